From an optimization exercise on the open Yosys and OpenROAD flow, aimed at small area; shortcuts taken in it are not production practice. The RTL was checked by simulation tests, not by an equivalence proof against the original design. The runs stand in the order in which they began. Some may have run side by side, so a run need not build on the results above it, and the first need not be the original design. Not every run is shown, and edits may drop behaviour that the tests do not exercise.

==> flow/design.v <==
package cac_pkg;
    localparam logic [2:0] FUNC_PREPARE   = 3'd0;
    localparam logic [2:0] FUNC_ACCEPT    = 3'd1;
    localparam logic [2:0] FUNC_PERSISTED = 3'd2;
    localparam logic [2:0] FUNC_RECOVER   = 3'd3;
    localparam logic [2:0] FUNC_TICK      = 3'd4;
    localparam logic [2:0] MSG_NONE      = 3'd0;
    localparam logic [2:0] MSG_PROMISE   = 3'd1;
    localparam logic [2:0] MSG_PREP_NACK = 3'd2;
    localparam logic [2:0] MSG_PERMIT    = 3'd3;
    localparam logic [2:0] MSG_ACC_NACK  = 3'd4;
    localparam int CFG_DATA_BITS = 32;
    localparam int TICK_BITS     = 32;
    typedef logic [0:0] cfg_idx_t;
    localparam cfg_idx_t CFG_ACTIVE   = 1'b0;
    localparam cfg_idx_t CFG_LIVENESS = 1'b1;
    localparam logic [TICK_BITS-1:0] LIVENESS_RESET = 32'd1000;
endpackage
module cac_queue #(
    parameter int WIDTH = 8,
    parameter int DEPTH = 4
) (
    input  logic             clk,
    input  logic             rst_n,
    input  logic             push,
    input  logic [WIDTH-1:0] wdata,
    input  logic             pop,
    output logic [WIDTH-1:0] rdata,
    output logic             full,
    output logic             empty
);
    localparam int PTR_BITS = (DEPTH > 1) ? $clog2(DEPTH) : 1;
    localparam int CNT_BITS = $clog2(DEPTH + 1);
    localparam logic [PTR_BITS-1:0] LAST_PTR = PTR_BITS'(DEPTH - 1);
    logic [WIDTH-1:0]    entries_reg [DEPTH];
    logic [PTR_BITS-1:0] wr_ptr_reg, wr_ptr_next;
    logic [PTR_BITS-1:0] rd_ptr_reg, rd_ptr_next;
    logic [CNT_BITS-1:0] count_reg,  count_next;
    assign full  = count_reg == CNT_BITS'(DEPTH);
    assign empty = count_reg == '0;
    assign rdata = entries_reg[rd_ptr_reg];
    always_comb
    begin
        wr_ptr_next = wr_ptr_reg;
        rd_ptr_next = rd_ptr_reg;
        count_next  = count_reg;
        if (push)
            wr_ptr_next = (wr_ptr_reg == LAST_PTR) ? '0 : wr_ptr_reg + PTR_BITS'(1);
        if (pop)
            rd_ptr_next = (rd_ptr_reg == LAST_PTR) ? '0 : rd_ptr_reg + PTR_BITS'(1);
        if (push && !pop)
            count_next = count_reg + CNT_BITS'(1);
        else if (pop && !push)
            count_next = count_reg - CNT_BITS'(1);
    end
    always_ff @(posedge clk or negedge rst_n)
    begin
        if (!rst_n)
        begin
            wr_ptr_reg <= '0;
            rd_ptr_reg <= '0;
            count_reg  <= '0;
        end
        else
        begin
            wr_ptr_reg <= wr_ptr_next;
            rd_ptr_reg <= rd_ptr_next;
            count_reg  <= count_next;
        end
    end
    always_ff @(posedge clk)
    begin
        if (push)
            entries_reg[wr_ptr_reg] <= wdata;
    end
endmodule
module cac_front #(
    parameter int ID_BITS    = 48,
    parameter int VALUE_BITS = 64,
    parameter int UID_BITS   = 16,
    parameter int JOB_BITS   = 3 + 2*UID_BITS + 3*ID_BITS + 2*VALUE_BITS + 3
) (
    input  logic                               clk,
    input  logic                               rst_n,
    input  logic                               req_valid,
    output logic                               req_ready,
    input  logic [2:0]                         req_func,
    input  logic [UID_BITS-1:0]                req_from_uid,
    input  logic [ID_BITS-1:0]                 req_proposal_id,
    input  logic [ID_BITS-1:0]                 req_accepted_in,
    input  logic [VALUE_BITS-1:0]              req_value,
    input  logic                               cfg_we,
    input  cac_pkg::cfg_idx_t                  cfg_index,
    input  logic [cac_pkg::CFG_DATA_BITS-1:0]  cfg_data,
    input  logic                               q_full,
    output logic                               push,
    output logic [JOB_BITS-1:0]                job
);
    typedef struct packed {
        logic [2:0]            kind;
        logic [UID_BITS-1:0]   dest;
        logic [ID_BITS-1:0]    pid;
        logic [ID_BITS-1:0]    other;
        logic [VALUE_BITS-1:0] val;
        logic                  two;
        logic [UID_BITS-1:0]   dest1;
        logic [ID_BITS-1:0]    pid1;
        logic [VALUE_BITS-1:0] val1;
        logic                  persist;
        logic                  expired;
    } job_t;
    logic                  active_reg;
    logic [cac_pkg::TICK_BITS-1:0]  window_reg;
    logic [ID_BITS-1:0]    promised_reg,   promised_next;
    logic [ID_BITS-1:0]    acc_id_reg,     acc_id_next;
    logic [VALUE_BITS-1:0] acc_val_reg,    acc_val_next;
    logic                  prom_pend_reg,  prom_pend_next;
    logic [UID_BITS-1:0]   prom_uid_reg,   prom_uid_next;
    logic                  acc_pend_reg,   acc_pend_next;
    logic [UID_BITS-1:0]   acc_uid_reg,    acc_uid_next;
    logic [cac_pkg::TICK_BITS-1:0]  idle_reg,       idle_next;
    job_t job_d;
    assign req_ready = !q_full;
    assign push      = req_valid && !q_full;
    assign job       = job_d;
    always_ff @(posedge clk or negedge rst_n)
    begin
        if (!rst_n)
        begin
            active_reg <= 1'b1;
            window_reg <= cac_pkg::LIVENESS_RESET;
        end
        else if (cfg_we)
        begin
            unique case (cfg_index)
                cac_pkg::CFG_ACTIVE:   active_reg <= cfg_data[0];
                cac_pkg::CFG_LIVENESS: window_reg <= cfg_data[cac_pkg::TICK_BITS-1:0];
                default:      ;
            endcase
        end
    end
    always_comb
    begin
        promised_next  = promised_reg;
        acc_id_next    = acc_id_reg;
        acc_val_next   = acc_val_reg;
        prom_pend_next = prom_pend_reg;
        prom_uid_next  = prom_uid_reg;
        acc_pend_next  = acc_pend_reg;
        acc_uid_next   = acc_uid_reg;
        idle_next      = idle_reg;
        job_d       = '0;
        job_d.kind  = cac_pkg::MSG_NONE;
        job_d.dest1 = acc_uid_reg;
        job_d.pid1  = acc_id_reg;
        job_d.val1  = acc_val_reg;
        unique case (req_func)
            cac_pkg::FUNC_PREPARE:
            begin
                if (promised_reg != '0 && req_proposal_id == promised_reg)
                begin
                    if (active_reg)
                    begin
                        job_d.kind  = cac_pkg::MSG_PROMISE;
                        job_d.dest  = req_from_uid;
                        job_d.pid   = req_proposal_id;
                        job_d.other = acc_id_reg;
                        job_d.val   = acc_val_reg;
                    end
                end
                else if (promised_reg == '0 || req_proposal_id > promised_reg)
                begin
                    if (!prom_pend_reg)
                    begin
                        promised_next = req_proposal_id;
                        if (active_reg)
                        begin
                            prom_pend_next = 1'b1;
                            prom_uid_next  = req_from_uid;
                        end
                    end
                end
                else if (active_reg)
                begin
                    job_d.kind  = cac_pkg::MSG_PREP_NACK;
                    job_d.dest  = req_from_uid;
                    job_d.pid   = req_proposal_id;
                    job_d.other = promised_reg;
                end
                idle_next = '0;
            end
            cac_pkg::FUNC_ACCEPT:
            begin
                if (acc_id_reg != '0 && req_proposal_id == acc_id_reg
                    && req_value == acc_val_reg)
                begin
                    if (active_reg)
                    begin
                        job_d.kind = cac_pkg::MSG_PERMIT;
                        job_d.dest = req_from_uid;
                        job_d.pid  = req_proposal_id;
                        job_d.val  = req_value;
                    end
                end
                else if (promised_reg == '0 || req_proposal_id >= promised_reg)
                begin
                    if (!acc_pend_reg)
                    begin
                        promised_next = req_proposal_id;
                        acc_id_next   = req_proposal_id;
                        acc_val_next  = req_value;
                        if (active_reg)
                        begin
                            acc_pend_next = 1'b1;
                            acc_uid_next  = req_from_uid;
                        end
                    end
                end
                else if (active_reg)
                begin
                    job_d.kind  = cac_pkg::MSG_ACC_NACK;
                    job_d.dest  = req_from_uid;
                    job_d.pid   = req_proposal_id;
                    job_d.other = promised_reg;
                end
            end
            cac_pkg::FUNC_PERSISTED:
            begin
                if (active_reg)
                begin
                    if (prom_pend_reg)
                    begin
                        job_d.kind  = cac_pkg::MSG_PROMISE;
                        job_d.dest  = prom_uid_reg;
                        job_d.pid   = promised_reg;
                        job_d.other = acc_id_reg;
                        job_d.val   = acc_val_reg;
                        job_d.two   = acc_pend_reg;
                    end
                    else if (acc_pend_reg)
                    begin
                        job_d.kind = cac_pkg::MSG_PERMIT;
                        job_d.dest = acc_uid_reg;
                        job_d.pid  = acc_id_reg;
                        job_d.val  = acc_val_reg;
                    end
                end
                prom_pend_next = 1'b0;
                prom_uid_next  = '0;
                acc_pend_next  = 1'b0;
                acc_uid_next   = '0;
            end
            cac_pkg::FUNC_RECOVER:
            begin
                promised_next = req_proposal_id;
                acc_id_next   = req_accepted_in;
                acc_val_next  = req_value;
            end
            cac_pkg::FUNC_TICK:
            begin
                if (idle_reg != '1)
                    idle_next = idle_reg + 1'b1;
            end
            default: ;
        endcase
        job_d.persist = prom_pend_next || acc_pend_next;
        job_d.expired = idle_next > window_reg;
    end
    always_ff @(posedge clk or negedge rst_n)
    begin
        if (!rst_n)
        begin
            promised_reg  <= '0;
            acc_id_reg    <= '0;
            acc_val_reg   <= '0;
            prom_pend_reg <= 1'b0;
            prom_uid_reg  <= '0;
            acc_pend_reg  <= 1'b0;
            acc_uid_reg   <= '0;
            idle_reg      <= '0;
        end
        else if (push)
        begin
            promised_reg  <= promised_next;
            acc_id_reg    <= acc_id_next;
            acc_val_reg   <= acc_val_next;
            prom_pend_reg <= prom_pend_next;
            prom_uid_reg  <= prom_uid_next;
            acc_pend_reg  <= acc_pend_next;
            acc_uid_reg   <= acc_uid_next;
            idle_reg      <= idle_next;
        end
    end
endmodule
module cac_back #(
    parameter int ID_BITS    = 48,
    parameter int VALUE_BITS = 64,
    parameter int UID_BITS   = 16,
    parameter int JOB_BITS   = 3 + 2*UID_BITS + 3*ID_BITS + 2*VALUE_BITS + 3
) (
    input  logic                clk,
    input  logic                rst_n,
    input  logic [JOB_BITS-1:0] job,
    input  logic                q_empty,
    output logic                pop,
    output logic                  rsp_valid,
    input  logic                  rsp_ready,
    output logic [2:0]            rsp_msg_kind,
    output logic [UID_BITS-1:0]   rsp_dest_uid,
    output logic [ID_BITS-1:0]    rsp_msg_proposal_id,
    output logic [ID_BITS-1:0]    rsp_msg_other_id,
    output logic [VALUE_BITS-1:0] rsp_msg_value,
    output logic                  rsp_persist_needed,
    output logic                  rsp_prepare_expired,
    output logic                  rsp_last
);
    typedef struct packed {
        logic [2:0]            kind;
        logic [UID_BITS-1:0]   dest;
        logic [ID_BITS-1:0]    pid;
        logic [ID_BITS-1:0]    other;
        logic [VALUE_BITS-1:0] val;
        logic                  two;
        logic [UID_BITS-1:0]   dest1;
        logic [ID_BITS-1:0]    pid1;
        logic [VALUE_BITS-1:0] val1;
        logic                  persist;
        logic                  expired;
    } job_t;
    job_t head;
    logic                  out_valid_reg, out_valid_next;
    logic                  second_reg,    second_next;
    logic                  slot_free;
    logic                  load_second;
    logic [2:0]            kind_reg;
    logic [UID_BITS-1:0]   dest_reg;
    logic [ID_BITS-1:0]    pid_reg;
    logic [ID_BITS-1:0]    other_reg;
    logic [VALUE_BITS-1:0] val_reg;
    logic                  persist_reg;
    logic                  expired_reg;
    logic                  last_reg;
    logic [UID_BITS-1:0]   sec_dest_reg;
    logic [ID_BITS-1:0]    sec_pid_reg;
    logic [VALUE_BITS-1:0] sec_val_reg;
    assign head        = job;
    assign slot_free   = !out_valid_reg || rsp_ready;
    assign load_second = slot_free && second_reg;
    assign pop         = slot_free && !second_reg && !q_empty;
    assign rsp_valid           = out_valid_reg;
    assign rsp_msg_kind        = kind_reg;
    assign rsp_dest_uid        = dest_reg;
    assign rsp_msg_proposal_id = pid_reg;
    assign rsp_msg_other_id    = other_reg;
    assign rsp_msg_value       = val_reg;
    assign rsp_persist_needed  = persist_reg;
    assign rsp_prepare_expired = expired_reg;
    assign rsp_last            = last_reg;
    always_comb
    begin
        out_valid_next = out_valid_reg;
        second_next    = second_reg;
        if (pop)
        begin
            out_valid_next = 1'b1;
            second_next    = head.two;
        end
        else if (load_second)
        begin
            out_valid_next = 1'b1;
            second_next    = 1'b0;
        end
        else if (rsp_ready)
            out_valid_next = 1'b0;
    end
    always_ff @(posedge clk or negedge rst_n)
    begin
        if (!rst_n)
        begin
            out_valid_reg <= 1'b0;
            second_reg    <= 1'b0;
        end
        else
        begin
            out_valid_reg <= out_valid_next;
            second_reg    <= second_next;
        end
    end
    always_ff @(posedge clk)
    begin
        if (pop)
        begin
            kind_reg     <= head.kind;
            dest_reg     <= head.dest;
            pid_reg      <= head.pid;
            other_reg    <= head.other;
            val_reg      <= head.val;
            persist_reg  <= head.persist;
            expired_reg  <= head.expired;
            last_reg     <= !head.two;
            sec_dest_reg <= head.dest1;
            sec_pid_reg  <= head.pid1;
            sec_val_reg  <= head.val1;
        end
        else if (load_second)
        begin
            kind_reg  <= cac_pkg::MSG_PERMIT;
            dest_reg  <= sec_dest_reg;
            pid_reg   <= sec_pid_reg;
            other_reg <= '0;
            val_reg   <= sec_val_reg;
            last_reg  <= 1'b1;
        end
    end
endmodule
module consensus_acceptor #(
    parameter int ID_BITS     = 48,
    parameter int VALUE_BITS  = 64,
    parameter int UID_BITS    = 16,
    parameter int QUEUE_DEPTH = 4
) (
    input  logic                               clk,
    input  logic                               rst_n,
    input  logic                               req_valid,
    output logic                               req_ready,
    input  logic [2:0]                         req_func,
    input  logic [UID_BITS-1:0]                req_from_uid,
    input  logic [ID_BITS-1:0]                 req_proposal_id,
    input  logic [ID_BITS-1:0]                 req_accepted_in,
    input  logic [VALUE_BITS-1:0]              req_value,
    output logic                               rsp_valid,
    input  logic                               rsp_ready,
    output logic [2:0]                         rsp_msg_kind,
    output logic [UID_BITS-1:0]                rsp_dest_uid,
    output logic [ID_BITS-1:0]                 rsp_msg_proposal_id,
    output logic [ID_BITS-1:0]                 rsp_msg_other_id,
    output logic [VALUE_BITS-1:0]              rsp_msg_value,
    output logic                               rsp_persist_needed,
    output logic                               rsp_prepare_expired,
    output logic                               rsp_last,
    input  logic                               cfg_we,
    input  cac_pkg::cfg_idx_t                  cfg_index,
    input  logic [cac_pkg::CFG_DATA_BITS-1:0]  cfg_data
);
    localparam int JOB_BITS = 3 + 2*UID_BITS + 3*ID_BITS + 2*VALUE_BITS + 3;
    logic                q_push;
    logic                q_pop;
    logic                q_full;
    logic                q_empty;
    logic [JOB_BITS-1:0] q_wdata;
    logic [JOB_BITS-1:0] q_rdata;
    cac_front #(
        .ID_BITS    (ID_BITS),
        .VALUE_BITS (VALUE_BITS),
        .UID_BITS   (UID_BITS),
        .JOB_BITS   (JOB_BITS)
    ) u_front (
        .clk       (clk),
        .rst_n     (rst_n),
        .req_valid       (req_valid),
        .req_ready       (req_ready),
        .req_func        (req_func),
        .req_from_uid    (req_from_uid),
        .req_proposal_id (req_proposal_id),
        .req_accepted_in (req_accepted_in),
        .req_value       (req_value),
        .cfg_we    (cfg_we),
        .cfg_index (cfg_index),
        .cfg_data  (cfg_data),
        .q_full    (q_full),
        .push      (q_push),
        .job       (q_wdata)
    );
    cac_queue #(
        .WIDTH (JOB_BITS),
        .DEPTH (QUEUE_DEPTH)
    ) u_queue (
        .clk   (clk),
        .rst_n (rst_n),
        .push  (q_push),
        .wdata (q_wdata),
        .pop   (q_pop),
        .rdata (q_rdata),
        .full  (q_full),
        .empty (q_empty)
    );
    cac_back #(
        .ID_BITS    (ID_BITS),
        .VALUE_BITS (VALUE_BITS),
        .UID_BITS   (UID_BITS),
        .JOB_BITS   (JOB_BITS)
    ) u_back (
        .clk     (clk),
        .rst_n   (rst_n),
        .job     (q_rdata),
        .q_empty (q_empty),
        .pop     (q_pop),
        .rsp_valid           (rsp_valid),
        .rsp_ready           (rsp_ready),
        .rsp_msg_kind        (rsp_msg_kind),
        .rsp_dest_uid        (rsp_dest_uid),
        .rsp_msg_proposal_id (rsp_msg_proposal_id),
        .rsp_msg_other_id    (rsp_msg_other_id),
        .rsp_msg_value       (rsp_msg_value),
        .rsp_persist_needed  (rsp_persist_needed),
        .rsp_prepare_expired (rsp_prepare_expired),
        .rsp_last            (rsp_last)
    );
endmodule
==> flow/run.sh <==
#!/bin/bash
# synth_recipe.tcl (not shown) runs the flow's synth.tcl, then flattens the netlist and writes it again
# the make line also repeats each setting of config.mk as NAME=value (left out here)
make -C /OpenROAD-flow-scripts/flow DESIGN_CONFIG=/design/flow/config.mk WORK_HOME=/design/flow/orfs CLKGATE_MAP_FILE= SYNTH_SCRIPT=/design/flow/synth_recipe.tcl finish
==> flow/config.mk <==
export PLATFORM = sky130hd
export DESIGN_NAME = consensus_acceptor
export DESIGN_NICKNAME = consensus_acceptor
export VERILOG_FILES = /design/flow/design.v
export SDC_FILE = /design/flow/constraint.sdc
export NUM_CORES = 4
export LEC_CHECK = 0
export CAP_MARGIN = 20
export CORE_MARGIN = 2
export CORE_UTILIZATION = 40
export SLEW_MARGIN = 20
==> flow/constraint.sdc <==
create_clock -name core_clock -period 10.0 [get_ports {clk}]
set_input_delay 2.0000 -clock core_clock [delete_from_list [all_inputs] [get_ports {clk}]]
set_output_delay 2.0000 -clock core_clock [all_outputs]
set_load 0.01 [all_outputs]
==> reports/qor.yml, run 1 <==
synth_top_area_share_pct: 63.57
reg2reg_from: "u_front.acc_id_reg[0]$_DFFE_PN0P_"
portBuffers: 400
rows: 157
htreeDepth: 4
crit_arrival_ps: 7280
vias: 39740
gp_congestion: 0.8929
cts_root_buffer: "clkbuf_16"
hold_viol: 0
multi_input_area_mm2: 0.01865
register_area_mm2: 0.05327
synth_xor_area_share_pct: 1.710
gr-total-overflow: 0
synth-compound-area-share_pct: 4.978
fillCellCount: 15370
startpoint: "req_proposal_id[0]"
cts-buffers-inserted: 191
die_area_mm2: 0.1865
setup_viol: 0
cts.repair.resized: 0
track_usage_pct: 21.29
crit_end: "u_queue.entries_reg[2][158]$_DFFE_PP_"
fp.dieW_um: 431.8
clkSlewWorstSetupHoldPaths_ps: 60
cp.depth: 9
drtIter0Drc: 3574
synth_area_mm2: 0.07322
fin_skew_ps: 41.72
post_cts_buffers: 0
rrSetupSlack_ps: 4630
period_share_pct: 66.23
start_kind: "input pin"
grt_antenna_before_repair: 25
cp_slowest_cell: "nor4_1"
rsz0062_at_grt: "no"
nets: 4940
synth_warnings: 3
status: "complete, no violations"
synth_cell_types: 65
post-route-min-period_ps: 6623
synthAdderAreaFrac_pct: 1.514
critical_path_required_ps: 10650
worstPathCellList: "clkdlybuf4s50_1, xor2_1, nor4_1, nand3_1, nor4_1, nand3_1, nor2_4, buf_4, a22o_1"
ioPinCount: 401
grt_pass1_wl_um: 286800
critical-path-top-delay-family: "simple AND/OR/NAND/NOR gates"
synthMuxAreaShare_pct: 12.21
antenna_left: 0
ys_ff_latch: 1818
drv_cap: 0
slew_headroom_pct: 8.766
grt_pass1_vias: 40210
core_area_mm2: 0.1825
r2r_end: "u_queue.entries_reg[2][158]$_DFFE_PP_"
yosysTopAreaCell: "edfxtp_1"
final.setup.tns_ps: 0
synth_area_per_cell_um2: 17.46
insertion_delay_ps: 840
slowest_delay_ps: 940
cp_max_fo: 52
wl_um: 199800
die_y_um: 431.8
synthFlopType: "edfxtp_1"
worstSetupPathType: "in2reg"
first_pass_iters: 6
cts_hold_buf: 0
yosys.area_share.simple_pct: 4.880
ys_seq_area_share_pct: 72.74
wire_per_inst_um: 27.74
via_per_inst: 5.517
synth_area_leaders: "edfxtp_1, mux4_2, dfrtp_1, nand2_1, mux2_2"
r2r.worst_path.cells: 8
largest_register_ffs: 1240
cts_tree: "built"
place_hpwl_um: 124800
endpoint_kind: "flip-flop"
fmax_mhz: 151.0
path_buf_inv: 2
hold_class: "reg2reg"
initial_core_util_pct: 40.12
grt_max_degree: 138
area_growth_pct: 18.07
syn-num-nets: 4499
async_reset_ff_share_pct: 14.74
cts.sinks: 1818
clockBufferDepth: 3
synth_edf_count: 1550
worst_pin_slew_ps: 1369
synthCells: 4194
drcViolationCount: 0
synth_comb_area_leader: "multiplexers"
final_layout_size_suffix_gt1_share_pct: 16.95
drv_slew: 0
## worst reg2reg max path, stage by stage, from the launching register on
cell	delay, ps
dfrtp_1	640
xor2_1	280
nor4_1	940
nand3_1	220
nor4_1	870
nand3_1	430
nor2_4	570
buf_4	820
a22o_1	420
## final cells by class
type,count,share of cell area [%]
Multi-Input combinational cell,2011,21.58
Antenna cell,17,0.04921
Sequential cell,1818,61.62
Inverter,153,0.6730
Timing Repair Buffer,460,5.332
Clock buffer,271,6.111
Tap cell,2385,3.452
Clock inverter,88,1.188
## cell families after synthesis
group                      count (synthesis)
DFF                                     1818
adders and majority gates                 88
muxes                                    489
xor gates and xnor gates                 143
AOI/OAI and AO/OA                        510
buffers and inverters                    365
and+or+nand+nor                          781
## through the flow
stage | setup WS (ps) | utilization (%) | hold WS (ps) | area (um2) | instances
3_3_place_gp | 2720 | 43.88 | 468.6 | 80080 | 6826
4_1_cts | 3451 | 47.35 | 488.1 | 86410 | 7186
3_5_place_dp | 2579 | 43.89 | 475.3 | 80100 | 6827
6_report | 3377 | 47.37 | 485.1 | 86450 | 7203
2_1_floorplan | 189.0 | - | 459.0 | 73220 | 4194
5_1_grt | 3418 | 47.36 | 502.6 | 86440 | 7198
## cells in the final DEF, fill, tap and decap left out, types with 62 or more instances in the layout
cell	netlist	routed
edfxtp_1	1550	1550
nand2_1	461	460
clkdlybuf4s50_1	0	399
mux4_2	310	310
dfrtp_1	261	259
clkbuf_16	0	193
inv_1	153	152
a22o_1	134	134
mux2_2	117	117
xor2_1	113	113
o21ai_0	111	111
ha_1	87	87
nor2_1	81	77
a22oi_1	64	64
clkbuf_1	134	62
## per-layer routing
| metal | up-vias | share of wire, % | global-route usage [%] |
|---|---|---|---|
| li1 | 17350 | - | - |
| met1 | 20720 | 40 | 27.38 |
| met2 | 1309 | 49 | 34.46 |
| met3 | 364 | 4.9 | 3.276 |
| met4 | 0 | 6.0 | 12.28 |
| met5 | - | 0 | 0 |
## synth_stat cells (all sizes together), types with 41 or more instances
master   count
o22ai       49
ha          87
mux4       310
a2bb2oi     48
edfxtp    1550
a22oi       64
nand4       41
buf         78
o21ai      112
nand2      461
dfrtp      261
inv        153
mux2i       48
clkbuf     134
nor2        81
mux2       131
and2        53
nor4        61
a22o       134
xor2       113
## how the worst min path moves through the flow
stage	to	cells past startpoint	startpoint
after floorplan	u_front.prom_uid_reg[10]$_DFFE_PN0P_	1	u_front.prom_uid_reg[10]$_DFFE_PN0P_
after global placement	u_front.prom_uid_reg[9]$_DFFE_PN0P_	1	u_front.prom_uid_reg[9]$_DFFE_PN0P_
after detailed placement	u_front.prom_uid_reg[7]$_DFFE_PN0P_	1	u_front.prom_uid_reg[7]$_DFFE_PN0P_
after CTS	u_front.prom_uid_reg[7]$_DFFE_PN0P_	1	u_front.prom_uid_reg[7]$_DFFE_PN0P_
after global routing	u_front.prom_uid_reg[6]$_DFFE_PN0P_	1	u_front.prom_uid_reg[6]$_DFFE_PN0P_
final	u_front.prom_uid_reg[7]$_DFFE_PN0P_	1	u_front.prom_uid_reg[7]$_DFFE_PN0P_
Power of run 1 is not shown: the default activity estimate is doubtful for this run.
==> run 2: changes to the inputs <==
==> flow/design.v (replaced) <==
package cac_pkg;
    localparam logic [2:0] FUNC_PREPARE   = 3'd0;
    localparam logic [2:0] FUNC_ACCEPT    = 3'd1;
    localparam logic [2:0] FUNC_PERSISTED = 3'd2;
    localparam logic [2:0] FUNC_RECOVER   = 3'd3;
    localparam logic [2:0] FUNC_TICK      = 3'd4;
    localparam logic [2:0] MSG_NONE      = 3'd0;
    localparam logic [2:0] MSG_PROMISE   = 3'd1;
    localparam logic [2:0] MSG_PREP_NACK = 3'd2;
    localparam logic [2:0] MSG_PERMIT    = 3'd3;
    localparam logic [2:0] MSG_ACC_NACK  = 3'd4;
    localparam int CFG_DATA_BITS = 32;
    localparam int TICK_BITS     = 32;
    typedef logic [0:0] cfg_idx_t;
    localparam cfg_idx_t CFG_ACTIVE   = 1'b0;
    localparam cfg_idx_t CFG_LIVENESS = 1'b1;
    localparam logic [TICK_BITS-1:0] LIVENESS_RESET = 32'd1000;
endpackage
module cac_queue #(
    parameter int WIDTH = 8
) (
    input  logic             clk,
    input  logic             rst_n,
    input  logic             push,
    input  logic [WIDTH-1:0] wdata,
    input  logic             pop,
    output logic [WIDTH-1:0] rdata,
    output logic             full,
    output logic             empty
);
    logic [WIDTH-1:0] entries_reg [4];
    logic [2:0]       wr_ptr_reg;
    logic [2:0]       rd_ptr_reg;
    assign full  = (wr_ptr_reg ^ rd_ptr_reg) == 3'b100;
    assign empty = wr_ptr_reg == rd_ptr_reg;
    assign rdata = entries_reg[rd_ptr_reg[1:0]];
    always_ff @(posedge clk or negedge rst_n)
    begin
        if (!rst_n)
        begin
            wr_ptr_reg <= '0;
            rd_ptr_reg <= '0;
        end
        else
        begin
            if (push)
                wr_ptr_reg <= wr_ptr_reg + 3'd1;
            if (pop)
                rd_ptr_reg <= rd_ptr_reg + 3'd1;
        end
    end
    always_ff @(posedge clk)
    begin
        if (push)
            entries_reg[wr_ptr_reg[1:0]] <= wdata;
    end
endmodule
module cac_front #(
    parameter int ID_BITS    = 48,
    parameter int VALUE_BITS = 64,
    parameter int UID_BITS   = 16,
    parameter int ENT_BITS   = 4 + 2*ID_BITS + VALUE_BITS
) (
    input  logic                               clk,
    input  logic                               rst_n,
    input  logic                               req_valid,
    output logic                               req_ready,
    input  logic [2:0]                         req_func,
    input  logic [UID_BITS-1:0]                req_from_uid,
    input  logic [ID_BITS-1:0]                 req_proposal_id,
    input  logic [ID_BITS-1:0]                 req_accepted_in,
    input  logic [VALUE_BITS-1:0]              req_value,
    input  logic                               cfg_we,
    input  cac_pkg::cfg_idx_t                  cfg_index,
    input  logic [cac_pkg::CFG_DATA_BITS-1:0]  cfg_data,
    input  logic                               q_full,
    output logic                               push,
    output logic [ENT_BITS-1:0]                ent
);
    logic                          active_reg;
    logic [cac_pkg::TICK_BITS-1:0] window_reg;
    logic [cac_pkg::TICK_BITS-1:0] idle_reg, idle_next;
    logic [1:0]          op;
    logic                flag;
    logic                expired;
    logic [ID_BITS-1:0]  aux;
    assign req_ready = !q_full;
    assign push      = req_valid && !q_full;
    always_ff @(posedge clk or negedge rst_n)
    begin
        if (!rst_n)
        begin
            active_reg <= 1'b1;
            window_reg <= cac_pkg::LIVENESS_RESET;
        end
        else if (cfg_we)
        begin
            if (cfg_index == cac_pkg::CFG_ACTIVE)
                active_reg <= cfg_data[0];
            else
                window_reg <= cfg_data[cac_pkg::TICK_BITS-1:0];
        end
    end
    always_comb
    begin
        idle_next = idle_reg;
        if (req_func == cac_pkg::FUNC_PREPARE)
            idle_next = '0;
        else if (req_func == cac_pkg::FUNC_TICK && idle_reg != '1)
            idle_next = idle_reg + 1'b1;
    end
    assign expired = idle_next > window_reg;
    always_ff @(posedge clk or negedge rst_n)
    begin
        if (!rst_n)
            idle_reg <= '0;
        else if (push)
            idle_reg <= idle_next;
    end
    assign op   = req_func[2] ? 2'd3 : req_func[1:0];
    assign flag = req_func[2] ? 1'b0 : ((req_func[1:0] == 2'd3) ? 1'b1 : active_reg);
    assign aux  = (req_func[1:0] == 2'd3) ? req_accepted_in
                : {req_accepted_in[ID_BITS-1:UID_BITS], req_from_uid};
    assign ent  = {op, flag, expired, req_proposal_id, aux, req_value};
endmodule
module cac_back #(
    parameter int ID_BITS    = 48,
    parameter int VALUE_BITS = 64,
    parameter int UID_BITS   = 16,
    parameter int ENT_BITS   = 4 + 2*ID_BITS + VALUE_BITS
) (
    input  logic                  clk,
    input  logic                  rst_n,
    input  logic [ENT_BITS-1:0]   ent,
    input  logic                  q_empty,
    output logic                  pop,
    output logic                  rsp_valid,
    input  logic                  rsp_ready,
    output logic [2:0]            rsp_msg_kind,
    output logic [UID_BITS-1:0]   rsp_dest_uid,
    output logic [ID_BITS-1:0]    rsp_msg_proposal_id,
    output logic [ID_BITS-1:0]    rsp_msg_other_id,
    output logic [VALUE_BITS-1:0] rsp_msg_value,
    output logic                  rsp_persist_needed,
    output logic                  rsp_prepare_expired,
    output logic                  rsp_last
);
    logic [1:0]            h_op;
    logic                  h_flag;
    logic                  h_exp;
    logic [ID_BITS-1:0]    h_pid;
    logic [ID_BITS-1:0]    h_aux;
    logic [VALUE_BITS-1:0] h_val;
    logic [UID_BITS-1:0]   h_uid;
    assign {h_op, h_flag, h_exp, h_pid, h_aux, h_val} = ent;
    assign h_uid = h_aux[UID_BITS-1:0];
    logic [ID_BITS-1:0]    promised_reg;
    logic [ID_BITS-1:0]    acc_id_reg;
    logic [VALUE_BITS-1:0] acc_val_reg;
    logic                  prom_pend_reg;
    logic                  acc_pend_reg;
    logic [UID_BITS-1:0]   prom_uid_reg;
    logic [UID_BITS-1:0]   acc_uid_reg;
    logic                  out_valid_reg;
    logic                  second_reg;
    logic [2:0]            kind_reg;
    logic                  live_reg;      
    logic                  exp_reg;
    logic [UID_BITS-1:0]   uid_reg;
    logic [ID_BITS-1:0]    pid_reg;
    logic slot_free;
    logic load_second;
    assign slot_free   = !out_valid_reg || rsp_ready;
    assign load_second = slot_free && second_reg;
    assign pop         = slot_free && !second_reg && !q_empty;
    logic pid_eq_prom, pid_lt_prom, prom_zero, dup;
    logic is_prep, is_acc, is_pers, is_rec;
    logic prep_promise, prep_take, prep_nack;
    logic acc_permit, acc_take, acc_nack;
    logic set_prom, set_acc;
    logic [2:0] kind_d;
    logic live_d, two_d;
    assign pid_eq_prom = h_pid == promised_reg;
    assign pid_lt_prom = h_pid < promised_reg;
    assign prom_zero   = promised_reg == '0;
    assign dup         = acc_id_reg != '0 && h_pid == acc_id_reg && h_val == acc_val_reg;
    assign is_prep = h_op == 2'd0;
    assign is_acc  = h_op == 2'd1;
    assign is_pers = h_op == 2'd2;
    assign is_rec  = h_op == 2'd3 && h_flag;
    assign prep_promise = is_prep && pid_eq_prom && !prom_zero;
    assign prep_take    = is_prep && !(pid_eq_prom && !prom_zero) && !pid_lt_prom && !prom_pend_reg;
    assign prep_nack    = is_prep && pid_lt_prom;
    assign acc_permit   = is_acc && dup;
    assign acc_take     = is_acc && !dup && !pid_lt_prom && !acc_pend_reg;
    assign acc_nack     = is_acc && !dup && pid_lt_prom;
    assign set_prom = pop && (prep_take || acc_take || is_rec);
    assign set_acc  = pop && (acc_take || is_rec);
    always_comb
    begin
        kind_d = cac_pkg::MSG_NONE;
        live_d = 1'b0;
        two_d  = 1'b0;
        if (h_flag)
        begin
            if (prep_promise)
                kind_d = cac_pkg::MSG_PROMISE;
            else if (prep_nack)
                kind_d = cac_pkg::MSG_PREP_NACK;
            else if (acc_permit)
                kind_d = cac_pkg::MSG_PERMIT;
            else if (acc_nack)
                kind_d = cac_pkg::MSG_ACC_NACK;
            else if (is_pers)
            begin
                live_d = 1'b1;
                if (prom_pend_reg)
                begin
                    kind_d = cac_pkg::MSG_PROMISE;
                    two_d  = acc_pend_reg;
                end
                else if (acc_pend_reg)
                    kind_d = cac_pkg::MSG_PERMIT;
            end
        end
    end
    always_ff @(posedge clk or negedge rst_n)
    begin
        if (!rst_n)
        begin
            promised_reg  <= '0;
            acc_id_reg    <= '0;
            acc_val_reg   <= '0;
            prom_pend_reg <= 1'b0;
            acc_pend_reg  <= 1'b0;
        end
        else
        begin
            if (set_prom)
                promised_reg <= h_pid;
            if (set_acc)
            begin
                acc_id_reg  <= is_rec ? h_aux : h_pid;
                acc_val_reg <= h_val;
            end
            if (pop && prep_take && h_flag)
                prom_pend_reg <= 1'b1;
            else if (pop && is_pers)
                prom_pend_reg <= 1'b0;
            if (pop && acc_take && h_flag)
                acc_pend_reg <= 1'b1;
            else if (pop && is_pers)
                acc_pend_reg <= 1'b0;
        end
    end
    always_ff @(posedge clk)
    begin
        if (pop && prep_take && h_flag)
            prom_uid_reg <= h_uid;
        if (pop && acc_take && h_flag)
            acc_uid_reg <= h_uid;
    end
    always_ff @(posedge clk or negedge rst_n)
    begin
        if (!rst_n)
        begin
            out_valid_reg <= 1'b0;
            second_reg    <= 1'b0;
        end
        else if (pop)
        begin
            out_valid_reg <= 1'b1;
            second_reg    <= two_d;
        end
        else if (load_second)
        begin
            out_valid_reg <= 1'b1;
            second_reg    <= 1'b0;
        end
        else if (rsp_ready)
            out_valid_reg <= 1'b0;
    end
    always_ff @(posedge clk)
    begin
        if (pop)
        begin
            kind_reg <= kind_d;
            live_reg <= live_d;
            exp_reg  <= h_exp;
            uid_reg  <= h_uid;
            pid_reg  <= h_pid;
        end
        else if (load_second)
            kind_reg <= cac_pkg::MSG_PERMIT;
    end
    logic k_promise, k_permit, k_nack;
    assign k_promise = kind_reg == cac_pkg::MSG_PROMISE;
    assign k_permit  = kind_reg == cac_pkg::MSG_PERMIT;
    assign k_nack    = kind_reg == cac_pkg::MSG_PREP_NACK || kind_reg == cac_pkg::MSG_ACC_NACK;
    assign rsp_valid           = out_valid_reg;
    assign rsp_msg_kind        = kind_reg;
    assign rsp_dest_uid        = !live_reg ? (kind_reg != cac_pkg::MSG_NONE ? uid_reg : '0)
                               : k_promise ? prom_uid_reg
                               : k_permit  ? acc_uid_reg : '0;
    assign rsp_msg_proposal_id = k_promise ? promised_reg
                               : k_permit  ? acc_id_reg
                               : k_nack    ? pid_reg : '0;
    assign rsp_msg_other_id    = k_promise ? acc_id_reg
                               : k_nack    ? promised_reg : '0;
    assign rsp_msg_value       = (k_promise || k_permit) ? acc_val_reg : '0;
    assign rsp_persist_needed  = prom_pend_reg || acc_pend_reg;
    assign rsp_prepare_expired = exp_reg;
    assign rsp_last            = !second_reg;
endmodule
module consensus_acceptor #(
    parameter int ID_BITS     = 48,
    parameter int VALUE_BITS  = 64,
    parameter int UID_BITS    = 16,
    parameter int QUEUE_DEPTH = 4
) (
    input  logic                               clk,
    input  logic                               rst_n,
    input  logic                               req_valid,
    output logic                               req_ready,
    input  logic [2:0]                         req_func,
    input  logic [UID_BITS-1:0]                req_from_uid,
    input  logic [ID_BITS-1:0]                 req_proposal_id,
    input  logic [ID_BITS-1:0]                 req_accepted_in,
    input  logic [VALUE_BITS-1:0]              req_value,
    output logic                               rsp_valid,
    input  logic                               rsp_ready,
    output logic [2:0]                         rsp_msg_kind,
    output logic [UID_BITS-1:0]                rsp_dest_uid,
    output logic [ID_BITS-1:0]                 rsp_msg_proposal_id,
    output logic [ID_BITS-1:0]                 rsp_msg_other_id,
    output logic [VALUE_BITS-1:0]              rsp_msg_value,
    output logic                               rsp_persist_needed,
    output logic                               rsp_prepare_expired,
    output logic                               rsp_last,
    input  logic                               cfg_we,
    input  cac_pkg::cfg_idx_t                  cfg_index,
    input  logic [cac_pkg::CFG_DATA_BITS-1:0]  cfg_data
);
    localparam int ENT_BITS = 4 + 2*ID_BITS + VALUE_BITS;
    logic                q_push;
    logic                q_pop;
    logic                q_full;
    logic                q_empty;
    logic [ENT_BITS-1:0] q_wdata;
    logic [ENT_BITS-1:0] q_rdata;
    cac_front #(
        .ID_BITS    (ID_BITS),
        .VALUE_BITS (VALUE_BITS),
        .UID_BITS   (UID_BITS),
        .ENT_BITS   (ENT_BITS)
    ) u_front (
        .clk             (clk),
        .rst_n           (rst_n),
        .req_valid       (req_valid),
        .req_ready       (req_ready),
        .req_func        (req_func),
        .req_from_uid    (req_from_uid),
        .req_proposal_id (req_proposal_id),
        .req_accepted_in (req_accepted_in),
        .req_value       (req_value),
        .cfg_we          (cfg_we),
        .cfg_index       (cfg_index),
        .cfg_data        (cfg_data),
        .q_full          (q_full),
        .push            (q_push),
        .ent             (q_wdata)
    );
    cac_queue #(
        .WIDTH (ENT_BITS)
    ) u_queue (
        .clk   (clk),
        .rst_n (rst_n),
        .push  (q_push),
        .wdata (q_wdata),
        .pop   (q_pop),
        .rdata (q_rdata),
        .full  (q_full),
        .empty (q_empty)
    );
    cac_back #(
        .ID_BITS    (ID_BITS),
        .VALUE_BITS (VALUE_BITS),
        .UID_BITS   (UID_BITS),
        .ENT_BITS   (ENT_BITS)
    ) u_back (
        .clk                 (clk),
        .rst_n               (rst_n),
        .ent                 (q_rdata),
        .q_empty             (q_empty),
        .pop                 (q_pop),
        .rsp_valid           (rsp_valid),
        .rsp_ready           (rsp_ready),
        .rsp_msg_kind        (rsp_msg_kind),
        .rsp_dest_uid        (rsp_dest_uid),
        .rsp_msg_proposal_id (rsp_msg_proposal_id),
        .rsp_msg_other_id    (rsp_msg_other_id),
        .rsp_msg_value       (rsp_msg_value),
        .rsp_persist_needed  (rsp_persist_needed),
        .rsp_prepare_expired (rsp_prepare_expired),
        .rsp_last            (rsp_last)
    );
endmodule
==> reports/qor.yml, run 2 <==
crit_end: "u_back.acc_uid_reg[13]$_DFFE_PP_"
r2r_end: "u_back.acc_uid_reg[13]$_DFFE_PP_"
cts_root_buffer: "clkbuf_16"
synth_area_per_cell_um2: 15.26
gr-total-overflow: 0
vias: 26860
core_area_mm2: 0.1072
gp_congestion: 0.8810
critical_path_required_ps: 10300
antenna_left: 0
fillCellCount: 9164
async_reset_ff_share_pct: 23.69
hold_viol: 0
synth_cell_types: 57
initial_core_util_pct: 40.40
slew_headroom_pct: 27.68
ys_ff_latch: 992
first_pass_iters: 5
yosysTopAreaCell: "edfxtp_1"
cts-buffers-inserted: 105
synth_edf_count: 757
insertion_delay_ps: 700
rrSetupSlack_ps: 3420
final.setup.tns_ps: 0
status: "complete, no violations"
start_kind: "flip-flop"
syn-num-nets: 3141
synth_area_mm2: 0.04331
synth_warnings: 3
area_growth_pct: 21.49
fin_ws_ps: 3424
synthCells: 2838
rows: 120
drtIter0Drc: 2829
fmax_mhz: 152.1
worst_pin_slew_ps: 1085
synthFlopType: "edfxtp_1"
via_per_inst: 5.669
post-route-min-period_ps: 6576
drv_slew: 0
cp_max_fo: 50
ioPinCount: 401
final_common_cell: "edfxtp_1"
portBuffers: 400
grt_max_degree: 146
synth_top_area_share_pct: 52.49
cts.sinks: 992
ys_seq_area_share_pct: 66.09
clkSlewWorstSetupHoldPaths_ps: 60
endpoint_kind: "flip-flop"
setup_viol: 0
cts_hold_buf: 0
synth.most_common_cell: "edfxtp_1"
largest_register_ffs: 656
htreeDepth: 3
drv_cap: 0
rsz0062_at_grt: "no"
post_cts_buffers: 0
grt_antenna_before_repair: 29
preCtsSetupSlack_ps: 3600
cts_tree: "built"
fp.dieW_um: 333.0
track_usage_pct: 22.96
die_y_um: 333.0
layout_common_cells: "edfxtp_1, clkdlybuf4s50_1, dfrtp_1, nand2_1, mux4_2"
place_hpwl_um: 86660
synth_common_cells: "edfxtp_1, dfrtp_1, nand2_1"
cts.repair.resized: 0
die_area_mm2: 0.1109
drcViolationCount: 0
grt_pass1_vias: 27030
grt_pass1_wl_um: 186900
hold_class: "reg2reg"
wire_per_inst_um: 27.22
startpoint: "u_queue.rd_ptr_reg[1]$_DFFE_PN0P_"
reg2reg_from: "u_queue.rd_ptr_reg[1]$_DFFE_PN0P_"
period_share_pct: 65.76
nets: 3542
worstSetupPathType: "reg2reg"
r2r.worst_path.cells: 10
synth_area_leaders: "edfxtp_1, dfrtp_1, mux4_2, mux2_2, ha_1"
fin_skew_ps: 43.70
clockBufferDepth: 3
final_layout_size_suffix_gt1_share_pct: 16.30
wl_um: 128900
crit_arrival_ps: 6870
run 2: changes by cell type in the layout (fill, tap and decap cells not counted), moves of 31 or more:
cell and delta:
o21ai_0 +47, nor2_1 +66, clkbuf_16 -87, nand2_1 -283, o21a_1 +31, xor2_1 -85
dfrtp_1 -33, clkbuf_1 -43, a2bb2oi_1 -48, a22o_1 -86, inv_1 -34, xnor2_1 +92
mux4_2 -146, edfxtp_1 -793
run 2: worst max-delay path: stages, from the launching register on:
cell	delay, ps
dfrtp_4	880
buf_4	740
mux4_2	510
ha_1	340
nand4_1	160
nor4_1	490
nand2_1	270
o21ai_0	870
and4_2	380
buf_4	580
and2_1	820
run 2: through the flow:
step                instance area [um2]  hold slack (ps)  std cells  util, %
floorplan                         43310            460.4       2838        -
global placement                  48910            477.4       4535    45.62
detailed placement                48910            475.9       4535    45.62
CTS                               52600            488.1       4735    49.07
global route                      52610            502.5       4736    49.08
finish                            52610            487.5       4737    49.08
run 2: layer usage:
| metal | up-vias | share of wire [%] | track usage (%) | wire length [um] |
|---|---|---|---|---|
| met5 | - | 0.18 | 0 | 233 |
| met4 | 36 | 2.3 | 5.988 | 2996 |
| met3 | 189 | 8.5 | 5.913 | 11010 |
| met2 | 1070 | 48 | 37.04 | 61290 |
| met1 | 13890 | 41 | 30.98 | 53420 |
| li1 | 11680 | - | - | - |
run 2: worst min path at each step:
stage                                                  from                           endpoint  slack (ps)  cells after the start
final                     u_queue.wr_ptr_reg[2]$_DFFE_PN0P_  u_queue.wr_ptr_reg[2]$_DFFE_PN0P_         490                      1
after global routing      u_queue.rd_ptr_reg[2]$_DFFE_PN0P_  u_queue.rd_ptr_reg[2]$_DFFE_PN0P_         500                      1
after detailed placement  u_queue.wr_ptr_reg[2]$_DFFE_PN0P_  u_queue.wr_ptr_reg[2]$_DFFE_PN0P_         480                      1
after global placement    u_queue.wr_ptr_reg[2]$_DFFE_PN0P_  u_queue.wr_ptr_reg[2]$_DFFE_PN0P_         480                      1
after floorplan           u_queue.wr_ptr_reg[2]$_DFFE_PN0P_  u_queue.wr_ptr_reg[2]$_DFFE_PN0P_         460                      1
after CTS                 u_queue.wr_ptr_reg[2]$_DFFE_PN0P_  u_queue.wr_ptr_reg[2]$_DFFE_PN0P_         490                      1
run 2: area by class of cell:
type	instances	area, um2	share of cell area, %
diodes	2	5.005	0.009512
repair buffers	438	4339	8.247
inverters	118	442.9	0.8419
clock buffers	134	2848	5.413
well taps	1403	1755	3.336
multi-input cells	1584	13750	26.13
flip-flops and latches	992	28630	54.41
clock inverters	66	844.6	1.605
run 2: logic make-up (layout without fill, tap and decap cells):
logic type / after synthesis / after routing / share of synthesized area [%]
DFF: 992 / 992 / 66.09
and+or+nand+nor: 571 / 571 / 6.351
AOI/OAI and AO/OA: 432 / 432 / 6.512
muxes: 345 / 345 / 13.14
buffers and inverters: 262 / 756 / 2.384
xor gates and xnor gates: 150 / 150 / 3.034
adders and majority gates: 86 / 86 / 2.485
other: 0 / 2 / 0
Power of run 2 is not shown: the default activity estimate is doubtful for this run.
==> run 3: changes to the inputs <==
--- a/flow/design.v
+++ b/flow/design.v
@@ -61,3 +61,4 @@
     parameter int UID_BITS   = 16,
-    parameter int ENT_BITS   = 4 + 2*ID_BITS + VALUE_BITS
+    parameter int POOL_BITS  = ID_BITS - UID_BITS,
+    parameter int ENT_BITS   = 5 + ID_BITS + UID_BITS + VALUE_BITS
 ) (
@@ -77,3 +78,5 @@
     output logic                               push,
-    output logic [ENT_BITS-1:0]                ent
+    output logic [ENT_BITS-1:0]                ent,
+    output logic [POOL_BITS-1:0]               pool0,
+    output logic [POOL_BITS-1:0]               pool1
 );
@@ -85,3 +88,8 @@
     logic                expired;
-    logic [ID_BITS-1:0]  aux;
+    logic [UID_BITS-1:0] aux;
+    logic                is_rec;
+    logic                last_rec_reg;
+    logic                cur_reg;
+    logic                slot;
+    logic [POOL_BITS-1:0] pool_reg [2];
     assign req_ready = !q_full;
@@ -121,5 +129,27 @@
     assign flag = req_func[2] ? 1'b0 : ((req_func[1:0] == 2'd3) ? 1'b1 : active_reg);
-    assign aux  = (req_func[1:0] == 2'd3) ? req_accepted_in
-                : {req_accepted_in[ID_BITS-1:UID_BITS], req_from_uid};
-    assign ent  = {op, flag, expired, req_proposal_id, aux, req_value};
+    assign is_rec = req_func == cac_pkg::FUNC_RECOVER;
+    assign slot   = last_rec_reg ? cur_reg : !cur_reg;
+    assign aux    = is_rec ? req_accepted_in[UID_BITS-1:0] : req_from_uid;
+    assign ent    = {op, flag, expired, slot, req_proposal_id, aux, req_value};
+    assign pool0  = pool_reg[0];
+    assign pool1  = pool_reg[1];
+    always_ff @(posedge clk or negedge rst_n)
+    begin
+        if (!rst_n)
+        begin
+            last_rec_reg <= 1'b0;
+            cur_reg      <= 1'b0;
+        end
+        else if (push)
+        begin
+            last_rec_reg <= is_rec;
+            if (is_rec)
+                cur_reg <= slot;
+        end
+    end
+    always_ff @(posedge clk)
+    begin
+        if (push && is_rec)
+            pool_reg[slot] <= req_accepted_in[ID_BITS-1:UID_BITS];
+    end
 endmodule
@@ -129,3 +159,4 @@
     parameter int UID_BITS   = 16,
-    parameter int ENT_BITS   = 4 + 2*ID_BITS + VALUE_BITS
+    parameter int POOL_BITS  = ID_BITS - UID_BITS,
+    parameter int ENT_BITS   = 5 + ID_BITS + UID_BITS + VALUE_BITS
 ) (
@@ -134,2 +165,4 @@
     input  logic [ENT_BITS-1:0]   ent,
+    input  logic [POOL_BITS-1:0]  pool0,
+    input  logic [POOL_BITS-1:0]  pool1,
     input  logic                  q_empty,
@@ -151,7 +184,8 @@
     logic [ID_BITS-1:0]    h_pid;
-    logic [ID_BITS-1:0]    h_aux;
-    logic [VALUE_BITS-1:0] h_val;
+    logic                  h_slot;
     logic [UID_BITS-1:0]   h_uid;
-    assign {h_op, h_flag, h_exp, h_pid, h_aux, h_val} = ent;
-    assign h_uid = h_aux[UID_BITS-1:0];
+    logic [VALUE_BITS-1:0] h_val;
+    logic [ID_BITS-1:0]    h_acc;
+    assign {h_op, h_flag, h_exp, h_slot, h_pid, h_uid, h_val} = ent;
+    assign h_acc = {h_slot ? pool1 : pool0, h_uid};
     logic [ID_BITS-1:0]    promised_reg;
@@ -242,3 +276,3 @@
             begin
-                acc_id_reg  <= is_rec ? h_aux : h_pid;
+                acc_id_reg  <= is_rec ? h_acc : h_pid;
                 acc_val_reg <= h_val;
@@ -343,3 +377,4 @@
 );
-    localparam int ENT_BITS = 4 + 2*ID_BITS + VALUE_BITS;
+    localparam int POOL_BITS = ID_BITS - UID_BITS;
+    localparam int ENT_BITS  = 5 + ID_BITS + UID_BITS + VALUE_BITS;
     logic                q_push;
@@ -350,2 +385,4 @@
     logic [ENT_BITS-1:0] q_rdata;
+    logic [POOL_BITS-1:0] pool0;
+    logic [POOL_BITS-1:0] pool1;
     cac_front #(
@@ -354,2 +391,3 @@
         .UID_BITS   (UID_BITS),
+        .POOL_BITS  (POOL_BITS),
         .ENT_BITS   (ENT_BITS)
@@ -370,3 +408,5 @@
         .push            (q_push),
-        .ent             (q_wdata)
+        .ent             (q_wdata),
+        .pool0           (pool0),
+        .pool1           (pool1)
     );
@@ -388,2 +428,3 @@
         .UID_BITS   (UID_BITS),
+        .POOL_BITS  (POOL_BITS),
         .ENT_BITS   (ENT_BITS)
@@ -393,2 +434,4 @@
         .ent                 (q_rdata),
+        .pool0               (pool0),
+        .pool1               (pool1),
         .q_empty             (q_empty),
==> reports/qor.yml, run 3 <==
status: "complete, no violations"
worstSetupPathType: "reg2out"
fp.dieW_um: 326.2
post_cts_buffers: 0
fmax_mhz: 147.5
slowest_delay_ps: 900
first_pass_iters: 5
clockBufferDepth: 3
via_per_inst: 5.541
cts.repair.resized: 0
hp-start: "u_queue.wr_ptr_reg[2]$_DFFE_PN0P_"
yosysTopAreaCell: "edfxtp_1"
clkSlewWorstSetupHoldPaths_ps: 70
synthFlopType: "edfxtp_1"
die_area_mm2: 0.1064
cp.depth: 6
rsz0062_at_grt: "no"
rrSetupSlack_ps: 3540
synth_cell_types: 57
portBuffers: 400
synth_area_leaders: "edfxtp_1, dfrtp_1, mux4_2, mux2_2, ha_1"
fin_skew_ps: 28.98
worst_pin_slew_ps: 1045
largest_register_ffs: 532
nets: 3456
synthCells: 2741
period_share_pct: 67.79
drv_slew: 0
htreeDepth: 3
grt_antenna_before_repair: 18
antenna_left: 0
crit_end: "rsp_dest_uid[3]"
worstPathCellList: "buf_4, nor2b_4, buf_4, nand2_1, o21ai_0, clkdlybuf4s50_1"
grt_pass1_vias: 26140
gp_congestion: 0.8902
place_hpwl_um: 87520
cp_max_fo: 65
startpoint: "u_back.kind_reg[0]$_SDFFCE_PN1P_"
ys_ff_latch: 934
synth.most_common_cell: "edfxtp_1"
synth_edf_count: 697
cts_hold_buf: 0
r2r.worst_path.cells: 13
critical-path-top-delay-family: "buffers and inverters"
critical_path_required_ps: 8000
final_common_cell: "edfxtp_1"
syn-num-nets: 3044
cp_slowest_cell: "edfxtp_1"
synth_area_mm2: 0.04152
wire_per_inst_um: 27.10
insertion_delay_ps: 680
layout_common_cells: "edfxtp_1, clkdlybuf4s50_1, nand2_1, dfrtp_1, o21ai_0"
synth_warnings: 3
slew_headroom_pct: 30.35
rows: 118
area_growth_pct: 21.38
reg2reg_from: "u_queue.rd_ptr_reg[0]$_DFFE_PN0P_"
gr-total-overflow: 0
track_usage_pct: 23.32
core_area_mm2: 0.1032
post-route-min-period_ps: 6779
final.setup.tns_ps: 0
hold_class: "reg2reg"
cpMostUsedCell: "buf_4"
start_kind: "flip-flop"
grt_max_degree: 98
cts.sinks: 934
initial_core_util_pct: 40.23
endpoint_kind: "output port"
cts_root_buffer: "clkbuf_16"
setup_viol: 0
drtIter0Drc: 2354
grt_pass1_wl_um: 181300
wl_um: 125200
synth_common_cells: "edfxtp_1, nand2_1, dfrtp_1"
path_buf_inv: 3
drcViolationCount: 0
cts-buffers-inserted: 101
synth_area_per_cell_um2: 15.15
cts_tree: "built"
synth_top_area_share_pct: 50.41
ioPinCount: 401
crit_arrival_ps: 4780
r2r_end: "u_back.acc_val_reg[35]$_DFFE_PN0P_"
final_layout_size_suffix_gt1_share_pct: 17.42
hold_viol: 0
vias: 25610
async_reset_ff_share_pct: 25.37
ys_seq_area_share_pct: 64.72
drv_cap: 0
fillCellCount: 8695
die_y_um: 326.2
==> run 3: cells by family (layout without fill, tap and decap cells) <==
kind of cell / after synthesis / count (layout) / synth area share [%]
xor gates and xnor gates: 152 / 152 / 3.206
and+or+nand+nor: 559 / 559 / 6.660
AOI/OAI and AO/OA: 409 / 409 / 6.283
other: 0 / 3 / 0
adders and majority gates: 86 / 86 / 2.592
buffers and inverters: 225 / 722 / 2.345
DFF: 934 / 934 / 64.72
muxes: 376 / 376 / 14.20
==> run 3: final cells by class <==
class / count / area, um2 / area share (%)
diodes: 3 / 7.507 / 0.01490
clock buffers: 132 / 2768 / 5.492
clock inverters: 56 / 564.3 / 1.120
inverters: 90 / 337.8 / 0.6703
multi-input cells: 1582 / 13770 / 27.33
flip-flops and latches: 934 / 26880 / 53.33
well taps: 1380 / 1727 / 3.426
repair buffers: 444 / 4343 / 8.618
==> run 3: worst min-delay path by stage <==
stage	slack (ps)	to	cells past startpoint
after floorplan	460	u_queue.wr_ptr_reg[2]$_DFFE_PN0P_	1
after detailed placement	480	u_queue.wr_ptr_reg[2]$_DFFE_PN0P_	1
after CTS	490	u_queue.wr_ptr_reg[2]$_DFFE_PN0P_	1
after global placement	470	u_front.cur_reg$_DFFE_PN0P_	1
after global routing	510	u_front.cur_reg$_DFFE_PN0P_	1
final	480	u_queue.wr_ptr_reg[2]$_DFFE_PN0P_	1
==> run 3: through the flow <==
step	hold slack [ps]	worst slack, ps	utilization, %	cell area [um2]	instances
finish	482.8	3221	48.83	50400	4621
global route	509.2	3067	48.83	50400	4621
CTS	489.4	3150	48.82	50380	4618
detailed placement	480.8	3395	45.59	47050	4430
global placement	474.7	3487	45.59	47050	4430
floorplan	460.4	4351	-	41520	2741
==> run 3: routing by layer <==
| metal | routed length (um) | GRT usage (%) | up-vias |
|---|---|---|---|
| met1 | 52020 | 31.39 | 13110 |
| li1 | - | - | 11270 |
| met4 | 2896 | 5.961 | 24 |
| met5 | 135 | 0 | - |
| met2 | 61040 | 38.86 | 1023 |
| met3 | 9114 | 4.488 | 182 |
Power of run 3 is not shown: the default activity estimate is doubtful for this run.
==> run 4: changes to the inputs <==
--- a/flow/design.v
+++ b/flow/design.v
@@ -35,3 +35,16 @@
     assign empty = wr_ptr_reg == rd_ptr_reg;
-    assign rdata = entries_reg[rd_ptr_reg[1:0]];
+    logic [3:0] rd_oh_reg;
+    always_comb
+    begin
+        rdata = '0;
+        for (int i = 0; i < 4; i++)
+            rdata = rdata | (entries_reg[i] & {WIDTH{rd_oh_reg[i]}});
+    end
+    always_ff @(posedge clk or negedge rst_n)
+    begin
+        if (!rst_n)
+            rd_oh_reg <= 4'b0001;
+        else if (pop)
+            rd_oh_reg <= {rd_oh_reg[2:0], rd_oh_reg[3]};
+    end
     always_ff @(posedge clk or negedge rst_n)
@@ -119,3 +132,9 @@
     end
-    assign expired = idle_next > window_reg;
+    logic idle_gt, idle_eq, idle_sat, is_tick;
+    assign idle_gt  = idle_reg > window_reg;
+    assign idle_eq  = idle_reg == window_reg;
+    assign idle_sat = idle_reg == '1;
+    assign is_tick  = req_func == cac_pkg::FUNC_TICK;
+    assign expired  = req_func != cac_pkg::FUNC_PREPARE
+                      && (idle_gt || (is_tick && !idle_sat && idle_eq));
     always_ff @(posedge clk or negedge rst_n)
@@ -197,2 +216,4 @@
     logic [UID_BITS-1:0]   acc_uid_reg;
+    logic                  prom_clr_reg;  
+    logic                  acc_clr_reg;   
     logic                  out_valid_reg;
@@ -216,6 +237,6 @@
     logic live_d, two_d;
-    assign pid_eq_prom = h_pid == promised_reg;
-    assign pid_lt_prom = h_pid < promised_reg;
-    assign prom_zero   = promised_reg == '0;
-    assign dup         = acc_id_reg != '0 && h_pid == acc_id_reg && h_val == acc_val_reg;
+    assign prom_zero   = prom_clr_reg || promised_reg == '0;
+    assign pid_eq_prom = !prom_zero && h_pid == promised_reg;
+    assign pid_lt_prom = !prom_zero && h_pid < promised_reg;
+    assign dup         = !acc_clr_reg && acc_id_reg != '0 && h_pid == acc_id_reg && h_val == acc_val_reg;
     assign is_prep = h_op == 2'd0;
@@ -224,4 +245,4 @@
     assign is_rec  = h_op == 2'd3 && h_flag;
-    assign prep_promise = is_prep && pid_eq_prom && !prom_zero;
-    assign prep_take    = is_prep && !(pid_eq_prom && !prom_zero) && !pid_lt_prom && !prom_pend_reg;
+    assign prep_promise = is_prep && pid_eq_prom;
+    assign prep_take    = is_prep && !pid_eq_prom && !pid_lt_prom && !prom_pend_reg;
     assign prep_nack    = is_prep && pid_lt_prom;
@@ -264,5 +285,4 @@
         begin
-            promised_reg  <= '0;
-            acc_id_reg    <= '0;
-            acc_val_reg   <= '0;
+            prom_clr_reg  <= 1'b1;
+            acc_clr_reg   <= 1'b1;
             prom_pend_reg <= 1'b0;
@@ -273,8 +293,5 @@
             if (set_prom)
-                promised_reg <= h_pid;
+                prom_clr_reg <= 1'b0;
             if (set_acc)
-            begin
-                acc_id_reg  <= is_rec ? h_acc : h_pid;
-                acc_val_reg <= h_val;
-            end
+                acc_clr_reg <= 1'b0;
             if (pop && prep_take && h_flag)
@@ -291,2 +308,9 @@
     begin
+        if (set_prom)
+            promised_reg <= h_pid;
+        if (set_acc)
+        begin
+            acc_id_reg  <= is_rec ? h_acc : h_pid;
+            acc_val_reg <= h_val;
+        end
         if (pop && prep_take && h_flag)
@@ -341,5 +365,5 @@
                                : k_nack    ? pid_reg : '0;
-    assign rsp_msg_other_id    = k_promise ? acc_id_reg
+    assign rsp_msg_other_id    = (k_promise && !acc_clr_reg) ? acc_id_reg
                                : k_nack    ? promised_reg : '0;
-    assign rsp_msg_value       = (k_promise || k_permit) ? acc_val_reg : '0;
+    assign rsp_msg_value       = ((k_promise || k_permit) && !acc_clr_reg) ? acc_val_reg : '0;
     assign rsp_persist_needed  = prom_pend_reg || acc_pend_reg;
==> flow/flow/run.sh (new file) <==
#!/bin/bash
# The standard layout (standard.sh) with two changes: the port buffers are
# the smallest buffer cell, and the clock tree uses clkbuf_8 buffers in
# smaller clusters, without dummy loads. Each ORFS step logs to orfs/logs;
# make's own output goes to standard.log here.
set -euo pipefail
export BUFFER_PORTS_ARGS="-buffer_cell sky130_fd_sc_hd__buf_1"
export CTS_ARGS="-sink_clustering_enable -repair_clock_nets -buf_list sky130_fd_sc_hd__clkbuf_8 -sink_clustering_size 16 -sink_clustering_max_diameter 50 -dont_use_dummy_load"
bash standard.sh > standard.log 2>&1
==> flow/standard.sh (new file) <==
#!/bin/bash
# synth_recipe.tcl (not shown) runs the flow's synth.tcl, then flattens the netlist and writes it again
# the make line also repeats each setting of config.mk as NAME=value (left out here)
make -C /OpenROAD-flow-scripts/flow DESIGN_CONFIG=/design/flow/config.mk WORK_HOME=/design/flow/orfs CLKGATE_MAP_FILE= SYNTH_SCRIPT=/design/flow/synth_recipe.tcl "${@:-finish}"
--- a/flow/config.mk
+++ b/flow/config.mk
@@ -9,3 +9,3 @@
 export CORE_MARGIN = 2
-export CORE_UTILIZATION = 40
+export CORE_UTILIZATION = 60
 export SLEW_MARGIN = 20
removed: flow/run.sh
==> reports/qor.yml, run 4 <==
maxUsedRoutingLayer: "met5"
status: "complete, no violations"
synthCells: 2935
period_share_pct: 58.24
synth_top_area_share_pct: 64.51
die_area_mm2: 0.06857
worst_pin_slew_ps: 1112
drv_cap: 0
critical_path_required_ps: 8000
nets: 3632
synth_common_cells: "edfxtp_1, nand2_1, a22oi_1"
wl_met2_um: 53920
rows: 94
async_reset_ff_share_pct: 8.830
core_area_mm2: 0.06575
htreeDepth: 3
synthMuxAreaShare_pct: 1.926
grt_pass1_wl_um: 168000
final_util_pct: 66.45
initial_core_util_pct: 60.68
ys_seq_area_share_pct: 69.74
vias: 27600
die_y_um: 261.9
met3WireLength_um: 12850
gp_congestion: 0.9630
synth_warnings: 3
yosysTopAreaCell: "edfxtp_1"
fmax_mhz: 171.7
synth-compound-area-share_pct: 12.40
wl_met1_um: 47070
clockBufferDepth: 3
hold_class: "reg2reg"
slew_headroom_pct: 25.21
cts_tree: "built"
fillCellCount: 4895
place_hpwl_um: 78900
final_common_cell: "edfxtp_1"
synth_xor_area_share_pct: 0.8342
rsz0062_at_grt: "no"
synthAdderAreaFrac_pct: 2.697
synth_area_per_cell_um2: 13.59
gr-total-overflow: 0
yosys.area_share.simple_pct: 9.942
post_cts_buffers: 0
grt_max_degree: 119
drcViolationCount: 0
first_pass_iters: 7
clkSlewWorstSetupHoldPaths_ps: 80
synth_cell_types: 59
fin_skew_ps: 101.5
drv_slew: 0
area_growth_pct: 9.506
cts.repair.resized: 0
drtIter0Drc: 3743
post-route-min-period_ps: 5824
cts.sinks: 940
cts_root_buffer: "clkbuf_8"
synth_area_leaders: "edfxtp_1, a22oi_1, dfrtp_1, nand2_1, ha_1"
wire_per_inst_um: 27.96
start_kind: "flip-flop"
largest_register_ffs: 532
hold_viol: 0
grt_antenna_before_repair: 32
antenna_left: 0
ioPinCount: 401
wl_um: 117700
final.setup.tns_ps: 0
insertion_delay_ps: 740
via_per_inst: 6.555
synth_area_mm2: 0.03989
cts_hold_buf: 0
cts-buffers-inserted: 95
portBuffers: 400
worstSetupPathType: "reg2out"
synth.most_common_cell: "edfxtp_1"
syn-num-nets: 3238
setup_viol: 0
track_usage_pct: 33.78
ys_ff_latch: 940
crit_arrival_ps: 3820
cp_max_fo: 38
fp.dieW_um: 261.9
endpoint_kind: "output port"
synthFlopType: "edfxtp_1"
synth_edf_count: 857
grt_pass1_vias: 26040
final_layout_size_suffix_gt1_share_pct: 7.093
layout_common_cells: "edfxtp_1, buf_1, nand2_1, a22oi_1, a21oi_1"
synth_comb_area_leader: "compound AO/OA/AOI/OAI gates"
-- run 4: changes by cell type after synthesis, sizes merged, moves of 35 or more --
cell | before | now
a22oi | 49 | 302
edfxtp | 697 | 857
dfrtp | 230 | 73
mux2 | 193 | 54
mux4 | 133 | 0
a21oi | 34 | 137
nand2 | 231 | 332
xnor2 | 111 | 16
o21ai | 204 | 135
and3 | 16 | 75
nand3 | 13 | 57
a31oi | 4 | 45
nor2 | 66 | 101
-- run 4: final timing paths --
check	cells past startpoint	to	slack [ps]	from
worst max-delay path	6	rsp_msg_proposal_id[11]	4180	u_back.kind_reg[2]$_SDFFCE_PP0P_
worst min register to register	1	u_queue.wr_ptr_reg[2]$_DFFE_PN0P_	490	u_queue.wr_ptr_reg[2]$_DFFE_PN0P_
worst max register to register	13	u_back.acc_id_reg[43]$_DFFE_PP_	4340	u_queue.rd_oh_reg[0]$_DFFE_PN1P_
max in group asynchronous	2	u_queue.rd_oh_reg[2]$_DFFE_PN0P_	7560	rst_n
worst min-delay path	1	u_queue.wr_ptr_reg[2]$_DFFE_PN0P_	490	u_queue.wr_ptr_reg[2]$_DFFE_PN0P_
min in group asynchronous	1	u_front.window_reg[25]$_DFFE_PN0P_	1260	rst_n
-- run 4: cell families after synthesis --
logic type | after synthesis
flops | 940
simple gates | 814
compound gates | 741
buf+inv | 246
fa+ha+maj | 86
mux | 70
xor+xnor | 38
-- run 4: area by class of cell --
cell class / count / area (um2) / share of cell area [%]
Inverter: 104 / 390.4 / 0.8936
Antenna cell: 20 / 50.05 / 0.1146
Sequential cell: 940 / 27840 / 63.72
Multi-Input combinational cell: 1749 / 11200 / 25.63
Timing Repair Buffer: 439 / 1823 / 4.173
Tap cell: 864 / 1081 / 2.475
Clock buffer: 95 / 1308 / 2.993
-- run 4: metrics by stage --
| stage | hold WS (ps) | cells | cell area, um2 | worst slack, ps |
|---|---|---|---|---|
| after global placement | 474.9 | 4096 | 42320 | 4669 |
| after global routing | 502.1 | 4205 | 43670 | 3989 |
| after CTS | 495.5 | 4191 | 43630 | 4194 |
| after detailed placement | 484.1 | 4096 | 42320 | 4475 |
| after floorplan | 452.1 | 2935 | 39890 | 858.2 |
| final | 491.6 | 4211 | 43690 | 4176 |
-- run 4: worst max-delay path, cell delays in order (launching register included) --
cell	delay [ps]
edfxtp_1	730
buf_4	520
nor3b_2	760
buf_4	550
nand2_1	90
o21ai_0	210
buf_1	210
-- run 4: layer usage --
layer,track usage (%),vias up
met5,0,-
met4,11.21,28
met3,7.282,230
met2,51.56,1608
met1,48.87,13670
li1,-,12060
Power of run 4 is not shown: the default activity estimate is doubtful for this run.
==> run 5: changes to the inputs <==
--- a/flow/config.mk
+++ b/flow/config.mk
@@ -9,3 +9,3 @@
 export CORE_MARGIN = 2
-export CORE_UTILIZATION = 60
+export CORE_UTILIZATION = 40
 export SLEW_MARGIN = 20
==> reports/qor.yml, run 5 <==
status: "complete, no violations"
async_reset_ff_share_pct: 8.830
synth-compound-area-share_pct: 12.40
fin_ws_ps: 3653
synth_top_area_share_pct: 64.51
synthMuxAreaShare_pct: 1.926
grt_max_degree: 102
slew_headroom_pct: 21.81
synth_cell_types: 59
rsz0062_at_grt: "no"
place_hpwl_um: 89660
grt_antenna_before_repair: 41
gp_congestion: 0.9160
cpMostUsedCell: "buf_4"
setup_viol: 0
final_util_pct: 44.98
syn-num-nets: 3238
cts-buffers-inserted: 99
worstPathCellList: "buf_4, nor3b_2, buf_4, nor2b_4, buf_4, a22o_1, buf_1"
crit_arrival_ps: 4350
fmax_mhz: 157.6
period_share_pct: 63.47
core_area_mm2: 0.09856
layout_common_cells: "edfxtp_1, buf_1, nand2_1, a22oi_1, a21oi_1"
initial_core_util_pct: 40.48
insertion_delay_ps: 790
rows: 115
critical_path_required_ps: 8000
ioPinCount: 401
hold_class: "reg2reg"
worst_pin_slew_ps: 1157
fp.dieW_um: 319.8
synth_warnings: 3
nets: 3643
first_pass_iters: 6
synth_edf_count: 857
area_growth_pct: 11.12
slowest_delay_ps: 1050
preCtsSetupSlack_ps: 3914
endpoint_kind: "output port"
grt_pass1_wl_um: 182200
htreeDepth: 3
via_per_inst: 5.863
worstSetupPathType: "reg2out"
portBuffers: 400
grt_pass1_vias: 25940
synth_area_mm2: 0.03989
cts_tree: "built"
cts_hold_buf: 0
cp_slowest_cell: "edfxtp_1"
start_kind: "flip-flop"
hold_viol: 0
drv_cap: 0
antenna_left: 0
wl_um: 127900
critical-path-top-delay-family: "buffers and inverters"
synth_xor_area_share_pct: 0.8342
final_layout_size_suffix_gt1_share_pct: 7.370
fin_skew_ps: 115.2
clockBufferDepth: 3
path_buf_inv: 4
ys_ff_latch: 940
synthAdderAreaFrac_pct: 2.697
die_area_mm2: 0.1023
cp_max_fo: 65
synth_common_cells: "edfxtp_1, nand2_1, a22oi_1"
post_cts_buffers: 0
gr-total-overflow: 0
wire_per_inst_um: 27.59
post-route-min-period_ps: 6347
clkSlewWorstSetupHoldPaths_ps: 80
final.setup.tns_ps: 0
cts_root_buffer: "clkbuf_8"
drcViolationCount: 0
synthFlopType: "edfxtp_1"
drtIter0Drc: 3248
synth_comb_area_leader: "compound AO/OA/AOI/OAI gates"
cts.sinks: 940
synthCells: 2935
cts.repair.resized: 0
vias: 27180
synth.most_common_cell: "edfxtp_1"
final_common_cell: "edfxtp_1"
synth_area_leaders: "edfxtp_1, a22oi_1, dfrtp_1, nand2_1, ha_1"
ys_seq_area_share_pct: 69.74
yosysTopAreaCell: "edfxtp_1"
yosys.area_share.simple_pct: 9.942
track_usage_pct: 24.50
die_y_um: 319.8
largest_register_ffs: 532
synth_area_per_cell_um2: 13.59
drv_slew: 0
run 5: cell counts after synthesis:
Identical to the previous run, type by type.
run 5: cell families (layout without fill, tap and decap cells):
| group | count (synthesis) | in the layout |
|---|---|---|
| compound gates | 741 | 741 |
| xor+xnor | 38 | 38 |
| fa+ha+maj | 86 | 86 |
| buf+inv | 246 | 649 |
| flops | 940 | 940 |
| mux | 70 | 70 |
| other cells | 0 | 11 |
| simple gates | 814 | 814 |
run 5: routing by layer:
| metal | GRT usage, % | part of all wire, % | vias up |
|---|---|---|---|
| met5 | 0 | 0.26 | - |
| met4 | 8.459 | 3.2 | 50 |
| met3 | 7.320 | 11 | 246 |
| met2 | 37.83 | 45 | 1271 |
| met1 | 32.97 | 41 | 13540 |
| li1 | - | - | 12080 |
run 5: final timing paths:
path	cells after the start	endpoint	slack (ps)	startpoint
max	7	rsp_msg_other_id[42]	3650	u_back.kind_reg[0]$_SDFFCE_PN1P_
min	1	u_front.cur_reg$_DFFE_PN0P_	490	u_front.cur_reg$_DFFE_PN0P_
max reg2reg	13	u_back.acc_val_reg[24]$_DFFE_PP_	3840	u_queue.rd_oh_reg[0]$_DFFE_PN1P_
min reg2reg	1	u_front.cur_reg$_DFFE_PN0P_	490	u_front.cur_reg$_DFFE_PN0P_
max in group asynchronous	2	u_back.out_valid_reg$_DFFE_PN0P_	7580	rst_n
min in group asynchronous	1	u_back.prom_pend_reg$_DFFE_PN0P_	1330	rst_n
run 5: cell type report:
cell class                 count  area [um2]
tap                         1287        1610
clock buffer                  99        1363
inverter                     104       390.4
multi-input combinational   1749       11200
sequential                   940       27840
timing repair buffer         446        1903
fill                        8864       54230
antenna                       11       27.53
run 5: stage by stage:
stage	instances	cell area (um2)	hold slack, ps
final	4636	44330	491.6
after global routing	4633	44320	519.0
after CTS	4625	44300	490.3
after detailed placement	4526	42940	476.0
after global placement	4524	42880	475.3
after floorplan	2935	39890	452.1
Power of run 5 is not shown: the default activity estimate is doubtful for this run.
==> run 6: changes to the inputs <==
==> flow/flow/run.sh (replaced) <==
#!/bin/bash
# The standard layout (standard.sh) with two changes: the port buffers are
# the smallest buffer cell, and the clock tree uses clkbuf_4 leaf buffers on
# small clusters and clkbuf_8 above them, without dummy loads. Each ORFS step
# logs to orfs/logs; make's own output goes to standard.log here.
set -euo pipefail
export BUFFER_PORTS_ARGS="-buffer_cell sky130_fd_sc_hd__buf_1"
export CTS_ARGS="-sink_clustering_enable -repair_clock_nets -buf_list sky130_fd_sc_hd__clkbuf_8 -root_buf sky130_fd_sc_hd__clkbuf_8 -sink_clustering_buffer sky130_fd_sc_hd__clkbuf_4 -sink_clustering_size 10 -sink_clustering_max_diameter 40 -dont_use_dummy_load"
bash standard.sh > standard.log 2>&1
--- a/flow/config.mk
+++ b/flow/config.mk
@@ -9,3 +9,3 @@
 export CORE_MARGIN = 2
-export CORE_UTILIZATION = 40
+export CORE_UTILIZATION = 60
 export SLEW_MARGIN = 20
==> reports/qor.yml, run 6 <==
status: "complete, no violations"
antenna_left: 0
yosys.area_share.simple_pct: 9.942
first_pass_iters: 6
wl_met1_um: 46720
htreeDepth: 4
syn-num-nets: 3238
grt_antenna_before_repair: 33
synthCells: 2935
cts_root_buffer: "clkbuf_8"
synth.most_common_cell: "edfxtp_1"
critical_path_required_ps: 8000
start_kind: "flip-flop"
portBuffers: 400
rsz0062_at_grt: "no"
grt_pass1_wl_um: 168600
ys_ff_latch: 940
initial_core_util_pct: 60.68
cts-buffers-inserted: 136
synth_edf_count: 857
post_cts_buffers: 0
drv_slew: 0
worstSetupPathType: "reg2out"
track_usage_pct: 34.05
hold_class: "reg2reg"
endpoint_kind: "output port"
synth_cell_types: 59
drtIter0Drc: 3770
post-route-min-period_ps: 5948
gp_congestion: 0.9630
synthFlopType: "edfxtp_1"
final_common_cell: "edfxtp_1"
synthAdderAreaFrac_pct: 2.697
synth_xor_area_share_pct: 0.8342
fin_skew_ps: 76.21
crit_arrival_ps: 3950
hold_viol: 0
area_growth_pct: 9.042
via_per_inst: 6.545
final.setup.tns_ps: 0
cts.repair.resized: 0
period_share_pct: 59.48
ys_seq_area_share_pct: 69.74
holdPathStages: 1
worst_pin_slew_ps: 1109
drv_cap: 0
slew_headroom_pct: 25.36
synth_area_mm2: 0.03989
cts.sinks: 940
synth_comb_area_leader: "compound AO/OA/AOI/OAI gates"
wl_met2_um: 54220
nets: 3673
core_area_mm2: 0.06575
vias: 27820
synthMuxAreaShare_pct: 1.926
largest_register_ffs: 532
reg2reg_from: "u_queue.rd_oh_reg[0]$_DFFE_PN1P_"
wl_um: 117900
cp_max_fo: 38
grt_pass1_vias: 26330
ioPinCount: 401
cts_hold_buf: 0
cts_tree: "built"
synth_warnings: 3
rows: 94
place_hpwl_um: 78900
clkSlewWorstSetupHoldPaths_ps: 100
synth_area_leaders: "edfxtp_1, a22oi_1, dfrtp_1, nand2_1, ha_1"
yosysTopAreaCell: "edfxtp_1"
r2r_end: "u_back.promised_reg[44]$_DFFE_PP_"
layout_common_cells: "edfxtp_1, buf_1, nand2_1, a22oi_1, a21oi_1"
drcViolationCount: 0
maxUsedRoutingLayer: "met5"
r2r.worst_path.cells: 13
startpoint: "u_back.kind_reg[2]$_SDFFCE_PP0P_"
gr-total-overflow: 0
synth-compound-area-share_pct: 12.40
async_reset_ff_share_pct: 8.830
synth_top_area_share_pct: 64.51
fp.dieW_um: 261.9
setup_viol: 0
synth_area_per_cell_um2: 13.59
grt_max_degree: 119
fmax_mhz: 168.1
synth_common_cells: "edfxtp_1, nand2_1, a22oi_1"
crit_end: "rsp_msg_proposal_id[11]"
clockBufferDepth: 3
final_layout_size_suffix_gt1_share_pct: 8.224
met3WireLength_um: 13070
die_area_mm2: 0.06857
rrSetupSlack_ps: 4370
die_y_um: 261.9
wire_per_inst_um: 27.75
insertion_delay_ps: 790
run 6: layer usage:
| metal | vias up | track usage [%] |
|---|---|---|
| met5 | - | 0 |
| li1 | 12180 | - |
| met1 | 13670 | 48.58 |
| met4 | 26 | 12.72 |
| met3 | 246 | 7.909 |
| met2 | 1695 | 51.60 |
run 6: worst min path at each step:
stage | start | end
6_report | u_queue.wr_ptr_reg[2]$_DFFE_PN0P_ | u_queue.wr_ptr_reg[2]$_DFFE_PN0P_
5_1_grt | u_queue.wr_ptr_reg[2]$_DFFE_PN0P_ | u_queue.wr_ptr_reg[2]$_DFFE_PN0P_
4_1_cts | u_queue.rd_ptr_reg[2]$_DFFE_PN0P_ | u_queue.rd_ptr_reg[2]$_DFFE_PN0P_
3_5_place_dp | u_queue.rd_ptr_reg[2]$_DFFE_PN0P_ | u_queue.rd_ptr_reg[2]$_DFFE_PN0P_
3_3_place_gp | u_front.cur_reg$_DFFE_PN0P_ | u_front.cur_reg$_DFFE_PN0P_
2_1_floorplan | u_back.acc_clr_reg$_DFFE_PN1P_ | u_back.acc_clr_reg$_DFFE_PN1P_
run 6: logic make-up after synthesis:
group / Yosys count
flops: 940
compound gates: 741
simple gates: 814
fa+ha+maj: 86
buf+inv: 246
mux: 70
xor+xnor: 38
run 6: layout make-up:
class	instances	area, um2
repair buffers	439	1823
fillers	4972	22240
well taps	864	1081
flip-flops and latches	940	27840
diodes	18	45.04
inverters	104	390.4
clock buffers	136	1127
multi-input cells	1749	11200
run 6: per-stage QoR:
stage | area (um2) | cells | hold WS, ps | setup slack (ps) | utilization (%)
floorplan | 39890 | 2935 | 452.1 | 858.2 | -
global placement | 42320 | 4096 | 474.9 | 4669 | 64.36
detailed placement | 42320 | 4096 | 484.1 | 4475 | 64.38
CTS | 43450 | 4232 | 500.5 | 4109 | 66.09
global route | 43490 | 4247 | 508.6 | 3916 | 66.16
finish | 43500 | 4250 | 497.7 | 4052 | 66.17
run 6: worst max-delay path, stage by stage, from the launching register on:
cell	delay, ps
edfxtp_1	750
buf_4	520
nor3b_2	760
buf_4	560
nand2_1	90
o21ai_0	240
buf_1	220
Power of run 6 is not shown: the default activity estimate is doubtful for this run.
==> run 7: changes to the inputs <==
--- a/flow/config.mk
+++ b/flow/config.mk
@@ -7,5 +7,5 @@
 export LEC_CHECK = 0
-export CAP_MARGIN = 20
+export CAP_MARGIN = 0
 export CORE_MARGIN = 2
 export CORE_UTILIZATION = 60
-export SLEW_MARGIN = 20
+export SLEW_MARGIN = 0
==> reports/qor.yml, run 7 <==
place_area_mm2: 0.04232
synth_common_cells: "edfxtp_1, nand2_1, a22oi_1"
area_growth_pct: 8.970
grt_pass1_wl_um: 168600
place_hpwl_um: 78880
synth_cell_types: 59
drv_cap: 0
cts.sinks: 940
synth.most_common_cell: "edfxtp_1"
status: "complete, no violations"
ioPinCount: 401
period_share_pct: 59.24
async_reset_ff_share_pct: 8.830
synthCells: 2935
insertion_delay_ps: 770
cp_slowest_cell: "nor3b_2"
multi_input_area_mm2: 0.01118
register_area_mm2: 0.02784
gr-total-overflow: 0
synth_edf_count: 857
synth_area_leaders: "edfxtp_1, a22oi_1, dfrtp_1, nand2_1, ha_1"
post-route-min-period_ps: 5924
largest_register_ffs: 532
start_kind: "flip-flop"
hold_class: "reg2reg"
worstPathCellList: "buf_4, nor3b_2, buf_4, nand2_1, o21ai_0, buf_1"
post_cts_buffers: 0
track_usage_pct: 34.02
grt_max_degree: 119
fin_skew_ps: 69.38
first_pass_iters: 6
cts-buffers-inserted: 133
fin_area_mm2: 0.04347
portBuffers: 400
die_y_um: 261.9
nets: 3670
htreeDepth: 4
rsz0062_at_grt: "no"
antenna_left: 0
synth_top_area_share_pct: 64.51
path_buf_inv: 3
fmax_mhz: 168.8
synthFlopType: "edfxtp_1"
endpoint_kind: "output port"
ys_seq_area_share_pct: 69.74
clockBufferDepth: 3
hold_viol: 0
worstSetupPathType: "reg2out"
layout_common_cells: "edfxtp_1, buf_1, nand2_1, a22oi_1, a21oi_1"
ys_ff_latch: 940
final.setup.tns_ps: 0
final_common_cell: "edfxtp_1"
slew_headroom_pct: 10.26
syn-num-nets: 3238
cts_tree: "built"
cts.repair.resized: 0
cts_hold_buf: 0
grt_antenna_before_repair: 36
yosysTopAreaCell: "edfxtp_1"
final_layout_size_suffix_gt1_share_pct: 8.053
setup_viol: 0
worst_pin_slew_ps: 1327
drcViolationCount: 0
clkSlewWorstSetupHoldPaths_ps: 90
critical_path_required_ps: 8000
cpMostUsedCell: "buf_4"
synth_area_per_cell_um2: 13.59
synth_area_mm2: 0.03989
grt_pass1_vias: 26530
rows: 94
cp_max_fo: 38
initial_core_util_pct: 60.68
wire_per_inst_um: 27.77
core_area_mm2: 0.06575
gp_congestion: 0.9630
vias: 27970
wl_um: 118000
die_area_mm2: 0.06857
crit_arrival_ps: 3920
fillCellCount: 4990
critical-path-top-delay-family: "buffers and inverters"
fp.dieW_um: 261.9
synth_warnings: 3
via_per_inst: 6.581
drtIter0Drc: 3912
drv_slew: 0
slowest_delay_ps: 740
cts_root_buffer: "clkbuf_8"
[run 7: cell count changes in the layout (fill, tap and decap cells not counted), sizes merged]
cell / delta
clkbuf: -3
diode: +3
[run 7: layout make-up]
class                           count  area share [%]
Clock buffer                      133           2.541
Timing Repair Buffer              439           4.193
Sequential cell                   940           64.04
Tap cell                          864           2.487
Inverter                          104          0.8980
Antenna cell                       21          0.1209
Multi-Input combinational cell   1749           25.72
[run 7: cells by family (layout without fill, tap and decap cells)]
group | count (synthesis) | in the layout | share of synthesized area, %
and+or+nand+nor | 814 | 814 | 9.942
AOI/OAI and AO/OA | 741 | 741 | 12.40
other | 0 | 21 | 0
muxes | 70 | 70 | 1.926
adders and majority gates | 86 | 86 | 2.697
DFF | 940 | 940 | 69.74
xor gates and xnor gates | 38 | 38 | 0.8342
buffers and inverters | 246 | 676 | 2.453
[run 7: path summary, 6_finish.rpt]
| kind | depth (start not counted) | slack, ps | end | from |
|---|---|---|---|---|
| max | 6 | 4080 | rsp_msg_proposal_id[11] | u_back.kind_reg[2]$_SDFFCE_PP0P_ |
| min | 1 | 490 | u_queue.rd_ptr_reg[2]$_DFFE_PN0P_ | u_queue.rd_ptr_reg[2]$_DFFE_PN0P_ |
| max reg2reg | 13 | 4300 | u_back.promised_reg[37]$_DFFE_PP_ | u_queue.rd_oh_reg[0]$_DFFE_PN1P_ |
| min reg2reg | 1 | 490 | u_queue.rd_ptr_reg[2]$_DFFE_PN0P_ | u_queue.rd_ptr_reg[2]$_DFFE_PN0P_ |
| max in group asynchronous | 2 | 7630 | u_queue.rd_oh_reg[2]$_DFFE_PN0P_ | rst_n |
| min in group asynchronous | 1 | 1210 | u_front.idle_reg[28]$_DFFE_PN0P_ | rst_n |
[run 7: through the flow]
stage                     utilization [%]  std cells  hold slack (ps)  setup WS (ps)
final                               66.12       4250            492.9           4076
after global placement              64.36       4096            474.9           4669
after floorplan                         -       2935            452.1          858.2
after CTS                           66.04       4229            497.0           4113
after detailed placement            64.36       4096            483.0           4482
after global routing                66.12       4248            502.7           3945
[run 7: routing by layer]
layer | wire length [um] | track usage, %
met1 | 46930 | 48.83
met2 | 54120 | 51.73
met3 | 12900 | 7.012
met4 | 3906 | 13.16
met5 | 167 | 0
Power of run 7 is not shown: the default activity estimate is doubtful for this run.
==> run 8: changes to the inputs <==
--- a/flow/config.mk
+++ b/flow/config.mk
@@ -7,5 +7,5 @@
 export LEC_CHECK = 0
-export CAP_MARGIN = 0
+export CAP_MARGIN = 20
 export CORE_MARGIN = 2
-export CORE_UTILIZATION = 60
-export SLEW_MARGIN = 0
+export CORE_UTILIZATION = 75
+export SLEW_MARGIN = 20
==> reports/qor.yml, run 8 <==
synth_area_per_cell_um2: 13.59
post-route-min-period_ps: 6143
period_share_pct: 61.43
largest_register_ffs: 532
ys_ff_latch: 940
cts.sinks: 940
post_cts_buffers: 0
slew_headroom_pct: 25.59
synth_edf_count: 857
grt_pass1_vias: 27810
worstSetupPathType: "reg2reg"
portBuffers: 400
start_kind: "flip-flop"
place_hpwl_um: 78010
synth_area_leaders: "edfxtp_1, a22oi_1, dfrtp_1, nand2_1, ha_1"
clkSlewWorstSetupHoldPaths_ps: 100
fmax_mhz: 162.8
vias: 29010
final.setup.tns_ps: 0
worst_pin_slew_ps: 1101
drtIter0Drc: 4439
cts_root_buffer: "clkbuf_8"
fin_skew_ps: 98.50
wl_um: 116200
insertion_delay_ps: 750
holdPathStages: 1
first_pass_iters: 7
synth_common_cells: "edfxtp_1, nand2_1, a22oi_1"
die_y_um: 234.6
die_area_mm2: 0.05505
syn-num-nets: 3238
critical_path_required_ps: 10360
htreeDepth: 3
final_layout_size_suffix_gt1_share_pct: 7.839
gr-total-overflow: 0
initial_core_util_pct: 75.92
synth.most_common_cell: "edfxtp_1"
grt_max_degree: 89
ys_seq_area_share_pct: 69.74
rows: 84
status: "complete, no violations"
layout_common_cells: "edfxtp_1, buf_1, nand2_1, a22oi_1, a21oi_1"
async_reset_ff_share_pct: 8.830
rsz0062_at_grt: "no"
cts.repair.resized: 0
gp_congestion: 0.9385
cp_max_fo: 59
rrSetupSlack_ps: 3860
endpoint_kind: "flip-flop"
grt_pass1_wl_um: 170000
hp-start: "u_queue.wr_ptr_reg[2]$_DFFE_PN0P_"
wire_per_inst_um: 28.56
reg2reg_from: "u_queue.rd_oh_reg[2]$_DFFE_PN0P_"
clockBufferDepth: 3
synth_cell_types: 59
area_growth_pct: 8.295
hold_viol: 0
crit_arrival_ps: 6500
cts-buffers-inserted: 119
synthCells: 2935
via_per_inst: 7.132
setup_viol: 0
synth_area_mm2: 0.03989
fillCellCount: 2844
r2r_end: "u_back.acc_id_reg[44]$_DFFE_PP_"
cts_tree: "built"
final_common_cell: "edfxtp_1"
ioPinCount: 401
core_area_mm2: 0.05255
synth_top_area_share_pct: 64.51
r2r.worst_path.cells: 12
antenna_left: 0
drv_slew: 0
nets: 3660
synth_warnings: 3
hold-path-endpoint: "u_queue.wr_ptr_reg[2]$_DFFE_PN0P_"
track_usage_pct: 41.39
synthFlopType: "edfxtp_1"
cts_hold_buf: 0
grt_antenna_before_repair: 29
drv_cap: 0
hold_class: "reg2reg"
fp.dieW_um: 234.6
drcViolationCount: 0
yosysTopAreaCell: "edfxtp_1"
==> run 8: layout make-up <==
| type | count | area (um2) | area share [%] |
|---|---|---|---|
| multi-input combinational | 1749 | 11190 | 25.91 |
| tap | 688 | 860.8 | 1.992 |
| antenna | 25 | 62.56 | 0.1448 |
| sequential | 940 | 27840 | 64.44 |
| clock buffer | 119 | 949.7 | 2.198 |
| inverter | 104 | 390.4 | 0.9036 |
| timing repair buffer | 443 | 1908 | 4.416 |
==> run 8: layer usage <==
metal,global-route usage (%),wire length (um),vias up
li1,-,-,12170
met1,57.23,40040,13920
met2,62.17,52690,2502
met3,11.81,17280,405
met4,18.89,6033,20
met5,0,123,-
==> run 8: stage by stage <==
step | util [%] | area [um2] | cells | setup WS (ps) | hold slack [ps]
2_1_floorplan | - | 39890 | 2935 | 858.2 | 452.1
3_3_place_gp | 80.06 | 42070 | 3920 | 3931 | 476.9
3_5_place_dp | 80.21 | 42150 | 3923 | 3810 | 475.8
4_1_cts | 82.02 | 43100 | 4042 | 3729 | 492.4
5_1_grt | 82.17 | 43180 | 4059 | 3901 | 499.4
6_report | 82.21 | 43200 | 4068 | 3857 | 488.0
==> run 8: cells by family after synthesis <==
group                      after synthesis  share of synthesized area (%)
DFF                                    940                          69.74
and+or+nand+nor                        814                          9.942
AOI/OAI and AO/OA                      741                          12.40
buffers and inverters                  246                          2.453
adders and majority gates               86                          2.697
muxes                                   70                          1.926
xor gates and xnor gates                38                         0.8342
==> run 8: how the worst max path moves through the flow <==
stage	from	endpoint	depth (start not counted)
6_report	u_queue.rd_oh_reg[2]$_DFFE_PN0P_	u_back.acc_id_reg[44]$_DFFE_PP_	12
4_1_cts	u_queue.rd_oh_reg[2]$_DFFE_PN0P_	u_back.acc_id_reg[40]$_DFFE_PP_	14
3_3_place_gp	u_queue.rd_oh_reg[2]$_DFFE_PN0P_	u_back.acc_val_reg[22]$_DFFE_PP_	14
5_1_grt	u_queue.rd_oh_reg[2]$_DFFE_PN0P_	u_back.acc_id_reg[44]$_DFFE_PP_	12
3_5_place_dp	u_queue.rd_oh_reg[2]$_DFFE_PN0P_	u_back.acc_val_reg[30]$_DFFE_PP_	14
2_1_floorplan	rsp_ready	u_back.acc_id_reg[0]$_DFFE_PP_	6
==> run 8: worst max-delay path, stage by stage (launching register included) <==
cell and delay, ps:
dfrtp_4 960, buf_4 500, buf_4 650, a22oi_1 270
and3_1 230, nor4_1 770, nand4_1 190, nor4_1 510
nand4_1 450, nand2b_2 340, o21ai_4 190, buf_16 230
buf_4 330
Power of run 8 is not shown: the default activity estimate is doubtful for this run.
==> run 9: changes to the inputs <==
--- a/flow/design.v
+++ b/flow/design.v
@@ -106,3 +106,4 @@
     logic                slot;
-    logic [POOL_BITS-1:0] pool_reg [2];
+    logic [POOL_BITS-1:0] pool0_reg;
+    logic [POOL_BITS-1:0] pool1_reg;
     assign req_ready = !q_full;
@@ -152,4 +153,4 @@
     assign ent    = {op, flag, expired, slot, req_proposal_id, aux, req_value};
-    assign pool0  = pool_reg[0];
-    assign pool1  = pool_reg[1];
+    assign pool0  = pool0_reg;
+    assign pool1  = pool1_reg;
     always_ff @(posedge clk or negedge rst_n)
@@ -170,4 +171,6 @@
     begin
-        if (push && is_rec)
-            pool_reg[slot] <= req_accepted_in[ID_BITS-1:UID_BITS];
+        if (push && is_rec && !slot)
+            pool0_reg <= req_accepted_in[ID_BITS-1:UID_BITS];
+        if (push && is_rec && slot)
+            pool1_reg <= req_accepted_in[ID_BITS-1:UID_BITS];
     end
@@ -220,3 +223,6 @@
     logic                  second_reg;
-    logic [2:0]            kind_reg;
+    logic                  k_promise;
+    logic                  k_permit;
+    logic                  k_pnack;
+    logic                  k_anack;
     logic                  live_reg;      
@@ -344,4 +350,7 @@
         begin
-            kind_reg <= kind_d;
-            live_reg <= live_d;
+            k_promise <= kind_d == cac_pkg::MSG_PROMISE;
+            k_permit  <= kind_d == cac_pkg::MSG_PERMIT;
+            k_pnack   <= kind_d == cac_pkg::MSG_PREP_NACK;
+            k_anack   <= kind_d == cac_pkg::MSG_ACC_NACK;
+            live_reg  <= live_d;
             exp_reg  <= h_exp;
@@ -351,19 +360,25 @@
         else if (load_second)
-            kind_reg <= cac_pkg::MSG_PERMIT;
+        begin
+            k_promise <= 1'b0;
+            k_permit  <= 1'b1;
+        end
     end
-    logic k_promise, k_permit, k_nack;
-    assign k_promise = kind_reg == cac_pkg::MSG_PROMISE;
-    assign k_permit  = kind_reg == cac_pkg::MSG_PERMIT;
-    assign k_nack    = kind_reg == cac_pkg::MSG_PREP_NACK || kind_reg == cac_pkg::MSG_ACC_NACK;
+    logic k_nack, s_oacc, s_val, s_du, s_dp, s_da;
+    assign k_nack = k_pnack || k_anack;
+    assign s_oacc = k_promise && !acc_clr_reg;
+    assign s_val  = (k_promise || k_permit) && !acc_clr_reg;
+    assign s_du   = !live_reg && (k_promise || k_permit || k_nack);
+    assign s_dp   = live_reg && k_promise;
+    assign s_da   = live_reg && k_permit;
     assign rsp_valid           = out_valid_reg;
-    assign rsp_msg_kind        = kind_reg;
-    assign rsp_dest_uid        = !live_reg ? (kind_reg != cac_pkg::MSG_NONE ? uid_reg : '0)
-                               : k_promise ? prom_uid_reg
-                               : k_permit  ? acc_uid_reg : '0;
-    assign rsp_msg_proposal_id = k_promise ? promised_reg
-                               : k_permit  ? acc_id_reg
-                               : k_nack    ? pid_reg : '0;
-    assign rsp_msg_other_id    = (k_promise && !acc_clr_reg) ? acc_id_reg
-                               : k_nack    ? promised_reg : '0;
-    assign rsp_msg_value       = ((k_promise || k_permit) && !acc_clr_reg) ? acc_val_reg : '0;
+    assign rsp_msg_kind        = {k_anack, k_pnack || k_permit, k_promise || k_permit};
+    assign rsp_dest_uid        = (uid_reg & {UID_BITS{s_du}})
+                               | (prom_uid_reg & {UID_BITS{s_dp}})
+                               | (acc_uid_reg & {UID_BITS{s_da}});
+    assign rsp_msg_proposal_id = (promised_reg & {ID_BITS{k_promise}})
+                               | (acc_id_reg & {ID_BITS{k_permit}})
+                               | (pid_reg & {ID_BITS{k_nack}});
+    assign rsp_msg_other_id    = (acc_id_reg & {ID_BITS{s_oacc}})
+                               | (promised_reg & {ID_BITS{k_nack}});
+    assign rsp_msg_value       = acc_val_reg & {VALUE_BITS{s_val}};
     assign rsp_persist_needed  = prom_pend_reg || acc_pend_reg;
--- a/flow/config.mk
+++ b/flow/config.mk
@@ -9,3 +9,3 @@
 export CORE_MARGIN = 2
-export CORE_UTILIZATION = 75
+export CORE_UTILIZATION = 70
 export SLEW_MARGIN = 20
==> reports/qor.yml, run 9 <==
place_area_mm2: 0.04171
worstSetupPathType: "reg2reg"
grt_pass1_wl_um: 161700
status: "complete, no violations"
yosysTopAreaCell: "edfxtp_1"
drv_slew: 0
period_share_pct: 57.50
synth.most_common_cell: "edfxtp_1"
core_area_mm2: 0.05606
initial_core_util_pct: 70.40
synth_common_cells: "edfxtp_1, nand2_1, a22oi_1"
wl_um: 110900
post_cts_buffers: 0
ys_seq_area_share_pct: 70.58
cts_hold_buf: 0
hold_viol: 0
via_per_inst: 6.841
fmax_mhz: 173.9
synthFlopType: "edfxtp_1"
start_kind: "flip-flop"
clkSlewWorstSetupHoldPaths_ps: 110
async_reset_ff_share_pct: 8.820
fp.dieW_um: 241.4
fin_skew_ps: 74.00
setup_viol: 0
drcViolationCount: 0
multi_input_area_mm2: 0.01041
hold_class: "reg2reg"
first_pass_iters: 10
ioPinCount: 401
portBuffers: 400
grt_pass1_vias: 26020
fillCellCount: 3570
drtIter0Drc: 4152
cts.repair.resized: 0
critical_path_required_ps: 10300
cts-buffers-inserted: 120
synthCells: 2837
fin_area_mm2: 0.04271
cts_root_buffer: "clkbuf_8"
rsz0062_at_grt: "no"
gr-total-overflow: 0
gp_congestion: 0.9706
final.setup.tns_ps: 0
layout_common_cells: "edfxtp_1, buf_1, nand2_1, a22oi_1, inv_1"
synth_area_per_cell_um2: 13.91
drv_cap: 0
endpoint_kind: "flip-flop"
final_layout_size_suffix_gt1_share_pct: 7.629
grt_antenna_before_repair: 25
cp_max_fo: 107
insertion_delay_ps: 740
rows: 87
largest_register_ffs: 532
register_area_mm2: 0.02787
synth_edf_count: 858
worst_pin_slew_ps: 1100
vias: 27600
cts.sinks: 941
clockBufferDepth: 3
synth_cell_types: 57
die_y_um: 241.4
wire_per_inst_um: 27.50
track_usage_pct: 37.97
place_hpwl_um: 74270
area_growth_pct: 8.217
final_common_cell: "edfxtp_1"
synth_warnings: 3
syn-num-nets: 3140
slew_headroom_pct: 26.69
nets: 3569
ys_ff_latch: 941
synth_top_area_share_pct: 65.28
crit_arrival_ps: 6050
synth_area_mm2: 0.03947
grt_max_degree: 108
htreeDepth: 3
post-route-min-period_ps: 5750
cts_tree: "built"
synth_area_leaders: "edfxtp_1, a22oi_1, dfrtp_1, ha_1, nand2_1"
antenna_left: 0
die_area_mm2: 0.05830
[run 9: changes by cell type in the layout (fill, tap and decap cells not counted), moves of 7 or more]
| cell | previous run | this run |
|---|---|---|
| a222oi_1 | 0 | 64 |
| nand3_1 | 57 | 41 |
| and3_1 | 71 | 90 |
| xor2_1 | 22 | 10 |
| o21ai_0 | 134 | 74 |
| nor4_1 | 62 | 74 |
| mux2i_1 | 16 | 0 |
| or3_1 | 10 | 18 |
| inv_1 | 104 | 171 |
| nand2_1 | 331 | 272 |
| a22oi_1 | 302 | 252 |
| xnor2_1 | 16 | 23 |
| diode_2 | 25 | 14 |
| a22o_1 | 56 | 9 |
[run 9: final cells by class]
| class | instances | area share [%] |
|---|---|---|
| Sequential cell | 941 | 65.25 |
| Multi-Input combinational cell | 1593 | 24.37 |
| Timing Repair Buffer | 438 | 4.324 |
| Clock buffer | 120 | 2.241 |
| Tap cell | 756 | 2.215 |
| Inverter | 172 | 1.512 |
| Antenna cell | 14 | 0.08203 |
[run 9: kinds of logic (layout without fill, tap and decap cells)]
family	after synthesis	count (layout)	share of synthesized area, %
multiplexers	50	50	1.427
AND/OR/NAND/NOR	772	772	9.850
AO/OA/AOI/OAI	652	652	11.46
flip-flops	941	941	70.58
XOR/XNOR	33	33	0.7323
adder cells (fa/ha/maj)	86	86	2.726
buffers and inverters	303	730	3.231
other	0	14	0
[run 9: path summary, 6_finish.rpt]
| kind | start | slack, ps | depth (start not counted) | endpoint |
|---|---|---|---|---|
| setup / recovery | u_queue.rd_oh_reg[2]$_DFFE_PN0P_ | 4250 | 12 | u_back.acc_id_reg[43]$_DFFE_PP_ |
| hold / removal | u_front.cur_reg$_DFFE_PN0P_ | 500 | 1 | u_front.cur_reg$_DFFE_PN0P_ |
| setup reg to reg | u_queue.rd_oh_reg[2]$_DFFE_PN0P_ | 4250 | 12 | u_back.acc_id_reg[43]$_DFFE_PP_ |
| hold reg to reg | u_front.cur_reg$_DFFE_PN0P_ | 500 | 1 | u_front.cur_reg$_DFFE_PN0P_ |
| max in group asynchronous | rst_n | 7870 | 2 | u_queue.rd_oh_reg[1]$_DFFE_PN0P_ |
| min in group asynchronous | rst_n | 1490 | 2 | u_front.window_reg[25]$_DFFE_PN0P_ |
[run 9: per-layer routing]
metal	wire [um]	part of all wire [%]	GRT usage [%]	vias to the layer above
met5	147	0.13	0	-
met4	4147	3.7	13.67	24
met3	15000	14	11.05	279
met2	50250	45	56.91	1932
met1	41380	37	53.83	13530
li1	-	-	-	11840
[run 9: through the flow]
stage,util [%],hold WS [ps],std cells,setup slack (ps)
6_report,76.19,499.0,4034,4250
5_1_grt,76.16,526.6,4028,3987
4_1_cts,76.12,498.0,4020,4366
3_5_place_dp,74.41,483.0,3900,4441
3_3_place_gp,74.30,474.8,3898,4545
2_1_floorplan,-,453.7,2837,1858
[run 9: worst max-delay path, cell delays in order, from the launching register on]
cell and delay (ps):
dfrtp_4 730, buf_4 430, a221oi_1 860, inv_1 220
ha_1 370, nand4_1 190, or4_1 570, nor3_1 270
o41ai_1 140, o211ai_1 340, a31oi_1 290, nor2_4 280
buf_12 590
Power of run 9 is not shown: the default activity estimate is doubtful for this run.
==> run 10: changes to the inputs <==
--- a/flow/design.v
+++ b/flow/design.v
@@ -243,6 +243,8 @@
     logic live_d, two_d;
-    assign prom_zero   = prom_clr_reg || promised_reg == '0;
+    logic pid_zero;
+    assign pid_zero    = h_pid == '0;
+    assign prom_zero   = prom_clr_reg;
     assign pid_eq_prom = !prom_zero && h_pid == promised_reg;
     assign pid_lt_prom = !prom_zero && h_pid < promised_reg;
-    assign dup         = !acc_clr_reg && acc_id_reg != '0 && h_pid == acc_id_reg && h_val == acc_val_reg;
+    assign dup         = !acc_clr_reg && !pid_zero && h_pid == acc_id_reg && h_val == acc_val_reg;
     assign is_prep = h_op == 2'd0;
@@ -299,3 +301,3 @@
             if (set_prom)
-                prom_clr_reg <= 1'b0;
+                prom_clr_reg <= pid_zero;
             if (set_acc)
==> reports/qor.yml, run 10 <==
synth_warnings: 3
post_cts_buffers: 0
fin_skew_ps: 71.79
ioPinCount: 401
period_share_pct: 64.01
holdPathStages: 1
fmax_mhz: 156.2
clockBufferDepth: 3
fillCellCount: 3472
critical_path_required_ps: 10330
htreeDepth: 3
final_layout_size_suffix_gt1_share_pct: 8.939
final.setup.tns_ps: 0
drtIter0Drc: 3689
core_area_mm2: 0.05520
via_per_inst: 6.749
hold_class: "reg2reg"
synth_area_mm2: 0.03916
grt_max_degree: 135
track_usage_pct: 38.29
synth.most_common_cell: "edfxtp_1"
clkSlewWorstSetupHoldPaths_ps: 110
portBuffers: 400
crit_arrival_ps: 6730
cts_tree: "built"
grt_pass1_wl_um: 159900
wl_um: 110900
place_hpwl_um: 75030
drcViolationCount: 0
cts-buffers-inserted: 118
endpoint_kind: "flip-flop"
synth_edf_count: 858
vias: 26150
worst_pin_slew_ps: 1048
yosysTopAreaCell: "edfxtp_1"
setup_viol: 0
first_pass_iters: 9
initial_core_util_pct: 70.95
synthCells: 2686
gr-total-overflow: 0
drv_slew: 0
r2r_end: "u_back.acc_val_reg[26]$_DFFE_PP_"
antenna_left: 0
area_growth_pct: 7.885
r2r.worst_path.cells: 11
fp.dieW_um: 240.5
cts.repair.resized: 0
rrSetupSlack_ps: 3600
nets: 3413
synth_area_leaders: "edfxtp_1, dfrtp_1, a22oi_1, ha_1, nand2_1"
async_reset_ff_share_pct: 8.820
cp_max_fo: 58
wire_per_inst_um: 28.62
start_kind: "flip-flop"
largest_register_ffs: 532
worstSetupPathType: "reg2reg"
reg2reg_from: "u_queue.rd_oh_reg[0]$_DFFE_PN1P_"
ys_seq_area_share_pct: 71.12
insertion_delay_ps: 730
grt_antenna_before_repair: 28
gp_congestion: 0.9460
final_common_cell: "edfxtp_1"
rsz0062_at_grt: "no"
hp-start: "u_front.cur_reg$_DFFE_PN0P_"
grt_pass1_vias: 25520
synth_common_cells: "edfxtp_1, nand2_1, a22oi_1"
cts_root_buffer: "clkbuf_8"
ys_ff_latch: 941
slew_headroom_pct: 29.90
drv_cap: 0
fin_ws_ps: 3599
cts.sinks: 941
post-route-min-period_ps: 6401
hold-path-endpoint: "u_front.cur_reg$_DFFE_PN0P_"
rows: 86
synth_top_area_share_pct: 65.79
die_y_um: 240.5
hold_viol: 0
cts_hold_buf: 0
synthFlopType: "edfxtp_1"
status: "complete, no violations"
preCtsSetupSlack_ps: 3762
die_area_mm2: 0.05786
layout_common_cells: "edfxtp_1, buf_1, nand2_1, a22oi_1, inv_1"
synth_cell_types: 72
syn-num-nets: 2987
synth_area_per_cell_um2: 14.58
==> run 10: changes by cell type in the layout (fill, tap and decap cells not counted), sizes merged, moves of 18 or more <==
| cell | delta |
|---|---|
| and3 | -70 |
| xor2 | +60 |
| a21oi | -84 |
| nor4 | -43 |
| nand3 | -18 |
==> run 10: worst max path at each step <==
stage                                                start                               end  slack, ps
final                     u_queue.rd_oh_reg[0]$_DFFE_PN1P_  u_back.acc_val_reg[26]$_DFFE_PP_       3600
after global routing      u_queue.rd_oh_reg[0]$_DFFE_PN1P_   u_back.acc_id_reg[40]$_DFFE_PP_       3340
after CTS                 u_queue.rd_oh_reg[0]$_DFFE_PN1P_   u_back.acc_id_reg[45]$_DFFE_PP_       3740
after detailed placement  u_queue.rd_oh_reg[0]$_DFFE_PN1P_   u_back.acc_id_reg[36]$_DFFE_PP_       3760
after global placement    u_queue.rd_oh_reg[0]$_DFFE_PN1P_   u_back.acc_id_reg[45]$_DFFE_PP_       3930
after floorplan                                  rsp_ready    u_back.acc_id_reg[0]$_DFFE_PP_       1420
==> run 10: critical path, stage by stage, from the launching register on <==
cell and delay [ps]:
dfstp_4 1180, buf_4 680, a22oi_1 210, nand2_1 270
ha_1 210, nand4_1 190, nor4_1 420, nand3_1 230
o2111ai_1 730, nand4_2 380, a21oi_4 660, buf_4 750
==> run 10: area by class of cell <==
type | instances | area [um2] | area share, %
sequential | 941 | 27870 | 65.96
multi-input combinational | 1427 | 9948 | 23.55
timing repair buffer | 435 | 1804 | 4.270
clock buffer | 118 | 942.2 | 2.230
tap | 748 | 935.9 | 2.215
inverter | 189 | 709.4 | 1.679
antenna | 17 | 42.54 | 0.1007
==> run 10: kinds of logic after synthesis <==
group | count (synthesis) | share of synthesized area, %
flip-flops | 941 | 71.12
AND/OR/NAND/NOR | 608 | 7.444
AO/OA/AOI/OAI | 578 | 11.20
buffers and inverters | 318 | 3.677
XOR/XNOR | 101 | 2.259
adder cells (fa/ha/maj) | 84 | 2.684
multiplexers | 56 | 1.617
==> run 10: through the flow <==
stage / util [%] / cells / hold slack (ps) / instance area [um2]
6_report: 76.54 / 3875 / 498.1 / 42250
5_1_grt: 76.51 / 3867 / 504.5 / 42230
4_1_cts: 76.41 / 3857 / 492.3 / 42180
3_5_place_dp: 74.70 / 3739 / 480.9 / 41240
3_3_place_gp: 74.70 / 3739 / 473.7 / 41240
2_1_floorplan: - / 2686 / 461.7 / 39160
==> run 10: metal layers <==
metal  vias up  wire, um  track usage, %
met5         -       175               0
met1     12800     38830           50.47
met2      1891     52970           60.54
met3       339     12970           9.299
met4        26      5952           18.84
li1      11100         -               -
Power of run 10 is not shown: the default activity estimate is doubtful for this run.
==> run 11: changes to the inputs <==
==> flow/flow/run.sh (replaced) <==
#!/bin/bash
# The standard layout (standard.sh) with two changes: the port buffers are
# the smallest buffer cell, and the clock tree uses clkbuf_4 leaf buffers on
# small clusters and clkbuf_8 above them, without dummy loads. Each ORFS step
# logs to orfs/logs; make's own output goes to standard.log here.
set -euo pipefail
export BUFFER_PORTS_ARGS="-buffer_cell sky130_fd_sc_hd__buf_1"
export CTS_ARGS="-sink_clustering_enable -repair_clock_nets -buf_list sky130_fd_sc_hd__clkbuf_8 -root_buf sky130_fd_sc_hd__clkbuf_8 -sink_clustering_buffer sky130_fd_sc_hd__clkbuf_4 -sink_clustering_size 12 -sink_clustering_max_diameter 35 -dont_use_dummy_load"
bash standard.sh > standard.log 2>&1
==> reports/qor.yml, run 11 <==
hold_viol: 0
post-route-min-period_ps: 6444
wl_met1_um: 39020
period_share_pct: 64.44
antenna_left: 0
worst_pin_slew_ps: 1070
ys_seq_area_share_pct: 71.12
grt_antenna_before_repair: 27
hold_class: "reg2reg"
synth_common_cells: "edfxtp_1, nand2_1, a22oi_1"
slew_headroom_pct: 28.40
wl_met2_um: 53000
drcViolationCount: 0
worstSetupPathType: "reg2reg"
grt_max_degree: 135
cts_tree: "built"
ys_ff_latch: 941
core_area_mm2: 0.05520
drv_cap: 0
setup_viol: 0
area_growth_pct: 8.415
cts_hold_buf: 0
final.setup.tns_ps: 0
gr-total-overflow: 0
nets: 3432
first_pass_iters: 9
async_reset_ff_share_pct: 8.820
wire_per_inst_um: 28.57
dp_cells: 3739
htreeDepth: 4
met3WireLength_um: 13440
gp_congestion: 0.9460
wl_um: 111400
yosysTopAreaCell: "edfxtp_1"
drtIter0Drc: 3840
rows: 86
grt_pass1_wl_um: 160500
place_area_mm2: 0.04124
place_hpwl_um: 75030
cts.sinks: 941
initial_core_util_pct: 70.95
largest_register_ffs: 532
synth_area_mm2: 0.03916
clkSlewWorstSetupHoldPaths_ps: 100
synth_cell_types: 72
final_common_cell: "edfxtp_1"
die_y_um: 240.5
ioPinCount: 401
die_area_mm2: 0.05786
fin_area_mm2: 0.04246
cp_max_fo: 58
drv_slew: 0
synthCells: 2686
start_kind: "flip-flop"
maxUsedRoutingLayer: "met5"
layout_common_cells: "edfxtp_1, buf_1, nand2_1, a22oi_1, inv_1"
syn-num-nets: 2987
fp.dieW_um: 240.5
endpoint_kind: "flip-flop"
portBuffers: 400
via_per_inst: 6.774
final_util_pct: 76.92
synth_area_leaders: "edfxtp_1, dfrtp_1, a22oi_1, ha_1, nand2_1"
insertion_delay_ps: 800
final_layout_size_suffix_gt1_share_pct: 9.492
synth_top_area_share_pct: 65.79
post_cts_buffers: 0
track_usage_pct: 38.64
rsz0062_at_grt: "no"
cts_root_buffer: "clkbuf_8"
synth_area_per_cell_um2: 14.58
cts-buffers-inserted: 137
critical_path_required_ps: 10390
fmax_mhz: 155.2
crit_arrival_ps: 6840
layoutNonFillerInstCount: 3900
synthFlopType: "edfxtp_1"
synth_warnings: 3
cts.repair.resized: 0
fin_skew_ps: 71.33
synth.most_common_cell: "edfxtp_1"
status: "complete, no violations"
synth_edf_count: 858
clockBufferDepth: 3
grt_pass1_vias: 25700
vias: 26420
==> run 11: cell types whose count changed in the layout (fill, tap and decap cells not counted) <==
cell and delta:
clkbuf_8 +8, clkbuf_4 +11, diode_2 +6
==> run 11: area by class of cell <==
cell class / instances / area, um2
flip-flops and latches: 941 / 27870
fillers: 3431 / 12740
multi-input cells: 1427 / 9948
repair buffers: 435 / 1804
clock buffers: 137 / 1135
well taps: 748 / 935.9
inverters: 189 / 709.4
diodes: 23 / 57.56
==> run 11: path summary, 6_finish.rpt <==
path                                             startpoint                                  to  cells after the start  slack, ps
max                        u_queue.rd_oh_reg[0]$_DFFE_PN1P_     u_back.acc_id_reg[43]$_DFFE_PP_                     11       3560
min reg2reg                     u_front.cur_reg$_DFFE_PN0P_         u_front.cur_reg$_DFFE_PN0P_                      1        500
max reg2reg                u_queue.rd_oh_reg[0]$_DFFE_PN1P_     u_back.acc_id_reg[43]$_DFFE_PP_                     11       3560
max in group asynchronous                             rst_n    u_queue.rd_oh_reg[3]$_DFFE_PN0P_                      2       7940
min in group asynchronous                             rst_n  u_front.window_reg[28]$_DFFE_PN0P_                      2       1380
min                             u_front.cur_reg$_DFFE_PN0P_         u_front.cur_reg$_DFFE_PN0P_                      1        500
==> run 11: logic make-up (layout without fill, tap and decap cells) <==
| kind of cell | Yosys count | after routing | share of synthesized area, % |
|---|---|---|---|
| adders and majority gates | 84 | 84 | 2.684 |
| and+or+nand+nor | 608 | 608 | 7.444 |
| other | 0 | 23 | 0 |
| muxes | 56 | 56 | 1.617 |
| AOI/OAI and AO/OA | 578 | 578 | 11.20 |
| DFF | 941 | 941 | 71.12 |
| buffers and inverters | 318 | 761 | 3.677 |
| xor gates and xnor gates | 101 | 101 | 2.259 |
==> run 11: per-stage QoR <==
step / setup slack (ps) / hold WS (ps)
6_report: 3556 / 495.4
5_1_grt: 3318 / 505.8
4_1_cts: 3757 / 493.5
3_5_place_dp: 3762 / 480.9
3_3_place_gp: 3925 / 473.7
2_1_floorplan: 1424 / 461.7
==> run 11: worst max-delay path, cell delays in order, from the launching register on <==
cell and delay, ps:
dfstp_4 1150, buf_4 670, a22oi_1 210, nand2_1 270
ha_1 210, nand4_1 180, nor4_1 410, nand3_1 240
o2111ai_1 780, nand4_2 390, a21oi_4 670, buf_4 760
==> run 11: layer usage <==
metal	up-vias	track usage [%]
met5	-	0
met4	18	19.97
met3	330	10.64
met2	1892	60.41
met1	13020	50.26
li1	11160	-
Power of run 11 is not shown: the default activity estimate is doubtful for this run.
==> run 12: changes to the inputs <==
==> flow/flow/run.sh (replaced) <==
#!/bin/bash
# The standard layout (standard.sh) with two changes: the port buffers are
# the smallest buffer cell, and the clock tree uses clkbuf_4 leaf buffers on
# small clusters and clkbuf_8 above them, without dummy loads. Each ORFS step
# logs to orfs/logs; make's own output goes to standard.log here.
set -euo pipefail
export BUFFER_PORTS_ARGS="-buffer_cell sky130_fd_sc_hd__buf_1"
export CTS_ARGS="-sink_clustering_enable -repair_clock_nets -buf_list sky130_fd_sc_hd__clkbuf_8 -root_buf sky130_fd_sc_hd__clkbuf_8 -sink_clustering_buffer sky130_fd_sc_hd__clkbuf_8 -sink_clustering_size 18 -sink_clustering_max_diameter 35 -dont_use_dummy_load"
bash standard.sh > standard.log 2>&1
==> reports/qor.yml, run 12 <==
initial_core_util_pct: 70.95
rows: 86
post-route-min-period_ps: 6394
synth_top_area_share_pct: 65.79
start_kind: "flip-flop"
syn-num-nets: 2987
via_per_inst: 6.742
gp_congestion: 0.9460
hold_class: "reg2reg"
die_area_mm2: 0.05786
async_reset_ff_share_pct: 8.820
status: "complete, no violations"
cts-buffers-inserted: 137
synth_area_per_cell_um2: 14.58
cts_tree: "built"
ys_seq_area_share_pct: 71.12
ioPinCount: 401
synth_area_leaders: "edfxtp_1, dfrtp_1, a22oi_1, ha_1, nand2_1"
hold_ws_ps: 499.0
grt_pass1_wl_um: 161400
ys_ff_latch: 941
cts.sinks: 941
synthFlopType: "edfxtp_1"
cts_root_buffer: "clkbuf_8"
wl_um: 112100
synth_cell_types: 72
worstSetupPathType: "reg2reg"
rsz0062_at_grt: "no"
drcViolationCount: 0
cp_max_fo: 58
die_y_um: 240.5
fmax_mhz: 156.4
antenna_left: 0
final.setup.tns_ps: 0
insertion_delay_ps: 800
wire_per_inst_um: 28.74
hold_viol: 0
gr-total-overflow: 0
nets: 3432
portBuffers: 400
synth_edf_count: 858
final_layout_size_suffix_gt1_share_pct: 9.492
cts.repair.resized: 0
clkSlewWorstSetupHoldPaths_ps: 60
yosysTopAreaCell: "edfxtp_1"
final_util_pct: 78.28
drv_cap: 0
critical_path_required_ps: 10390
core_area_mm2: 0.05520
crit_arrival_ps: 6780
clockBufferDepth: 3
grt_max_degree: 135
drv_slew: 0
largest_register_ffs: 532
drtIter0Drc: 3897
synth_warnings: 3
rrSetupSlack_ps: 3610
endpoint_kind: "flip-flop"
layout_common_cells: "edfxtp_1, buf_1, nand2_1, a22oi_1, inv_1"
place_hpwl_um: 75030
htreeDepth: 4
period_share_pct: 63.94
vias: 26290
post_cts_buffers: 0
area_growth_pct: 10.33
synth_area_mm2: 0.03916
worst_pin_slew_ps: 1061
synth.most_common_cell: "edfxtp_1"
final_common_cell: "edfxtp_1"
slew_headroom_pct: 29.01
grt_antenna_before_repair: 30
track_usage_pct: 38.81
first_pass_iters: 10
fp.dieW_um: 240.5
synth_common_cells: "edfxtp_1, nand2_1, a22oi_1"
grt_pass1_vias: 25840
setup_viol: 0
fin_skew_ps: 65.07
cts_hold_buf: 0
synthCells: 2686
==> run 12: cell counts after synthesis <==
No cell type changed its count.
==> run 12: routing by layer <==
layer | vias up | part of all wire (%) | global-route usage [%]
li1 | 11110 | - | -
met2 | 1861 | 47 | 60.27
met5 | - | 0.12 | 0
met1 | 12970 | 35 | 50.28
met4 | 20 | 5.5 | 21.53
met3 | 335 | 12 | 10.58
==> run 12: final timing paths <==
| kind | startpoint | end | depth (start not counted) |
|---|---|---|---|
| min in group asynchronous | rst_n | u_front.window_reg[28]$_DFFE_PN0P_ | 2 |
| worst min-delay path | u_front.cur_reg$_DFFE_PN0P_ | u_front.cur_reg$_DFFE_PN0P_ | 1 |
| max in group asynchronous | rst_n | u_queue.rd_oh_reg[3]$_DFFE_PN0P_ | 2 |
| worst max register to register | u_queue.rd_oh_reg[0]$_DFFE_PN1P_ | u_back.acc_id_reg[44]$_DFFE_PP_ | 11 |
| worst max-delay path | u_queue.rd_oh_reg[0]$_DFFE_PN1P_ | u_back.acc_id_reg[44]$_DFFE_PP_ | 11 |
| worst min register to register | u_front.cur_reg$_DFFE_PN0P_ | u_front.cur_reg$_DFFE_PN0P_ | 1 |
==> run 12: critical path: stages (launching register included) <==
cell and delay [ps]:
dfstp_4 1150, buf_4 670, a22oi_1 210, nand2_1 270, ha_1 210, nand4_1 170
nor4_1 410, nand3_1 230, o2111ai_1 740, nand4_2 380, a21oi_4 670, buf_4 760
==> run 12: layout make-up <==
type,count,area [um2]
Sequential cell,941,27870
Fill cell,3299,11990
Tap cell,748,935.9
Antenna cell,23,57.56
Multi-Input combinational cell,1427,9948
Timing Repair Buffer,435,1804
Clock buffer,137,1886
Inverter,189,709.4
==> run 12: cell families after synthesis <==
logic type | count (synthesis) | share of synthesized area (%)
AOI/OAI and AO/OA | 578 | 11.20
adders and majority gates | 84 | 2.684
muxes | 56 | 1.617
DFF | 941 | 71.12
xor gates and xnor gates | 101 | 2.259
and+or+nand+nor | 608 | 7.444
buffers and inverters | 318 | 3.677
==> run 12: through the flow <==
step	setup slack [ps]	instance area [um2]	instances
global placement	3925	41240	3739
finish	3606	43210	3900
CTS	3728	43120	3876
global route	3359	43180	3886
floorplan	1424	39160	2686
detailed placement	3762	41240	3739
Power of run 12 is not shown: the default activity estimate is doubtful for this run.

static timing again, ports no longer ideal:
How much do the figures lean on ideal ports? The routed layouts below were timed once more, with nothing changed but the port constraints. Step 1: set_driving_cell puts a clkbuf_16 on clk and a buf_2 on each other input, an assumption about the parent block. Step 2 times the ports against the registers' clock, not the clock port: input delays grow and output delays shrink by t, the midpoint of the rising clock arrivals with the driver on. Three values: ideal ports, drivers, drivers and shift; two values: the first two.
run	shift t [ns]	setup slack, ns	worst hold slack (ns)	worst setup path at the end	worst register clock-pin slew, ns
run 1	0.897	3.377 / 3.435 / 2.537	0.485 / 0.485 / 0.485	input to register	0.06 / 0.06
run 2	0.752	3.424 / 3.424 / 3.424	0.487 / 0.487 / 0.487	register to register	0.07 / 0.07
run 3	0.739	3.221 / 3.149 / 3.436	0.483 / 0.483 / 0.483	input to register	0.07 / 0.07
run 4	0.760	4.176 / 4.110 / 4.341	0.492 / 0.492 / 0.492	register to register	0.10 / 0.10
run 5	0.797	3.653 / 3.589 / 3.845	0.492 / 0.492 / 0.492	register to register	0.10 / 0.10
run 6	0.817	4.052 / 3.984 / 4.370	0.498 / 0.498 / 0.498	register to register	0.11 / 0.11
run 7	0.807	4.076 / 4.009 / 4.304	0.493 / 0.493 / 0.493	register to register	0.12 / 0.12
run 8	0.758	3.857 / 3.857 / 3.857	0.488 / 0.488 / 0.488	register to register	0.11 / 0.11
run 9	0.762	4.250 / 4.250 / 4.250	0.499 / 0.499 / 0.499	register to register	0.11 / 0.11
run 10	0.753	3.599 / 3.599 / 3.599	0.498 / 0.498 / 0.498	register to register	0.12 / 0.12
run 11	0.826	3.556 / 3.556 / 3.556	0.495 / 0.495 / 0.495	register to register	0.12 / 0.12
run 12	0.833	3.606 / 3.606 / 3.606	0.499 / 0.499 / 0.499	register to register	0.09 / 0.09
After both steps every run listed still meets setup and hold. The setup slack of run 1, which loses most, moves by +0.058 ns with the drivers and by -0.840 ns with both steps.
